Source: an optimization exercise on an open RTL-to-GDS flow (aim: small area, a short achievable clock period and few clock cycles). Production flows keep margins and buffers that such runs may drop.
The RTL was checked by simulation tests, not by an equivalence proof against the original design.
The runs stand in the order in which they began. Some may have run side by side, so a run need not build on the results above it, and the first need not be the original design.
Some runs may be left out. An edit can pass the tests and still lose a function that they never use.
No activity file was given, so power comes from the tool's default toggle rates.

==> design/flow/design.v <==
`timescale 1ns / 1ps
package stkstat_pkg;
	localparam int DEPTH  = 64;
	localparam int PTR_W  = $clog2(DEPTH);
	localparam int FILL_W = 7;
	localparam int KIND_W = 2;
	localparam int STAT_W = 2;
	localparam int VAL_W  = 32;
	localparam int MEAN_W = 40;
	localparam int FRAC_W = 8;
	localparam int SUM_W  = VAL_W + PTR_W + 1;
	localparam int DIVD_W = SUM_W + FRAC_W;
	localparam int DCNT_W = $clog2(DIVD_W + 1);
	localparam logic [KIND_W-1:0] KIND_PUSH  = 2'd0;
	localparam logic [KIND_W-1:0] KIND_POP   = 2'd1;
	localparam logic [KIND_W-1:0] KIND_QUERY = 2'd2;
	localparam logic [STAT_W-1:0] STAT_OK    = 2'd0;
	localparam logic [STAT_W-1:0] STAT_FULL  = 2'd1;
	localparam logic [STAT_W-1:0] STAT_EMPTY = 2'd2;
	localparam logic [FILL_W-1:0] CAP_RESET = FILL_W'(DEPTH);
	typedef struct packed {
		logic busy;
		logic done;
	} div_stat_t;
endpackage
`timescale 1ns / 1ps
module stkstat_div (
	input  logic                             clk,
	input  logic                             arst_n,
	input  logic                             start,
	input  logic [stkstat_pkg::DIVD_W-1:0]   dividend,
	input  logic [stkstat_pkg::FILL_W-1:0]   divisor,
	output stkstat_pkg::div_stat_t           stat,
	output logic [stkstat_pkg::DIVD_W-1:0]   quotient
);
	logic [stkstat_pkg::DIVD_W-1:0] dvd_q;
	logic [stkstat_pkg::FILL_W-1:0] rem_q;
	logic [stkstat_pkg::DCNT_W-1:0] cnt_q;
	logic                           busy_q;
	logic                           done_q;
	logic [stkstat_pkg::FILL_W:0]   rem_sh;
	logic [stkstat_pkg::FILL_W:0]   rem_nx;
	logic                           ge;
	always_comb begin
		rem_sh = {rem_q, dvd_q[stkstat_pkg::DIVD_W-1]};
		ge     = rem_sh >= {1'b0, divisor};
		rem_nx = ge ? (rem_sh - {1'b0, divisor}) : rem_sh;
	end
	always_ff @(posedge clk or negedge arst_n) begin
		if (!arst_n) begin
			busy_q <= 1'b0;
			done_q <= 1'b0;
			cnt_q  <= '0;
		end else begin
			done_q <= 1'b0;
			if (start) begin
				busy_q <= 1'b1;
				cnt_q  <= stkstat_pkg::DCNT_W'(stkstat_pkg::DIVD_W);
			end else if (busy_q) begin
				cnt_q <= cnt_q - 1'b1;
				if (cnt_q == stkstat_pkg::DCNT_W'(1)) begin
					busy_q <= 1'b0;
					done_q <= 1'b1;
				end
			end
		end
	end
	always_ff @(posedge clk) begin
		if (start) begin
			dvd_q <= dividend;
			rem_q <= '0;
		end else if (busy_q) begin
			dvd_q <= {dvd_q[stkstat_pkg::DIVD_W-2:0], ge};
			rem_q <= rem_nx[stkstat_pkg::FILL_W-1:0];
		end
	end
	assign stat.busy = busy_q;
	assign stat.done = done_q;
	assign quotient  = dvd_q;
endmodule
`timescale 1ns / 1ps
module stack_with_min_max_mean_top (
	input  logic                                  clk,
	input  logic                                  arst_n,
	input  logic                                  req_valid,
	output logic                                  req_ready,
	input  logic [stkstat_pkg::KIND_W-1:0]        req_kind,
	input  logic signed [stkstat_pkg::VAL_W-1:0]  req_value,
	output logic                                  rsp_valid,
	input  logic                                  rsp_ready,
	output logic [stkstat_pkg::STAT_W-1:0]        rsp_status,
	output logic signed [stkstat_pkg::VAL_W-1:0]  rsp_popped,
	output logic signed [stkstat_pkg::VAL_W-1:0]  rsp_minimum,
	output logic signed [stkstat_pkg::VAL_W-1:0]  rsp_maximum,
	output logic signed [stkstat_pkg::MEAN_W-1:0] rsp_mean_q8,
	output logic [stkstat_pkg::FILL_W-1:0]        rsp_fill,
	input  logic                                  cfg_valid,
	output logic                                  cfg_ready,
	input  logic [stkstat_pkg::FILL_W-1:0]        cfg_data
);
	localparam logic [2:0] ST_IDLE  = 3'd0;
	localparam logic [2:0] ST_POPRD = 3'd1;
	localparam logic [2:0] ST_WALK  = 3'd2;
	localparam logic [2:0] ST_DGO   = 3'd3;
	localparam logic [2:0] ST_DWAIT = 3'd4;
	localparam logic [2:0] ST_RESP  = 3'd5;
	localparam int VAL_W  = stkstat_pkg::VAL_W;
	localparam int SUM_W  = stkstat_pkg::SUM_W;
	localparam int FILL_W = stkstat_pkg::FILL_W;
	localparam int PTR_W  = stkstat_pkg::PTR_W;
	localparam int MEAN_W = stkstat_pkg::MEAN_W;
	logic [2:0]                     state_q;
	logic [FILL_W-1:0]              cap_q;
	logic [FILL_W-1:0]              fill_q;
	logic [FILL_W-1:0]              rd_cnt_q;
	logic [FILL_W-1:0]              cons_cnt_q;
	logic                           rd_vld_s1;
	logic                           rsp_vld_q;
	logic [VAL_W-1:0]               mem [stkstat_pkg::DEPTH];
	logic [VAL_W-1:0]               rd_data_q;
	logic [stkstat_pkg::STAT_W-1:0] res_status_q;
	logic signed [VAL_W-1:0]        res_popped_q;
	logic signed [VAL_W-1:0]        min_q;
	logic signed [VAL_W-1:0]        max_q;
	logic signed [SUM_W-1:0]        sum_q;
	logic signed [MEAN_W-1:0]       res_mean_q;
	logic [stkstat_pkg::STAT_W-1:0] out_status_q;
	logic signed [VAL_W-1:0]        out_popped_q;
	logic signed [VAL_W-1:0]        out_min_q;
	logic signed [VAL_W-1:0]        out_max_q;
	logic signed [MEAN_W-1:0]       out_mean_q;
	logic [FILL_W-1:0]              out_fill_q;
	logic                           req_acc;
	logic                           full;
	logic                           empty;
	logic                           wr_en;
	logic                           rd_en;
	logic [PTR_W-1:0]               rd_addr;
	logic [FILL_W-1:0]              fill_m1;
	logic [FILL_W-1:0]              cons_nx;
	logic signed [VAL_W-1:0]        elem;
	logic signed [SUM_W-1:0]        elem_ext;
	logic                           last_elem;
	logic                           out_free;
	logic                           sum_neg;
	logic [SUM_W-1:0]               sum_mag;
	logic                           div_start;
	stkstat_pkg::div_stat_t         div_stat;
	logic [stkstat_pkg::DIVD_W-1:0] div_quot;
	logic [MEAN_W-1:0]              quot_lo;
	assign req_ready = (state_q == ST_IDLE);
	assign req_acc   = req_valid && req_ready;
	assign cfg_ready = 1'b1;
	assign full    = (fill_q >= cap_q) || (fill_q >= FILL_W'(stkstat_pkg::DEPTH));
	assign empty   = (fill_q == '0);
	assign fill_m1 = fill_q - 1'b1;
	assign wr_en   = req_acc && (req_kind == stkstat_pkg::KIND_PUSH) && !full;
	always_comb begin
		rd_en   = 1'b0;
		rd_addr = rd_cnt_q[PTR_W-1:0];
		if (req_acc && (req_kind == stkstat_pkg::KIND_POP) && !empty) begin
			rd_en   = 1'b1;
			rd_addr = fill_m1[PTR_W-1:0];
		end else if ((state_q == ST_WALK) && (rd_cnt_q < fill_q)) begin
			rd_en = 1'b1;
		end
	end
	always_ff @(posedge clk) begin
		if (wr_en) begin
			mem[fill_q[PTR_W-1:0]] <= req_value;
		end
		if (rd_en) begin
			rd_data_q <= mem[rd_addr];
		end
	end
	assign elem      = signed'(rd_data_q);
	assign elem_ext  = {{(SUM_W - VAL_W){elem[VAL_W-1]}}, elem};
	assign cons_nx   = cons_cnt_q + 1'b1;
	assign last_elem = rd_vld_s1 && (cons_nx == fill_q);
	assign sum_neg   = sum_q[SUM_W-1];
	assign sum_mag   = sum_neg ? unsigned'(-sum_q) : unsigned'(sum_q);
	assign div_start = (state_q == ST_DGO);
	assign quot_lo   = div_quot[MEAN_W-1:0];
	stkstat_div u_div (
		.clk      (clk),
		.arst_n   (arst_n),
		.start    (div_start),
		.dividend ({sum_mag, {stkstat_pkg::FRAC_W{1'b0}}}),
		.divisor  (fill_q),
		.stat     (div_stat),
		.quotient (div_quot)
	);
	assign out_free = !rsp_vld_q || rsp_ready;
	always_ff @(posedge clk or negedge arst_n) begin
		if (!arst_n) begin
			state_q    <= ST_IDLE;
			cap_q      <= stkstat_pkg::CAP_RESET;
			fill_q     <= '0;
			rd_cnt_q   <= '0;
			cons_cnt_q <= '0;
			rd_vld_s1  <= 1'b0;
			rsp_vld_q  <= 1'b0;
		end else begin
			if (cfg_valid) begin
				cap_q <= cfg_data;
			end
			if (rsp_vld_q && rsp_ready) begin
				rsp_vld_q <= 1'b0;
			end
			rd_vld_s1 <= 1'b0;
			unique case (state_q)
				ST_IDLE: begin
					if (req_acc) begin
						state_q    <= ST_RESP;
						rd_cnt_q   <= '0;
						cons_cnt_q <= '0;
						case (req_kind)
							stkstat_pkg::KIND_PUSH: begin
								if (!full) begin
									fill_q <= fill_q + 1'b1;
								end
							end
							stkstat_pkg::KIND_POP: begin
								if (!empty) begin
									fill_q  <= fill_m1;
									state_q <= ST_POPRD;
								end
							end
							stkstat_pkg::KIND_QUERY: begin
								if (!empty) begin
									state_q <= ST_WALK;
								end
							end
							default: begin
							end
						endcase
					end
				end
				ST_POPRD: begin
					state_q <= ST_RESP;
				end
				ST_WALK: begin
					if (rd_en) begin
						rd_cnt_q <= rd_cnt_q + 1'b1;
					end
					rd_vld_s1 <= rd_en;
					if (rd_vld_s1) begin
						cons_cnt_q <= cons_nx;
					end
					if (last_elem) begin
						state_q <= ST_DGO;
					end
				end
				ST_DGO: begin
					state_q <= ST_DWAIT;
				end
				ST_DWAIT: begin
					if (div_stat.done) begin
						state_q <= ST_RESP;
					end
				end
				ST_RESP: begin
					if (out_free) begin
						rsp_vld_q <= 1'b1;
						state_q   <= ST_IDLE;
					end
				end
				default: begin
					state_q <= ST_IDLE;
				end
			endcase
		end
	end
	always_ff @(posedge clk) begin
		if (req_acc) begin
			res_status_q <= stkstat_pkg::STAT_OK;
			res_popped_q <= '0;
			min_q        <= '0;
			max_q        <= '0;
			sum_q        <= '0;
			res_mean_q   <= '0;
			case (req_kind)
				stkstat_pkg::KIND_PUSH: begin
					if (full) begin
						res_status_q <= stkstat_pkg::STAT_FULL;
					end
				end
				stkstat_pkg::KIND_POP, stkstat_pkg::KIND_QUERY: begin
					if (empty) begin
						res_status_q <= stkstat_pkg::STAT_EMPTY;
					end
				end
				default: begin
				end
			endcase
		end
		if (state_q == ST_POPRD) begin
			res_popped_q <= elem;
		end
		if ((state_q == ST_WALK) && rd_vld_s1) begin
			sum_q <= sum_q + elem_ext;
			if ((cons_cnt_q == '0) || (elem < min_q)) begin
				min_q <= elem;
			end
			if ((cons_cnt_q == '0) || (elem > max_q)) begin
				max_q <= elem;
			end
		end
		if ((state_q == ST_DWAIT) && div_stat.done) begin
			res_mean_q <= sum_neg ? signed'(-quot_lo) : signed'(quot_lo);
		end
		if ((state_q == ST_RESP) && out_free) begin
			out_status_q <= res_status_q;
			out_popped_q <= res_popped_q;
			out_min_q    <= min_q;
			out_max_q    <= max_q;
			out_mean_q   <= res_mean_q;
			out_fill_q   <= fill_q;
		end
	end
	assign rsp_valid   = rsp_vld_q;
	assign rsp_status  = out_status_q;
	assign rsp_popped  = out_popped_q;
	assign rsp_minimum = out_min_q;
	assign rsp_maximum = out_max_q;
	assign rsp_mean_q8 = out_mean_q;
	assign rsp_fill    = out_fill_q;
endmodule
==> design/flow/run.sh <==
#!/bin/bash
# synth_recipe.tcl (not shown) runs the flow's synth.tcl, then flattens the netlist and writes it again
# the make line also repeats each setting of config.mk as NAME=value (left out here)
make -C /OpenROAD-flow-scripts/flow DESIGN_CONFIG=/design/flow/config.mk WORK_HOME=/design/flow/orfs CLKGATE_MAP_FILE= SYNTH_SCRIPT=/design/flow/synth_recipe.tcl finish
==> design/flow/config.mk <==
export PLATFORM = sky130hd
export DESIGN_NAME = stack_with_min_max_mean_top
export DESIGN_NICKNAME = stack_with_min_max_mean_top
export VERILOG_FILES = /design/flow/design.v
export SDC_FILE = /design/flow/constraint.sdc
export NUM_CORES = 4
export LEC_CHECK = 0
export CAP_MARGIN = 20
export CORE_MARGIN = 2
export CORE_UTILIZATION = 45
export SLEW_MARGIN = 20
==> design/flow/constraint.sdc <==
create_clock -name core_clock -period 8.0 [get_ports {clk}]
set_input_delay 1.6000 -clock core_clock [delete_from_list [all_inputs] [get_ports {clk}]]
set_output_delay 1.6000 -clock core_clock [all_outputs]
set_load 0.01 [all_outputs]
==> run notes, run 1 <==
status=no timing/DRC/antenna violations; Die Wd=476 um; fin cells=9920; type of the worst setup path=in -> reg; first-pass iteration count of the detailed router=6; die area=227000 um^2; vias in the first global route=56200; first-pass GRT wire length=397000 um; Root Buffer=clkbuf_16; RSZ-0062 raised after global routing=false; most frequent cells in the layout=2377 x edfxtp_1, 896 x mux2i_1, 594 x nand2_1; Total Nets Final=6924; post-synth cell types=79; CTS tree=done; sw frac=28.0%; setup bufs post-CTS=0; vias per inst=5.88; commonest non-fill, non-tap cell in the layout=edfxtp_1; All-Layer GR Usage=23.7%; Final min period=6030 ps; Synth Area per Inst=15.7 um^2; DRC errors left=0; power per cell area=294 nW/um^2; CTS Buffer Depth=4; Mapped Cells=6378; GRT overflow=0; warnings from Yosys=2; Max Cap Viol=0; CP Launch Type=primary input; worst slew pin tran=1120 ps; CTS Buf Count=279; placed cell count=9434; total power=34100 uW; synthesized net count=6561; Clock Latency Late Sink=930 ps; P_leak=0.0425 uW; final period utilization=75.3%; internal power=24600 uW; Initial Util=45.2%; die extent in y=476 um; Site Rows=173; Comb power frac=20.1%; fin. max-slew vios=0; DP HPWL=160000 um; setup TNS=0 ps; final hold violation count=0; Worst VDD drop=0.225 mV; routed len/inst=27.8 um; GP Congestion=0.822; setup violators final=0; CTS H-tree depth=5; Worst EP required=8560 ps; post-CTS resize count=0; Filler cells=18100; Clock Pin Slew Worst Setup and Hold Paths=60 ps; Seq pwr share=44.5%; Port Buffers=192; main flop type after synthesis=edfxtp_1; Layout area overhead=15.5%; highest clock rate=0.166 GHz; hold buffer count at CTS=0; worst rel slew slack=25.4%; Yosys top cell area share=71.1%; min-delay worst type=reg -> reg; Post-synth EDFFs=2377; crit end category=register; TritonCTS Sinks=2497; crit-path max FO=50; Seq/Total Area, Yosys=73.7%; dpl ws=1150 ps; Synth area leader=edfxtp_1; sw power=9560 uW; largest net degree at the start of global routing=139; clock skew=67.1 ps; drt initial violations=6449; initial antenna violation count=27; number of synthesized register bits=2497; post-route antenna net violation count=0; clock power share=35.4%; asr flop ratio synth=1.64%; I/O pins=194; final worst slack=1970 ps; Area contributors post-synth=edfxtp_1 71%, mux2i_1 8.9%, nand2_1 2.2%, a32oi_1 2.1%, ha_1 1.7%; vias post-DR=58300; share of cells above drive strength 1=10.9%; Routed WL=275000 um; Netlist Area Pre-Place=100000 um^2; core area=222000 um^2; WP data arrival=6590 ps
-- flip-flops by register name (all words and copies together), names as in the netlist, 6 cells and up --
register / flops
u_div.rem_q: 7
out_max_q: 32
min_q: 32
out_popped_q: 32
cap_q: 7
res_popped_q: 32
u_div.dvd_q: 47
rd_cnt_q: 7
u_div.cnt_q: 6
out_min_q: 32
max_q: 32
sum_q: 39
mem: 2048
out_fill_q: 7
res_mean_q: 40
fill_q: 7
rd_data_q: 32
out_mean_q: 40
cons_cnt_q: 7
-- cells by family (layout without fill, tap and decap cells) --
kind of cell / count (synthesis) / after routing / share of synthesized area (%)
multiplexers: 903 / 903 / 9.07
buffers and inverters: 500 / 1058 / 2.00
XOR/XNOR: 139 / 139 / 1.21
AO/OA/AOI/OAI: 1057 / 1057 / 7.20
adder cells (fa/ha/maj): 137 / 137 / 1.72
AND/OR/NAND/NOR: 1144 / 1144 / 5.08
other: 1 / 10 / 0.00374
flip-flops: 2497 / 2497 / 73.7
-- worst max-delay path, stage by stage --
cell,delay [ps]
clkdlybuf4s50_1,470
inv_1,110
ha_1,440
inv_1,190
a211o_1,460
nand2_1,210
a21boi_4,610
buf_12,400
buf_12,380
mux2i_1,240
o22ai_1,100
o21ai_0,240
and4_1,680
nand3_1,260
-- metal layers --
metal / track usage [%] / part of all wire, % / vias up
met5: 0 / 0 / -
met4: 6.17 / 2.5 / 0
met3: 3.34 / 6.7 / 426
met2: 38.5 / 48 / 2221
met1: 33.7 / 43 / 30000
li1: - / - / 25700
-- area by class of cell --
class                           count  area [um^2]  share of cell area [%]
Timing Repair Buffer              438         4070                    3.51
Inverter                          144          541                   0.466
Tap cell                         2975         3720                    3.21
Antenna cell                        9         22.5                  0.0194
Clock buffer                      348         7480                    6.45
Clock inverter                    128          988                   0.852
Sequential cell                  2497        74000                    63.8
Multi-Input combinational cell   3381        25200                    21.7
-- power groups by stage --
stage | Clock (uW) | Sequential [uW] | Combinational, uW
floorplan | 0 | 15400 | 4470
global placement | 0 | 15400 | 6740
detailed placement | 0 | 15500 | 6830
CTS | 12300 | 15200 | 6850
global route | 12700 | 15200 | 7360
finish | 12100 | 15200 | 6870
-- synthesized netlist by cell type, types with 4 or more instances --
library cell	count
mux4_2	5
clkbuf_1	229
o32ai_1	6
a21boi_0	4
nand4_1	27
o21ai_0	245
nand3_1	110
dfrtp_1	40
nor2_1	203
nor4_1	9
a32oi_1	242
o31ai_1	27
mux2i_1	896
a221oi_1	67
a211oi_1	7
edfxtp_1	2377
a21oi_1	78
o22ai_1	252
nand2b_1	20
or3_1	22
dfxtp_1	79
and4_1	33
buf_1	30
and3_1	8
o211ai_1	14
o21bai_1	10
and2_1	10
nor3_1	57
o41ai_1	6
ha_1	135
nand3b_1	4
buf_2	94
xor2_1	90
nand2_1	596
or2_2	6
a21o_1	40
inv_1	142
o21a_1	8
o21ai_1	14
xnor2_1	49
or4_1	13
a31oi_1	7
nor2b_1	11
-- per-stage QoR --
stage / utilization (%) / hold slack [ps] / cell area [um^2]
2_1_floorplan: - / 400 / 100000
3_3_place_gp: 48.3 / 403 / 107000
3_5_place_dp: 48.4 / 405 / 107000
4_1_cts: 52.2 / 409 / 116000
5_1_grt: 52.2 / 413 / 116000
6_report: 52.2 / 406 / 116000
-- path summary, 6_finish.rpt --
path	slack, ps	cells after the start	from	end
min in group asynchronous	670	1	arst_n	state_q[0]
max	1970	14	req_kind[1]	rd_data_q[18]
max in group asynchronous	6890	1	arst_n	rd_cnt_q[4]
min	410	0	res_mean_q[24]	out_mean_q[24]
max reg2reg	2090	14	fill_q[0]	rd_data_q[18]
min reg2reg	410	0	res_mean_q[24]	out_mean_q[24]
Testbench counts, summed over its fixed seeds: cycles 379,973.
==> run 2: changes to the inputs <==
==> design/flow/design.v (replaced) <==
`timescale 1ns / 1ps
package stkstat_pkg;
	localparam int DEPTH  = 64;
	localparam int PTR_W  = $clog2(DEPTH);
	localparam int FILL_W = 7;
	localparam int KIND_W = 2;
	localparam int STAT_W = 2;
	localparam int VAL_W  = 32;
	localparam int MEAN_W = 40;
	localparam int FRAC_W = 8;
	localparam int SUM_W  = VAL_W + PTR_W + 1;
	localparam int DIVD_W = SUM_W + FRAC_W;
	localparam int DCNT_W = $clog2(DIVD_W + 1);
	localparam logic [KIND_W-1:0] KIND_PUSH  = 2'd0;
	localparam logic [KIND_W-1:0] KIND_POP   = 2'd1;
	localparam logic [KIND_W-1:0] KIND_QUERY = 2'd2;
	localparam logic [STAT_W-1:0] STAT_OK    = 2'd0;
	localparam logic [STAT_W-1:0] STAT_FULL  = 2'd1;
	localparam logic [STAT_W-1:0] STAT_EMPTY = 2'd2;
	localparam logic [FILL_W-1:0] CAP_RESET = FILL_W'(DEPTH);
	typedef struct packed {
		logic busy;
		logic done;
	} div_stat_t;
endpackage
`timescale 1ns / 1ps
module stkstat_div #(
	parameter int STEPS = 2
) (
	input  logic [5:0]  rem_i,
	input  logic [39:0] dq_i,
	input  logic [6:0]  n_i,
	input  logic [7:0]  n3_i,
	input  logic        done_i,
	output logic [5:0]  rem_o,
	output logic [39:0] dq_o
);
	function automatic logic [6:0] sub8(input logic [7:0] a, input logic [7:0] b);
		logic [7:0] g, p, gg, pp, gn, pn;
		logic [5:0] d;
		g  = a & ~b;
		p  = ~(a ^ b);
		gg = {g[7:1], g[0] | p[0]};
		pp = p;
		for (int k = 1; k < 8; k = k * 2) begin
			gn = gg;
			pn = pp;
			for (int i = k; i < 8; i++) begin
				gn[i] = gg[i] | (pp[i] & gg[i-k]);
				pn[i] = pp[i] & pp[i-k];
			end
			gg = gn;
			pp = pn;
		end
		d[0] = ~p[0];
		for (int i = 1; i < 6; i++) d[i] = p[i] ^ gg[i-1];
		sub8 = {gg[7], d};
	endfunction
	logic [7:0]  n1, n2, n3;
	logic [5:0]  r;
	logic [39:0] d;
	logic [7:0]  t;
	logic [6:0]  s1, s2, s3;
	logic [1:0]  q;
	always_comb begin
		n1 = done_i ? 8'd1 : {1'b0, n_i};
		n2 = {n1[6:0], 1'b0};
		n3 = done_i ? 8'd3 : n3_i;
		r  = rem_i;
		d  = dq_i;
		for (int s = 0; s < STEPS; s++) begin
			t  = {r, d[39:38]};
			s1 = sub8(t, n1);
			s2 = sub8(t, n2);
			s3 = sub8(t, n3);
			q  = {s2[6], s3[6] | (s1[6] & ~s2[6])};
			r  = s3[6] ? s3[5:0] : s2[6] ? s2[5:0] : s1[6] ? s1[5:0] : t[5:0];
			d  = {d[37:0], q};
		end
		rem_o = r;
		dq_o  = d;
	end
endmodule
`timescale 1ns / 1ps
module stack_with_min_max_mean_top (
	input  logic                                  clk,
	input  logic                                  arst_n,
	input  logic                                  req_valid,
	output logic                                  req_ready,
	input  logic [stkstat_pkg::KIND_W-1:0]        req_kind,
	input  logic signed [stkstat_pkg::VAL_W-1:0]  req_value,
	output logic                                  rsp_valid,
	input  logic                                  rsp_ready,
	output logic [stkstat_pkg::STAT_W-1:0]        rsp_status,
	output logic signed [stkstat_pkg::VAL_W-1:0]  rsp_popped,
	output logic signed [stkstat_pkg::VAL_W-1:0]  rsp_minimum,
	output logic signed [stkstat_pkg::VAL_W-1:0]  rsp_maximum,
	output logic signed [stkstat_pkg::MEAN_W-1:0] rsp_mean_q8,
	output logic [stkstat_pkg::FILL_W-1:0]        rsp_fill,
	input  logic                                  cfg_valid,
	output logic                                  cfg_ready,
	input  logic [stkstat_pkg::FILL_W-1:0]        cfg_data
);
	localparam int DEPTH = stkstat_pkg::DEPTH;
	localparam int VAL_W = stkstat_pkg::VAL_W;
	localparam int SUM_W = stkstat_pkg::SUM_W;
	localparam int NT        = 10;
	localparam int STEPS_PER = 2;
	logic             rq_vld, sk_vld;
	logic [1:0]       rq_kind, sk_kind;
	logic [31:0]      rq_val, sk_val;
	logic [6:0]       rq_cap, sk_cap;
	logic [6:0]       cap_q;
	logic             o_vld;
	logic             o_free;
	logic             e_exit;
	logic             recirc;
	logic             rq_free;
	logic             acc;
	assign o_free    = !o_vld || rsp_ready;
	assign req_ready = !sk_vld;
	assign acc       = req_valid && !sk_vld;
	assign cfg_ready = 1'b1;
	always_ff @(posedge clk or negedge arst_n) begin
		if (!arst_n) begin
			rq_vld <= 1'b0;
			sk_vld <= 1'b0;
			cap_q  <= stkstat_pkg::CAP_RESET;
		end else begin
			if (cfg_valid) cap_q <= cfg_data;
			if (rq_free) begin
				if (sk_vld) begin
					rq_vld <= 1'b1;
					sk_vld <= 1'b0;
				end else begin
					rq_vld <= acc;
				end
			end else if (acc) begin
				if (rq_vld) sk_vld <= 1'b1;
				else        rq_vld <= 1'b1;
			end
		end
	end
	always_ff @(posedge clk) begin
		if (rq_free) begin
			if (sk_vld) begin
				rq_kind <= sk_kind;
				rq_val  <= sk_val;
				rq_cap  <= sk_cap;
			end else begin
				rq_kind <= req_kind;
				rq_val  <= req_value;
				rq_cap  <= cap_q;
			end
		end else if (acc) begin
			if (rq_vld) begin
				sk_kind <= req_kind;
				sk_val  <= req_value;
				sk_cap  <= cap_q;
			end else begin
				rq_kind <= req_kind;
				rq_val  <= req_value;
				rq_cap  <= cap_q;
			end
		end
	end
	logic [6:0]              fill_q;
	logic [DEPTH-1:0]        therm_q;     
	logic [VAL_W-1:0]        ent_q [DEPTH];
	logic [DEPTH-1:0]        fmin_q, fmax_q;
	logic signed [SUM_W-1:0] sum_q;
	logic signed [31:0]      top_q, min_q, max_q, minb_q, maxb_q;
	logic              ex;
	logic              full_q, full_nx;
	logic [6:0]        cap_nx, fill_p1, fill_m1;
	logic              empty, full;
	logic              k_push, k_pop, k_qry;
	logic              push_ok, pop_ok, qry_ok;
	logic [1:0]        status;
	logic [6:0]        fill_n;
	logic              lt_min, gt_max;
	logic [DEPTH-1:0]  wsel;      
	logic [DEPTH-1:0]  p2;        
	logic [DEPTH-1:0]  m3;        
	logic [DEPTH-1:0]  xmin, xmax, smin, smax, hmin, hmax, hsel;
	logic              rmin2, rmax2;
	logic [DEPTH-1:0]  psel;
	logic [31:0]       rd;
	logic              fix_q, fixmin_q, blk;
	logic [DEPTH-1:0]  hsel_q;
	assign blk     = fix_q && k_pop;
	assign ex      = rq_vld && !recirc && !blk;
	assign rq_free = !rq_vld || (!recirc && !blk);
	assign empty  = !therm_q[0];
	assign full   = full_q;
	assign k_push = (rq_kind == stkstat_pkg::KIND_PUSH);
	assign k_pop  = (rq_kind == stkstat_pkg::KIND_POP);
	assign k_qry  = (rq_kind == stkstat_pkg::KIND_QUERY);
	assign push_ok = k_push && !full;
	assign pop_ok  = k_pop && !empty;
	assign qry_ok  = k_qry && !empty;
	assign status  = (k_push && full) ? stkstat_pkg::STAT_FULL :
	                 ((k_pop || k_qry) && empty) ? stkstat_pkg::STAT_EMPTY :
	                 stkstat_pkg::STAT_OK;
	assign fill_p1 = fill_q + 7'd1;
	assign fill_m1 = fill_q - 7'd1;
	assign fill_n  = push_ok ? fill_p1 : (pop_ok ? fill_m1 : fill_q);
	always_comb begin
		if (rq_free) cap_nx = sk_vld ? sk_cap : cap_q;
		else         cap_nx = rq_cap;
		if (ex && push_ok)       full_nx = fill_p1[6] || (fill_p1 >= cap_nx);
		else if (ex && pop_ok)   full_nx = fill_m1[6] || (fill_m1 >= cap_nx);
		else                     full_nx = fill_q[6] || (fill_q >= cap_nx);
	end
	assign lt_min = empty || (signed'(rq_val) < min_q);
	assign gt_max = empty || (signed'(rq_val) > max_q);
	always_comb begin
		for (int i = 0; i < DEPTH; i++) begin
			wsel[i] = !therm_q[i] && ((i == 0) ? 1'b1 : therm_q[i-1]);
			p2[i]   = (i + 1 < DEPTH ? therm_q[i+1] : 1'b0) && !(i + 2 < DEPTH ? therm_q[i+2] : 1'b0);
			m3[i]   = (i + 2 < DEPTH) ? therm_q[i+2] : 1'b0;
		end
		rmin2 = |(p2 & fmin_q);
		rmax2 = |(p2 & fmax_q);
		xmin = fmin_q & m3;
		xmax = fmax_q & m3;
		smin = xmin;
		smax = xmax;
		for (int d = 1; d < DEPTH; d = d * 2) begin
			smin = smin | (smin >> d);
			smax = smax | (smax >> d);
		end
		hmin = xmin & ~(smin >> 1);
		hmax = xmax & ~(smax >> 1);
		hsel = rmin2 ? hmin : hmax;
		psel = fix_q ? hsel_q : p2;
		rd   = '0;
		for (int i = 0; i < DEPTH; i++) begin
			rd = rd | ({32{psel[i]}} & ent_q[i]);
		end
	end
	logic             fl_vld_q, fl_min_q, fl_max_q;
	logic [DEPTH-1:0] p1;        
	always_comb begin
		for (int i = 0; i < DEPTH; i++) begin
			p1[i] = therm_q[i] && !(i + 1 < DEPTH ? therm_q[i+1] : 1'b0);
		end
	end
	always_ff @(posedge clk or negedge arst_n) begin
		if (!arst_n) fl_vld_q <= 1'b0;
		else         fl_vld_q <= ex && push_ok;
	end
	always_ff @(posedge clk) begin
		fl_min_q <= lt_min;
		fl_max_q <= gt_max;
	end
	for (genvar g = 0; g < DEPTH; g++) begin : g_ent
		always_ff @(posedge clk) begin
			if (ex && push_ok && wsel[g]) begin
				ent_q[g] <= rq_val;
			end
			if (fl_vld_q && p1[g]) begin
				fmin_q[g] <= fl_min_q;
				fmax_q[g] <= fl_max_q;
			end
		end
	end
	always_ff @(posedge clk or negedge arst_n) begin
		if (!arst_n) begin
			fill_q  <= '0;
			therm_q <= '0;
			full_q  <= 1'b0;
			fix_q   <= 1'b0;
		end else begin
			full_q <= full_nx;
			fix_q  <= ex && pop_ok && (rmin2 || rmax2) && therm_q[2];
			if (ex) begin
				fill_q <= fill_n;
				if (push_ok) therm_q <= {therm_q[DEPTH-2:0], 1'b1};
				if (pop_ok)  therm_q <= {1'b0, therm_q[DEPTH-1:1]};
			end
		end
	end
	logic [SUM_W-1:0] sum_add;
	logic [SUM_W:0]   sum_ci;
	assign sum_add = push_ok ? {{(SUM_W-32){rq_val[31]}}, rq_val} : ~{{(SUM_W-32){top_q[31]}}, top_q};
	assign sum_ci  = {sum_q, 1'b1} + {sum_add, !push_ok};
	always_ff @(posedge clk or negedge arst_n) begin
		if (!arst_n) begin
			sum_q <= '0;
		end else if (ex && (push_ok || pop_ok)) begin
			sum_q <= sum_ci[SUM_W:1];
		end
	end
	always_ff @(posedge clk) begin
		if (ex && push_ok) begin
			top_q  <= rq_val;
			min_q  <= lt_min ? signed'(rq_val) : min_q;
			max_q  <= gt_max ? signed'(rq_val) : max_q;
			minb_q <= min_q;
			maxb_q <= max_q;
		end
		if (ex && pop_ok) begin
			top_q    <= rd;
			min_q    <= minb_q;
			max_q    <= maxb_q;
			hsel_q   <= hsel;
			fixmin_q <= rmin2;
		end
		if (fix_q && !(ex && push_ok)) begin
			if (fixmin_q) minb_q <= rd;
			else          maxb_q <= rd;
		end
	end
	logic        p_vld [NT];
	logic [3:0]  p_tag [NT];
	logic        p_done[NT];
	logic [1:0]  p_st  [NT];
	logic [6:0]  p_fill[NT];
	logic [31:0] p_a   [NT];
	logic [31:0] p_b   [NT];
	logic        p_isp [NT];
	logic        p_isq [NT];
	logic        p_sgn [NT];
	logic [5:0]  p_rem [NT];
	logic [39:0] p_dq  [NT];
	logic [7:0]  p_n3  [NT];
	logic [3:0]  ex_tag_q, out_tag_q;
	logic              sum_neg;
	logic [37:0]       dvd_hi;
	logic [7:0]        dvd_lo;
	assign sum_neg = sum_q[SUM_W-1];
	assign dvd_hi  = 38'(sum_q) ^ {38{sum_neg}};
	assign dvd_lo  = sum_neg ? 8'(-{1'b0, fill_q}) : 8'b0;
	logic [5:0]  rem_l;
	logic [39:0] quo_l;
	logic [39:0] mean_l;
	stkstat_div #(.STEPS(STEPS_PER)) u_div_l (
		.rem_i  (p_rem[NT-1]),
		.dq_i   (p_dq[NT-1]),
		.n_i    (p_fill[NT-1]),
		.n3_i   (p_n3[NT-1]),
		.done_i (p_done[NT-1]),
		.rem_o  (rem_l),
		.dq_o   (quo_l)
	);
	assign mean_l = p_isq[NT-1] ? (quo_l ^ {40{p_sgn[NT-1]}}) : 40'b0;
	assign e_exit = o_free && (p_tag[NT-1] == out_tag_q);
	assign recirc = p_vld[NT-1] && !e_exit;
	always_ff @(posedge clk or negedge arst_n) begin
		if (!arst_n) begin
			p_vld[0]  <= 1'b0;
			ex_tag_q  <= '0;
			out_tag_q <= '0;
		end else begin
			p_vld[0] <= recirc || ex;
			if (ex) ex_tag_q <= ex_tag_q + 4'd1;
			if (p_vld[NT-1] && e_exit) out_tag_q <= out_tag_q + 4'd1;
		end
	end
	always_ff @(posedge clk) begin
		if (recirc) begin
			p_tag[0]  <= p_tag[NT-1];
			p_done[0] <= 1'b1;
			p_st[0]   <= p_st[NT-1];
			p_fill[0] <= p_fill[NT-1];
			p_a[0]    <= p_a[NT-1];
			p_b[0]    <= p_b[NT-1];
			p_isp[0]  <= p_isp[NT-1];
			p_isq[0]  <= p_isq[NT-1];
			p_sgn[0]  <= 1'b0;
			p_rem[0]  <= 6'b0;
			p_dq[0]   <= mean_l;
			p_n3[0]   <= p_n3[NT-1];
		end else begin
			p_tag[0]  <= ex_tag_q;
			p_done[0] <= 1'b0;
			p_st[0]   <= status;
			p_fill[0] <= fill_n;
			p_a[0]    <= pop_ok ? top_q : min_q;
			p_b[0]    <= max_q;
			p_isp[0]  <= pop_ok;
			p_isq[0]  <= qry_ok;
			p_sgn[0]  <= sum_neg;
			p_rem[0]  <= dvd_hi[37:32];
			p_dq[0]   <= {dvd_hi[31:0], dvd_lo};
			p_n3[0]   <= 8'(fill_q) + 8'({fill_q, 1'b0});
		end
	end
	for (genvar g = 0; g < NT - 1; g++) begin : g_pipe
		logic [5:0]  rem_n;
		logic [39:0] dq_n;
		stkstat_div #(.STEPS(STEPS_PER)) u_div (
			.rem_i  (p_rem[g]),
			.dq_i   (p_dq[g]),
			.n_i    (p_fill[g]),
			.n3_i   (p_n3[g]),
			.done_i (p_done[g]),
			.rem_o  (rem_n),
			.dq_o   (dq_n)
		);
		always_ff @(posedge clk or negedge arst_n) begin
			if (!arst_n) begin
				p_vld[g+1] <= 1'b0;
			end else begin
				p_vld[g+1] <= p_vld[g];
			end
		end
		always_ff @(posedge clk) begin
			p_tag[g+1]  <= p_tag[g];
			p_done[g+1] <= p_done[g];
			p_st[g+1]   <= p_st[g];
			p_fill[g+1] <= p_fill[g];
			p_a[g+1]    <= p_a[g];
			p_b[g+1]    <= p_b[g];
			p_isp[g+1]  <= p_isp[g];
			p_isq[g+1]  <= p_isq[g];
			p_sgn[g+1]  <= p_sgn[g];
			p_rem[g+1]  <= rem_n;
			p_dq[g+1]   <= dq_n;
			p_n3[g+1]   <= p_n3[g];
		end
	end
	logic [31:0] out_pop_q, out_min_q, out_max_q;
	logic [39:0] out_mean_q;
	logic [1:0]  out_st_q;
	logic [6:0]  out_fill_q;
	always_ff @(posedge clk or negedge arst_n) begin
		if (!arst_n) begin
			o_vld <= 1'b0;
		end else if (o_free) begin
			o_vld <= p_vld[NT-1] && e_exit;
		end
	end
	always_ff @(posedge clk) begin
		if (o_free) begin
			out_st_q   <= p_st[NT-1];
			out_fill_q <= p_fill[NT-1];
			out_pop_q  <= p_isp[NT-1] ? p_a[NT-1] : '0;
			out_min_q  <= p_isq[NT-1] ? p_a[NT-1] : '0;
			out_max_q  <= p_isq[NT-1] ? p_b[NT-1] : '0;
			out_mean_q <= mean_l;
		end
	end
	assign rsp_valid   = o_vld;
	assign rsp_status  = out_st_q;
	assign rsp_popped  = out_pop_q;
	assign rsp_minimum = out_min_q;
	assign rsp_maximum = out_max_q;
	assign rsp_mean_q8 = out_mean_q;
	assign rsp_fill    = out_fill_q;
endmodule
--- a/design/flow/config.mk
+++ b/design/flow/config.mk
@@ -8,4 +8,6 @@
 export CAP_MARGIN = 20
 export CORE_MARGIN = 2
 export CORE_UTILIZATION = 45
+export CTS_BUF_LIST = sky130_fd_sc_hd__clkbuf_8
+export SETUP_SLACK_MARGIN = 3.5
 export SLEW_MARGIN = 20
==> run notes, run 2 <==
status=no timing/DRC/antenna violations (unchanged); placed cell area=163000 um^2 (was 107000 um^2); GP Congestion=0.948 (was 0.822); final hold violation count=0 (unchanged); Netlist Area Pre-Place=154000 um^2 (was 100000 um^2); routed len/inst=33.3 um (was 27.8 um); DRC errors left=0 (unchanged); crit end category=register (unchanged); post-synth cell types=99 (was 79); Sequential Area=108000 um^2 (was 74000 um^2); TritonCTS Sinks=4085 (was 2497); share of cells above drive strength 1=17.0% (was 10.9%); first-pass iteration count of the detailed router=10 (was 6); Filler cells=28000 (was 18100); asr flop ratio synth=3.45% (was 1.64%); Post-synth EDFFs=2528 (was 2377); DP HPWL=347000 um (was 160000 um); Root Buffer=clkbuf_8 (was clkbuf_16); setup violators final=0 (unchanged); type of the worst setup path=reg -> reg (was in -> reg); Total Nets Final=12800 (was 6924); Final min period=4690 ps (was 6030 ps); CTS H-tree depth=6 (was 5); adder-cell share of the synthesized area=5.37% (was 1.72%); die extent in y=589 um (was 476 um); vias post-DR=107000 (was 58300); Worst path most repeated cell=nand2_1; highest clock rate=0.213 GHz (was 0.166 GHz); worst slew pin tran=1250 ps (was 1120 ps); max reg flops=2016 (was 2048); largest net degree at the start of global routing=99 (was 139); R2R Setup Slk=3310 ps (was 2090 ps); Worst EP required=8980 ps (was 8560 ps); warnings from Yosys=30 (was 2); Mapped Cells=11100 (was 6378); Synth area leader=edfxtp_1 (unchanged); XOR/XNOR share of the synthesized area=1.66% (was 1.21%); simple-gate share of the synthesized area=8.12% (was 5.08%); core area=340000 um^2 (was 222000 um^2); vias in the first global route=101000 (was 56200); slowest stage cell on the critical path=or4_1 (was and4_1); Seq/Total Area, Yosys=69.9% (was 73.7%); crit-path max FO=60 (was 50); main flop type after synthesis=edfxtp_1 (unchanged); Layout area overhead=17.6% (was 15.5%); initial antenna violation count=36 (was 27); final instance area=181000 um^2 (was 116000 um^2); Crit path max-delay family=simple AND/OR/NAND/NOR gates (was buffers and inverters); synthesized net count=11800 (was 6561); Compound-Gate Fraction of Synth Area=12.1% (was 7.20%); commonest non-fill, non-tap cell in the layout=edfxtp_1 (unchanged); Area contributors post-synth=edfxtp_1 49%, dfxtp_1 18%, ha_1 4.8%, a221oi_1 2.7%, a22o_1 2.7% (was edfxtp_1 71%, mux2i_1 8.9%, nand2_1 2.2%, a32oi_1 2.1%, ha_1 1.7%); main combinational cell family by area after synthesis=compound AO/OA/AOI/OAI gates (was multiplexers); final period utilization=58.6% (was 75.3%); hold buffer count at CTS=0 (unchanged); CTS tree=done (unchanged); min-delay worst type=in -> async (was reg -> reg); vias per inst=6.20 (was 5.88); RSZ-0062 raised after global routing=true (was false); number of synthesized register bits=4085 (was 2497); clock skew=88.6 ps (was 67.1 ps); Yosys top cell area share=49.3% (was 71.1%); CP Launch Type=register (was primary input); All-Layer GR Usage=31.8% (was 23.7%); Clock Pin Slew Worst Setup and Hold Paths=60 ps (about the same); WP data arrival=5670 ps (was 6590 ps); Clock Latency Late Sink=1280 ps (was 930 ps); top cells by count, synth=2528 x edfxtp_1, 1416 x dfxtp_1, 1016 x nand2_1, 597 x ha_1, 531 x nor2_1 (was 2377 x edfxtp_1, 896 x mux2i_1, 596 x nand2_1, 252 x o22ai_1, 245 x o21ai_0); Synth Area per Inst=13.8 um^2 (was 15.7 um^2); Die Wd=589 um (was 476 um); post-synthesis mux area share=0.755% (was 9.07%); Port Buffers=192 (unchanged); Site Rows=214 (was 173); CTS Buffer Depth=4 (unchanged); fin. max-slew vios=0 (unchanged); first-pass GRT wire length=778000 um (was 397000 um); post-route antenna net violation count=0 (unchanged); Multi-input gate area=47100 um^2 (was 25200 um^2); I/O pins=194 (unchanged); critical path cell sequence=buf_16, mux2_2, buf_4, a221oi_1, nand4_1, or4_1, nand2_1, nand2_1 (was clkdlybuf4s50_1, inv_1, ha_1, inv_1, a211o_1, nand2_1, a21boi_4, buf_12, buf_12, mux2i_1, o22ai_1, o21ai_0, and4_1, nand3_1); WP buf/inv=2 (was 5); Max Cap Viol=0 (unchanged); GRT overflow=0 (unchanged); CTS Buf Count=639 (was 279); Routed WL=571000 um (was 275000 um); Initial Util=45.3% (was 45.2%); setup TNS=0 ps (unchanged); slowest stage delay, CP=970 ps (was 680 ps); worst rel slew slack=16.8% (was 25.4%); most frequent cell after synthesis=edfxtp_1 (unchanged); most frequent cells in the layout=2528 x edfxtp_1, 1383 x dfxtp_1, 1001 x nand2_1 (was 2377 x edfxtp_1, 896 x mux2i_1, 594 x nand2_1); die area=347000 um^2 (was 227000 um^2); drt initial violations=17300 (was 6449)
[run 2: cell type report]
| cell class | instances | area share, % |
|---|---|---|
| Multi-Input combinational cell | 6237 | 26.0 |
| Timing Repair Buffer | 807 | 3.98 |
| Inverter | 327 | 0.688 |
| Tap cell | 4536 | 3.13 |
| Sequential cell | 4085 | 59.5 |
| Antenna cell | 30 | 0.0414 |
| Clock inverter | 455 | 1.39 |
| Clock buffer | 696 | 5.29 |
[run 2: kinds of logic (layout without fill, tap and decap cells)]
family                     count (synthesis)  after routing
muxes                                    109            109
adders and majority gates                637            637
xor gates and xnor gates                 293            293
and+or+nand+nor                         2606           2608
DFF                                     4085           4085
other                                      1             31
AOI/OAI and AO/OA                       2586           2589
buffers and inverters                    820           2285
[run 2: final timing paths]
check / from / to / depth (start not counted)
setup / recovery: fix_q / top_q[25] / 8
hold / removal: arst_n / therm_q[53] / 1
setup reg to reg: fix_q / top_q[25] / 8
hold reg to reg: p_dq[3][3] / p_dq[4][7] / 0
max in group asynchronous: arst_n / sum_q[38] / 2
min in group core_clock: p_dq[3][3] / p_dq[4][7] / 0
[run 2: timing repair]
action / 4_1_cts / 5_1_grt
cloned: 6 / 7
pin swaps: 71 / 224
gates resized for setup: 318 / 419
setup buffers: 193 / 138
endpoints found under the setup margin: 1256 / 780
[run 2: stage by stage]
stage | hold slack, ps | std cells | setup WS, ps | util [%]
6_report | 298 | 17200 | 3310 | 53.3
5_1_grt | 287 | 17100 | 3330 | 53.2
4_1_cts | 281 | 17000 | 3470 | 52.4
3_5_place_dp | 312 | 15600 | 1760 | 48.0
3_3_place_gp | 310 | 15600 | 1800 | 48.0
2_1_floorplan | 310 | 11100 | 2680 | -
[run 2: per-layer routing]
metal / up-vias / track usage [%] / wire length, um
li1: 44000 / - / -
met1: 51900 / 39.7 / 205000
met2: 8486 / 47.6 / 246000
met3: 2120 / 10.9 / 78100
met4: 20 / 19.7 / 42000
met5: - / 0.178 / 195
Testbench counts for the RTL of run 2, summed over its fixed seeds: cycles 20,225.
Power of run 2 is not shown: the default activity estimate is doubtful for this run.
==> run 3: changes to the inputs <==
--- a/design/flow/design.v
+++ b/design/flow/design.v
@@ -31,7 +31,6 @@
 	input  logic [39:0] dq_i,
 	input  logic [6:0]  n_i,
 	input  logic [7:0]  n3_i,
-	input  logic        done_i,
 	output logic [5:0]  rem_o,
 	output logic [39:0] dq_o
 );
@@ -63,9 +62,9 @@
 	logic [6:0]  s1, s2, s3;
 	logic [1:0]  q;
 	always_comb begin
-		n1 = done_i ? 8'd1 : {1'b0, n_i};
-		n2 = {n1[6:0], 1'b0};
-		n3 = done_i ? 8'd3 : n3_i;
+		n1 = {1'b0, n_i};
+		n2 = {n_i, 1'b0};
+		n3 = n3_i;
 		r  = rem_i;
 		d  = dq_i;
 		for (int s = 0; s < STEPS; s++) begin
@@ -106,10 +105,10 @@
 	localparam int SUM_W = stkstat_pkg::SUM_W;
 	localparam int NT        = 10;
 	localparam int STEPS_PER = 2;
-	logic             rq_vld, sk_vld;
-	logic [1:0]       rq_kind, sk_kind;
-	logic [31:0]      rq_val, sk_val;
-	logic [6:0]       rq_cap, sk_cap;
+	logic             rq_vld;
+	logic [1:0]       rq_kind;
+	logic [31:0]      rq_val;
+	logic [6:0]       rq_cap;
 	logic [6:0]       cap_q;
 	logic             o_vld;
 	logic             o_free;
@@ -118,50 +117,23 @@
 	logic             rq_free;
 	logic             acc;
 	assign o_free    = !o_vld || rsp_ready;
-	assign req_ready = !sk_vld;
-	assign acc       = req_valid && !sk_vld;
+	assign req_ready = rq_free;
+	assign acc       = req_valid && rq_free;
 	assign cfg_ready = 1'b1;
 	always_ff @(posedge clk or negedge arst_n) begin
 		if (!arst_n) begin
 			rq_vld <= 1'b0;
-			sk_vld <= 1'b0;
 			cap_q  <= stkstat_pkg::CAP_RESET;
 		end else begin
 			if (cfg_valid) cap_q <= cfg_data;
-			if (rq_free) begin
-				if (sk_vld) begin
-					rq_vld <= 1'b1;
-					sk_vld <= 1'b0;
-				end else begin
-					rq_vld <= acc;
-				end
-			end else if (acc) begin
-				if (rq_vld) sk_vld <= 1'b1;
-				else        rq_vld <= 1'b1;
-			end
+			if (rq_free) rq_vld <= req_valid;
 		end
 	end
 	always_ff @(posedge clk) begin
-		if (rq_free) begin
-			if (sk_vld) begin
-				rq_kind <= sk_kind;
-				rq_val  <= sk_val;
-				rq_cap  <= sk_cap;
-			end else begin
-				rq_kind <= req_kind;
-				rq_val  <= req_value;
-				rq_cap  <= cap_q;
-			end
-		end else if (acc) begin
-			if (rq_vld) begin
-				sk_kind <= req_kind;
-				sk_val  <= req_value;
-				sk_cap  <= cap_q;
-			end else begin
-				rq_kind <= req_kind;
-				rq_val  <= req_value;
-				rq_cap  <= cap_q;
-			end
+		if (acc) begin
+			rq_kind <= req_kind;
+			rq_val  <= req_value;
+			rq_cap  <= cap_q;
 		end
 	end
 	logic [6:0]              fill_q;
@@ -184,10 +156,11 @@
 	logic [DEPTH-1:0]  m3;        
 	logic [DEPTH-1:0]  xmin, xmax, smin, smax, hmin, hmax, hsel;
 	logic              rmin2, rmax2;
-	logic [DEPTH-1:0]  psel;
+	logic [DEPTH-1:0]  p1;        
+	logic [DEPTH-1:0]  p3;        
+	logic [DEPTH-1:0]  psel_q, psel_nx;
 	logic [31:0]       rd;
-	logic              fix_q, fixmin_q, blk;
-	logic [DEPTH-1:0]  hsel_q;
+	logic              fix_q, fixmin_q, blk, fix_nx;
 	assign blk     = fix_q && k_pop;
 	assign ex      = rq_vld && !recirc && !blk;
 	assign rq_free = !rq_vld || (!recirc && !blk);
@@ -206,7 +179,7 @@
 	assign fill_m1 = fill_q - 7'd1;
 	assign fill_n  = push_ok ? fill_p1 : (pop_ok ? fill_m1 : fill_q);
 	always_comb begin
-		if (rq_free) cap_nx = sk_vld ? sk_cap : cap_q;
+		if (rq_free) cap_nx = cap_q;
 		else         cap_nx = rq_cap;
 		if (ex && push_ok)       full_nx = fill_p1[6] || (fill_p1 >= cap_nx);
 		else if (ex && pop_ok)   full_nx = fill_m1[6] || (fill_m1 >= cap_nx);
@@ -218,6 +191,7 @@
 		for (int i = 0; i < DEPTH; i++) begin
 			wsel[i] = !therm_q[i] && ((i == 0) ? 1'b1 : therm_q[i-1]);
 			p2[i]   = (i + 1 < DEPTH ? therm_q[i+1] : 1'b0) && !(i + 2 < DEPTH ? therm_q[i+2] : 1'b0);
+			p3[i]   = (i + 2 < DEPTH ? therm_q[i+2] : 1'b0) && !(i + 3 < DEPTH ? therm_q[i+3] : 1'b0);
 			m3[i]   = (i + 2 < DEPTH) ? therm_q[i+2] : 1'b0;
 		end
 		rmin2 = |(p2 & fmin_q);
@@ -233,14 +207,17 @@
 		hmin = xmin & ~(smin >> 1);
 		hmax = xmax & ~(smax >> 1);
 		hsel = rmin2 ? hmin : hmax;
-		psel = fix_q ? hsel_q : p2;
-		rd   = '0;
+		fix_nx = ex && pop_ok && (rmin2 || rmax2) && therm_q[2];
+		if (fix_nx)              psel_nx = hsel;
+		else if (ex && push_ok)  psel_nx = p1;
+		else if (ex && pop_ok)   psel_nx = p3;
+		else                     psel_nx = p2;
+		rd = '0;
 		for (int i = 0; i < DEPTH; i++) begin
-			rd = rd | ({32{psel[i]}} & ent_q[i]);
+			rd = rd | ({32{psel_q[i]}} & ent_q[i]);
 		end
 	end
 	logic             fl_vld_q, fl_min_q, fl_max_q;
-	logic [DEPTH-1:0] p1;        
 	always_comb begin
 		for (int i = 0; i < DEPTH; i++) begin
 			p1[i] = therm_q[i] && !(i + 1 < DEPTH ? therm_q[i+1] : 1'b0);
@@ -253,6 +230,7 @@
 	always_ff @(posedge clk) begin
 		fl_min_q <= lt_min;
 		fl_max_q <= gt_max;
+		psel_q   <= psel_nx;
 	end
 	for (genvar g = 0; g < DEPTH; g++) begin : g_ent
 		always_ff @(posedge clk) begin
@@ -273,7 +251,7 @@
 			fix_q   <= 1'b0;
 		end else begin
 			full_q <= full_nx;
-			fix_q  <= ex && pop_ok && (rmin2 || rmax2) && therm_q[2];
+			fix_q  <= fix_nx;
 			if (ex) begin
 				fill_q <= fill_n;
 				if (push_ok) therm_q <= {therm_q[DEPTH-2:0], 1'b1};
@@ -304,7 +282,6 @@
 			top_q    <= rd;
 			min_q    <= minb_q;
 			max_q    <= maxb_q;
-			hsel_q   <= hsel;
 			fixmin_q <= rmin2;
 		end
 		if (fix_q && !(ex && push_ok)) begin
@@ -314,7 +291,7 @@
 	end
 	logic        p_vld [NT];
 	logic [3:0]  p_tag [NT];
-	logic        p_done[NT];
+	logic [6:0]  p_dv  [NT];
 	logic [1:0]  p_st  [NT];
 	logic [6:0]  p_fill[NT];
 	logic [31:0] p_a   [NT];
@@ -332,15 +309,26 @@
 	assign sum_neg = sum_q[SUM_W-1];
 	assign dvd_hi  = 38'(sum_q) ^ {38{sum_neg}};
 	assign dvd_lo  = sum_neg ? 8'(-{1'b0, fill_q}) : 8'b0;
+	logic [5:0]  rem_x;
+	logic [39:0] dq_x;
+	logic [7:0]  n3_x;
+	assign n3_x = 8'(fill_q) + 8'({fill_q, 1'b0});
+	stkstat_div #(.STEPS(1)) u_div_x (
+		.rem_i  (dvd_hi[37:32]),
+		.dq_i   ({dvd_hi[31:0], dvd_lo}),
+		.n_i    (fill_q),
+		.n3_i   (n3_x),
+		.rem_o  (rem_x),
+		.dq_o   (dq_x)
+	);
 	logic [5:0]  rem_l;
 	logic [39:0] quo_l;
 	logic [39:0] mean_l;
-	stkstat_div #(.STEPS(STEPS_PER)) u_div_l (
+	stkstat_div #(.STEPS(1)) u_div_l (
 		.rem_i  (p_rem[NT-1]),
 		.dq_i   (p_dq[NT-1]),
-		.n_i    (p_fill[NT-1]),
+		.n_i    (p_dv[NT-1]),
 		.n3_i   (p_n3[NT-1]),
-		.done_i (p_done[NT-1]),
 		.rem_o  (rem_l),
 		.dq_o   (quo_l)
 	);
@@ -361,7 +349,7 @@
 	always_ff @(posedge clk) begin
 		if (recirc) begin
 			p_tag[0]  <= p_tag[NT-1];
-			p_done[0] <= 1'b1;
+			p_dv[0]   <= 7'd1;
 			p_st[0]   <= p_st[NT-1];
 			p_fill[0] <= p_fill[NT-1];
 			p_a[0]    <= p_a[NT-1];
@@ -370,11 +358,11 @@
 			p_isq[0]  <= p_isq[NT-1];
 			p_sgn[0]  <= 1'b0;
 			p_rem[0]  <= 6'b0;
-			p_dq[0]   <= mean_l;
-			p_n3[0]   <= p_n3[NT-1];
+			p_dq[0]   <= {mean_l[37:0], mean_l[39:38]};
+			p_n3[0]   <= 8'd3;
 		end else begin
 			p_tag[0]  <= ex_tag_q;
-			p_done[0] <= 1'b0;
+			p_dv[0]   <= fill_q;
 			p_st[0]   <= status;
 			p_fill[0] <= fill_n;
 			p_a[0]    <= pop_ok ? top_q : min_q;
@@ -382,9 +370,9 @@
 			p_isp[0]  <= pop_ok;
 			p_isq[0]  <= qry_ok;
 			p_sgn[0]  <= sum_neg;
-			p_rem[0]  <= dvd_hi[37:32];
-			p_dq[0]   <= {dvd_hi[31:0], dvd_lo};
-			p_n3[0]   <= 8'(fill_q) + 8'({fill_q, 1'b0});
+			p_rem[0]  <= rem_x;
+			p_dq[0]   <= dq_x;
+			p_n3[0]   <= n3_x;
 		end
 	end
 	for (genvar g = 0; g < NT - 1; g++) begin : g_pipe
@@ -393,9 +381,8 @@
 		stkstat_div #(.STEPS(STEPS_PER)) u_div (
 			.rem_i  (p_rem[g]),
 			.dq_i   (p_dq[g]),
-			.n_i    (p_fill[g]),
+			.n_i    (p_dv[g]),
 			.n3_i   (p_n3[g]),
-			.done_i (p_done[g]),
 			.rem_o  (rem_n),
 			.dq_o   (dq_n)
 		);
@@ -408,7 +395,7 @@
 		end
 		always_ff @(posedge clk) begin
 			p_tag[g+1]  <= p_tag[g];
-			p_done[g+1] <= p_done[g];
+			p_dv[g+1]   <= p_dv[g];
 			p_st[g+1]   <= p_st[g];
 			p_fill[g+1] <= p_fill[g];
 			p_a[g+1]    <= p_a[g];
@@ -421,7 +408,8 @@
 			p_n3[g+1]   <= p_n3[g];
 		end
 	end
-	logic [31:0] out_pop_q, out_min_q, out_max_q;
+	logic [31:0] out_a_q, out_max_q;
+	logic        out_isp_q, out_isq_q;
 	logic [39:0] out_mean_q;
 	logic [1:0]  out_st_q;
 	logic [6:0]  out_fill_q;
@@ -436,16 +424,17 @@
 		if (o_free) begin
 			out_st_q   <= p_st[NT-1];
 			out_fill_q <= p_fill[NT-1];
-			out_pop_q  <= p_isp[NT-1] ? p_a[NT-1] : '0;
-			out_min_q  <= p_isq[NT-1] ? p_a[NT-1] : '0;
+			out_a_q    <= p_a[NT-1];
+			out_isp_q  <= p_isp[NT-1];
+			out_isq_q  <= p_isq[NT-1];
 			out_max_q  <= p_isq[NT-1] ? p_b[NT-1] : '0;
 			out_mean_q <= mean_l;
 		end
 	end
 	assign rsp_valid   = o_vld;
 	assign rsp_status  = out_st_q;
-	assign rsp_popped  = out_pop_q;
-	assign rsp_minimum = out_min_q;
+	assign rsp_popped  = out_a_q & {32{out_isp_q}};
+	assign rsp_minimum = out_a_q & {32{out_isq_q}};
 	assign rsp_maximum = out_max_q;
 	assign rsp_mean_q8 = out_mean_q;
 	assign rsp_fill    = out_fill_q;
--- a/design/flow/config.mk
+++ b/design/flow/config.mk
@@ -9,5 +9,8 @@
 export CORE_MARGIN = 2
 export CORE_UTILIZATION = 45
 export CTS_BUF_LIST = sky130_fd_sc_hd__clkbuf_8
+export CTS_CLUSTER_DIAMETER = 50
+export CTS_CLUSTER_SIZE = 14
 export SETUP_SLACK_MARGIN = 3.5
 export SLEW_MARGIN = 20
+export TNS_END_PERCENT = 10
==> run notes, run 3 <==
die extent in y=587 um (was 589 um); final worst slack=3110 ps (was 3310 ps); initial antenna violation count=41 (was 36); post-route antenna net violation count=0 (unchanged); vias in the first global route=97200 (was 101000); status=no timing/DRC/antenna violations (unchanged); Worst EP required=8830 ps (was 8980 ps); synthesized net count=11600 (was 11800); Clock Latency Late Sink=1220 ps (was 1280 ps); setup TNS=0 ps (unchanged); GP Congestion=0.931 (was 0.948); Netlist Area Pre-Place=153000 um^2 (was 154000 um^2); Sequential Area=107000 um^2 (was 108000 um^2); vias post-DR=102000 (was 107000); top cells by count, synth=2427 x edfxtp_1, 1530 x dfxtp_1, 857 x nand2_1, 578 x ha_1, 564 x a221oi_1 (was 2528 x edfxtp_1, 1416 x dfxtp_1, 1016 x nand2_1, 597 x ha_1, 531 x nor2_1); Area contributors post-synth=edfxtp_1 48%, dfxtp_1 20%, ha_1 4.7%, a221oi_1 3.2%, a22o_1 3.2% (was edfxtp_1 49%, dfxtp_1 18%, ha_1 4.8%, a221oi_1 2.7%, a22o_1 2.7%); Initial Util=45.1% (was 45.3%); fin cells=16400 (was 17200); fin. max-slew vios=0 (unchanged); Mapped Cells=10900 (was 11100); Synth area leader=edfxtp_1 (unchanged); critical path cell sequence=clkdlybuf4s50_1, nand2b_4, nand2_2, nor4_4, nand2b_4, buf_4, and3_2, buf_4, and3_2, buf_4 (was buf_16, mux2_2, buf_4, a221oi_1, nand4_1, or4_1, nand2_1, nand2_1); Seq/Total Area, Yosys=70.0% (was 69.9%); largest net degree at the start of global routing=97 (was 99); R2R Setup Slk=3270 ps (was 3310 ps); CTS tree=done (unchanged); Routed WL=564000 um (was 571000 um); first-pass GRT wire length=767000 um (was 778000 um); I/O pins=194 (unchanged); routed len/inst=34.5 um (was 33.3 um); post-synth cell types=87 (was 99); DRC errors left=0 (unchanged); CTS Buf Count=412 (was 639); commonest non-fill, non-tap cell in the layout=edfxtp_1 (unchanged); RSZ-0062 raised after global routing=true (unchanged); Filler cells=28600 (was 28000); first-pass iteration count of the detailed router=6 (was 10); Clock Pin Slew Worst Setup and Hold Paths=80 ps (was 60 ps); most frequent cells in the layout=2427 x edfxtp_1, 1429 x dfxtp_1, 833 x nand2_1 (was 2528 x edfxtp_1, 1383 x dfxtp_1, 1001 x nand2_1); number of synthesized register bits=4097 (was 4085); warnings from Yosys=31 (was 30); GRT overflow=0 (unchanged); Worst path most repeated cell=buf_4 (was nand2_1); main flop type after synthesis=edfxtp_1 (unchanged); highest clock rate=0.204 GHz (was 0.213 GHz); reg2reg end=min_q[17] (was top_q[25]); asr flop ratio synth=3.42% (was 3.45%); Max Cap Viol=0 (unchanged); final hold violation count=0 (unchanged); DP HPWL=349000 um (was 347000 um); drt initial violations=15100 (was 17300); CTS H-tree depth=5 (was 6); worst slew pin tran=1350 ps (was 1250 ps); slowest stage cell on the critical path=and3_2 (was or4_1); crit end category=register (unchanged); Layout area overhead=14.1% (was 17.6%); core area=339000 um^2 (was 340000 um^2); worst rel slew slack=10.1% (was 16.8%); type of the worst setup path=in -> reg (was reg -> reg); setup violators final=0 (unchanged); Site Rows=214 (unchanged); CP endpoint=ent_q[31][4] (was top_q[25]); worst r2r src=rq_val[25] (was fix_q); worst r2r path cells=13 (was 8); Die Wd=587 um (was 589 um); All-Layer GR Usage=31.6% (was 31.8%); WP data arrival=5720 ps (was 5670 ps); Yosys top cell area share=47.6% (was 49.3%); Root Buffer=clkbuf_8 (unchanged); CP Launch Type=primary input (was register); Synth Area per Inst=14.0 um^2 (was 13.8 um^2); vias per inst=6.24 (was 6.20); max reg flops=2048 (was 2016); clock skew=171 ps (was 88.6 ps); final period utilization=61.2% (was 58.6%); min-delay worst type=reg -> reg (was in -> async); die area=345000 um^2 (was 347000 um^2); Port Buffers=192 (unchanged); placed cell count=15400 (was 15600); crit-path max FO=63 (was 60); Final min period=4890 ps (was 4690 ps); share of cells above drive strength 1=14.6% (was 17.0%); Total Nets Final=12200 (was 12800); dpl ws=1440 ps (was 1760 ps); Multi-input gate area=45400 um^2 (was 47100 um^2); TritonCTS Sinks=4097 (was 4085); Post-synth EDFFs=2427 (was 2528); slowest stage delay, CP=1150 ps (was 970 ps); most frequent cell after synthesis=edfxtp_1 (unchanged); CTS Buffer Depth=4 (unchanged); CP startpoint=rsp_ready (was fix_q)
[run 3: area by class of cell]
type | count | area share (%)
Antenna cell | 25 | 0.0358
Clock buffer | 426 | 3.36
Clock inverter | 282 | 1.53
Inverter | 378 | 0.842
Multi-Input combinational cell | 5948 | 26.0
Sequential cell | 4097 | 61.5
Tap cell | 4536 | 3.25
Timing Repair Buffer | 691 | 3.53
[run 3: how the worst min path moves through the flow]
stage                     cells after the start         start            to  slack, ps
after global placement                        0  p_fill[8][4]  p_fill[9][4]        310
after CTS                                     0    p_b[4][30]    p_b[5][30]        270
final                                         0   p_dq[7][35]   p_dq[8][39]        260
after global routing                          0    p_b[4][30]    p_b[5][30]        270
after floorplan                               0     p_a[0][0]     p_a[1][0]        310
after detailed placement                      0      p_isq[8]      p_isq[9]        310
[run 3: per-layer routing]
metal	GRT usage (%)	vias to the layer above	part of all wire, %	wire length, um
met5	0	-	0.070	394
li1	-	42400	-	-
met4	18.4	46	7.0	39700
met1	39.5	50300	36	203000
met2	48.3	7605	44	247000
met3	10.1	1932	13	73400
[run 3: timing repair]
item | 4_1_cts | 5_1_grt
pin swaps | 61 | 174
setup buffers | 139 | 88
cloned | 5 | 1
resized for setup | 331 | 317
endpoints found under the hold margin | 0 | 0
setup endpoints to repair | 1655 | 810
hold buffers | 0 | 0
[run 3: metrics by stage]
stage | instance area, um^2 | util [%] | hold WS [ps]
5_1_grt | 175000 | 51.5 | 269
6_report | 175000 | 51.5 | 263
3_3_place_gp | 161000 | 47.6 | 310
4_1_cts | 172000 | 50.9 | 269
2_1_floorplan | 153000 | - | 310
3_5_place_dp | 161000 | 47.6 | 312
[run 3: critical path: cells and delay by family]
kind	cells	cell delay, ps
and+or+nand+nor	6	2140
buffers and inverters	4	1830
[run 3: kinds of logic after synthesis]
family	count (synthesis)	synth area share (%)
AND/OR/NAND/NOR	2226	7.12
flip-flops	4097	70.0
XOR/XNOR	348	1.99
multiplexers	133	0.890
adder cells (fa/ha/maj)	618	5.25
other	1	0.00245
buffers and inverters	883	2.20
AO/OA/AOI/OAI	2616	12.6
Testbench counts for the RTL of run 3, summed over its fixed seeds: cycles 20,225.
Power of run 3 is not shown: the default activity estimate is doubtful for this run.
==> run 4: changes to the inputs <==
--- a/design/flow/design.v
+++ b/design/flow/design.v
@@ -108,6 +108,7 @@
 	logic             rq_vld;
 	logic [1:0]       rq_kind;
 	logic [31:0]      rq_val;
+	logic [31:0]      rq_wdn;      
 	logic [6:0]       rq_cap;
 	logic [6:0]       cap_q;
 	logic             o_vld;
@@ -133,6 +134,7 @@
 		if (acc) begin
 			rq_kind <= req_kind;
 			rq_val  <= req_value;
+			rq_wdn  <= ~req_value;
 			rq_cap  <= cap_q;
 		end
 	end
@@ -234,8 +236,8 @@
 	end
 	for (genvar g = 0; g < DEPTH; g++) begin : g_ent
 		always_ff @(posedge clk) begin
-			if (ex && push_ok && wsel[g]) begin
-				ent_q[g] <= rq_val;
+			if (wsel[g]) begin
+				ent_q[g] <= ~rq_wdn;
 			end
 			if (fl_vld_q && p1[g]) begin
 				fmin_q[g] <= fl_min_q;
@@ -259,15 +261,17 @@
 			end
 		end
 	end
-	logic [SUM_W-1:0] sum_add;
-	logic [SUM_W:0]   sum_ci;
-	assign sum_add = push_ok ? {{(SUM_W-32){rq_val[31]}}, rq_val} : ~{{(SUM_W-32){top_q[31]}}, top_q};
-	assign sum_ci  = {sum_q, 1'b1} + {sum_add, !push_ok};
+	logic [SUM_W-1:0] sum_push;
+	logic [SUM_W:0]   sum_pop;
+	assign sum_push = sum_q + {{(SUM_W-32){rq_val[31]}}, rq_val};
+	assign sum_pop  = {sum_q, 1'b1} + {~{{(SUM_W-32){top_q[31]}}, top_q}, 1'b1};
 	always_ff @(posedge clk or negedge arst_n) begin
 		if (!arst_n) begin
 			sum_q <= '0;
-		end else if (ex && (push_ok || pop_ok)) begin
-			sum_q <= sum_ci[SUM_W:1];
+		end else if (ex && push_ok) begin
+			sum_q <= sum_push;
+		end else if (ex && pop_ok) begin
+			sum_q <= sum_pop[SUM_W:1];
 		end
 	end
 	always_ff @(posedge clk) begin
==> run notes, run 4 <==
CTS Buffer Depth=4 (unchanged); Netlist Area Pre-Place=156000 um^2 (was 153000 um^2); Post-synth EDFFs=2459 (was 2427); Yosys top cell area share=47.4% (was 47.6%); vias per inst=6.26 (was 6.24); final period utilization=56.9% (was 61.2%); Root Buffer=clkbuf_8 (unchanged); sw power=32600 uW; WP data arrival=5640 ps (was 5720 ps); Site Rows=216 (was 214); core area=345000 um^2 (was 339000 um^2); highest clock rate=0.220 GHz (was 0.204 GHz); final hold violation count=0 (unchanged); final core occ=50.7% (was 51.5%); fin. max-slew vios=0 (unchanged); status=no timing/DRC/antenna violations (unchanged); share of cells above drive strength 1=11.7% (was 14.6%); clock skew=161 ps (was 171 ps); Routed WL=561000 um (was 564000 um); Total Nets Final=12500 (was 12200); sw frac=39.3%; commonest non-fill, non-tap cell in the layout=edfxtp_1 (unchanged); routed len/inst=33.7 um (was 34.5 um); worst r2r src=therm_q[29] (was rq_val[25]); worst slew pin tran=1360 ps (was 1350 ps); synthesized net count=12000 (was 11600); Comb power frac=45.4%; CTS Buf Count=407 (was 412); top cells by count, synth=2459 x edfxtp_1, 1530 x dfxtp_1, 923 x nand2_1, 616 x ha_1, 574 x a21oi_1 (was 2427 x edfxtp_1, 1530 x dfxtp_1, 857 x nand2_1, 578 x ha_1, 564 x a221oi_1); first-pass GRT wire length=760000 um (was 767000 um); asr flop ratio synth=3.39% (was 3.42%); CTS tree=done (unchanged); total power=82900 uW; min-delay worst type=reg -> reg (unchanged); vias in the first global route=96900 (was 97200); DRC errors left=0 (unchanged); most frequent cells in the layout=2459 x edfxtp_1, 1439 x dfxtp_1, 914 x nand2_1 (was 2427 x edfxtp_1, 1429 x dfxtp_1, 833 x nand2_1); fin cells=16700 (was 16400); main flop type after synthesis=edfxtp_1 (unchanged); crit-path max FO=14 (was 63); Synth Area per Inst=13.8 um^2 (was 14.0 um^2); GRT overflow=0 (unchanged); Min-Delay Startpoint=p_a[6][0] (was p_dq[7][35]); TritonCTS Sinks=4129 (was 4097); Layout area overhead=12.4% (was 14.1%); Die Wd=592 um (was 587 um); hold path cells=0 (unchanged); type of the worst setup path=reg -> reg (was in -> reg); first-pass iteration count of the detailed router=10 (was 6); Worst EP required=9090 ps (was 8830 ps); clock power share=16.7%; Synth area leader=edfxtp_1 (unchanged); CP Launch Type=register (was primary input); power per cell area=474 nW/um^2; post-synth cell types=87 (unchanged); die area=351000 um^2 (was 345000 um^2); Port Buffers=192 (unchanged); worst rel slew slack=9.16% (was 10.1%); GP Congestion=0.919 (was 0.931); initial antenna violation count=31 (was 41); most frequent cell after synthesis=edfxtp_1 (unchanged); Max Cap Viol=0 (unchanged); Final min period=4550 ps (was 4890 ps); Filler cells=29100 (was 28600); Mapped Cells=11300 (was 10900); drt initial violations=16100 (was 15100); All-Layer GR Usage=31.1% (was 31.6%); setup TNS=0 ps (unchanged); Clock Pin Slew Worst Setup and Hold Paths=100 ps (was 80 ps); warnings from Yosys=31 (unchanged); number of synthesized register bits=4129 (was 4097); internal power=50300 uW; largest net degree at the start of global routing=122 (was 97); Initial Util=45.1% (about the same); reg2reg end=psel_q[0] (was min_q[17]); CTS H-tree depth=5 (unchanged); R2R Setup Slk=3450 ps (was 3270 ps); Hold EP=p_a[7][0] (was p_dq[8][39]); Seq/Total Area, Yosys=69.3% (was 70.0%); P_leak=0.0654 uW; Area contributors post-synth=edfxtp_1 47%, dfxtp_1 20%, ha_1 4.9%, a221oi_1 3.0%, a22o_1 2.9% (was edfxtp_1 48%, dfxtp_1 20%, ha_1 4.7%, a221oi_1 3.2%, a22o_1 3.2%); vias post-DR=104000 (was 102000); die extent in y=592 um (was 587 um); RSZ-0062 raised after global routing=true (unchanged); worst r2r path cells=11 (was 13); Seq pwr share=37.9%; Worst VDD drop=0.366 mV; Clock Latency Late Sink=1240 ps (was 1220 ps); I/O pins=194 (unchanged); crit end category=register (unchanged); placed cell count=15800 (was 15400); setup violators final=0 (unchanged); DP HPWL=324000 um (was 349000 um); max reg flops=2048 (unchanged); hold buffer count at CTS=0 (unchanged); post-route antenna net violation count=0 (unchanged)
run 4: area by class of cell:
| type | count | area, um^2 | area share (%) |
|---|---|---|---|
| inverters | 515 | 1960 | 1.12 |
| well taps | 4578 | 5730 | 3.27 |
| multi-input cells | 6158 | 45900 | 26.2 |
| clock inverters | 290 | 2550 | 1.46 |
| flip-flops and latches | 4129 | 108000 | 61.8 |
| clock buffers | 430 | 5920 | 3.38 |
| repair buffers | 541 | 4710 | 2.69 |
| diodes | 27 | 67.6 | 0.0386 |
run 4: power by group through the flow:
stage                     Combinational [uW]  Sequential (uW)  Clock [uW]
after floorplan                        22800            30200           0
after global placement                 31600            31700           0
after detailed placement               32100            31800           0
after CTS                              34600            31400       14000
after global routing                   41100            31800       14800
final                                  37600            31400       13800
run 4: through the flow:
stage / hold WS, ps / setup WS (ps) / area [um^2]
after floorplan: 310 / 3080 / 156000
after global placement: 310 / 1820 / 164000
after detailed placement: 312 / 1780 / 164000
after CTS: 276 / 3430 / 173000
after global routing: 297 / 3270 / 175000
final: 296 / 3450 / 175000
run 4: worst max-delay path, cell delays in order (launching register included):
cell and delay, ps:
dfrtp_1 680, nor2b_4 1050, a2111oi_0 260, and4_1 310, nand4_2 350, nand4_1 230, and4b_1 320, buf_4 210
nand3_1 330, nand3b_1 300, or2_2 310, a31oi_1 160
run 4: cell families after synthesis:
kind of cell / Yosys count / synth area share, %
AOI/OAI and AO/OA: 2754 / 12.6
xor gates and xnor gates: 358 / 2.01
adders and majority gates: 657 / 5.47
buffers and inverters: 1000 / 2.45
DFF: 4129 / 69.3
muxes: 234 / 1.53
other: 1 / 0.00241
and+or+nand+nor: 2148 / 6.66
run 4: worst max path at each step:
stage / depth (start not counted) / to / from
floorplan: 8 / max_q[0] / rsp_ready
finish: 11 / psel_q[0] / therm_q[29]
global route: 23 / p_rem[6][2] / p_dv[5][1]
CTS: 21 / p_rem[1][1] / p_dq[0][38]
detailed placement: 8 / min_q[16] / rsp_ready
global placement: 8 / min_q[15] / rsp_ready
run 4: per-layer routing:
metal  GRT usage (%)  share of wire [%]  routed length [um]  up-vias
li1                -                  -                   -    43200
met1            40.1                 36              205000    51600
met2            47.8                 44              246000     7572
met3            8.28                 13               72300     1849
met4            17.2                6.8               38000       35
met5               0              0.049                 275        -
run 4: timing repair:
item,in CTS,in global routing
resized for setup,178,214
pin swaps,34,77
setup endpoints to repair,157,187
gates cloned,4,2
setup buffers,48,88
Testbench counts for the RTL of run 4, summed over its fixed seeds: cycles 20,225.
==> run 5: changes to the inputs <==
--- a/design/flow/config.mk
+++ b/design/flow/config.mk
@@ -7,7 +7,7 @@
 export LEC_CHECK = 0
 export CAP_MARGIN = 20
 export CORE_MARGIN = 2
-export CORE_UTILIZATION = 45
+export CORE_UTILIZATION = 55
 export CTS_BUF_LIST = sky130_fd_sc_hd__clkbuf_8
 export CTS_CLUSTER_DIAMETER = 50
 export CTS_CLUSTER_SIZE = 14
==> run notes, run 5 <==
Synth Area per Inst=13.8 um^2 (unchanged); Routed WL=557000 um (was 561000 um); sw frac=39.1% (was 39.3%); clock skew=130 ps (was 161 ps); Worst EP required=6400 ps (was 9090 ps); Sequential Area=108000 um^2 (about the same); CTS H-tree depth=5 (unchanged); critical path cell sequence=clkdlybuf4s50_1, nor2b_4, o41ai_4, buf_6, nand2_1, nand2_4, clkdlybuf4s15_2 (was nor2b_4, a2111oi_0, and4_1, nand4_2, nand4_1, and4b_1, buf_4, nand3_1, nand3b_1, or2_2, a31oi_1); clock power share=17.4% (was 16.7%); crit end category=output pin (was register); main combinational cell family by area after synthesis=compound AO/OA/AOI/OAI gates (unchanged); sw power=32800 uW (was 32600 uW); top cells by count, synth=2459 x edfxtp_1, 1530 x dfxtp_1, 923 x nand2_1, 616 x ha_1, 574 x a21oi_1 (unchanged); crit-path max FO=3 (was 14); All-Layer GR Usage=38.0% (was 31.1%); vias in the first global route=97400 (was 96900); slowest stage cell on the critical path=clkdlybuf4s50_1 (was nor2b_4); setup TNS=0 ps (unchanged); vias post-DR=104000 (about the same); vias per inst=6.57 (was 6.26); adder-cell share of the synthesized area=5.47% (unchanged); P_leak=0.0655 uW (was 0.0654 uW); synthesized net count=12000 (unchanged); Site Rows=195 (was 216); routed len/inst=35.2 um (was 33.7 um); GP Congestion=0.920 (was 0.919); main flop type after synthesis=edfxtp_1 (unchanged); CP Launch Type=primary input (was register); Multi-input gate area=45800 um^2 (was 45900 um^2); Port Buffers=192 (unchanged); hold path cells=0 (unchanged); DRC errors left=0 (unchanged); initial antenna violation count=26 (was 31); WP data arrival=3100 ps (was 5640 ps); status=no timing/DRC/antenna violations (unchanged); fin. max-slew vios=0 (unchanged); Mapped Cells=11300 (unchanged); share of cells above drive strength 1=11.8% (was 11.7%); RSZ-0062 raised after global routing=true (unchanged); Total Nets Final=12500 (about the same); worst slew pin tran=1370 ps (was 1360 ps); setup violators final=0 (unchanged); Worst VDD drop=0.410 mV (was 0.366 mV); die extent in y=536 um (was 592 um); I/O pins=194 (unchanged); commonest non-fill, non-tap cell in the layout=edfxtp_1 (unchanged); worst rel slew slack=8.70% (was 9.16%); asr flop ratio synth=3.39% (unchanged); highest clock rate=0.213 GHz (was 0.220 GHz); worst r2r path cells=12 (was 11); Synth area leader=edfxtp_1 (unchanged); max reg flops=2048 (unchanged); die area=288000 um^2 (was 351000 um^2); Root Buffer=clkbuf_8 (unchanged); first-pass GRT wire length=758000 um (was 760000 um); final period utilization=58.7% (was 56.9%); warnings from Yosys=31 (unchanged); simple-gate share of the synthesized area=6.66% (unchanged); TritonCTS Sinks=4129 (unchanged); min-delay worst type=reg -> reg (unchanged); first-pass iteration count of the detailed router=7 (was 10); largest net degree at the start of global routing=119 (was 122); slowest stage delay, CP=500 ps (was 1050 ps); Compound-Gate Fraction of Synth Area=12.6% (unchanged); Clock Pin Slew Worst Setup and Hold Paths=80 ps (was 100 ps); post-route antenna net violation count=0 (unchanged); total power=83700 uW (was 82900 uW); CTS Buffer Depth=4 (unchanged); Max Cap Viol=0 (unchanged); drt initial violations=14000 (was 16100); power per cell area=480 nW/um^2 (was 474 nW/um^2); Comb power frac=45.6% (was 45.4%); final hold violation count=0 (unchanged); Clock Latency Late Sink=1200 ps (was 1240 ps); most frequent cells in the layout=2459 x edfxtp_1, 1438 x dfxtp_1, 917 x nand2_1 (was 2459 x edfxtp_1, 1439 x dfxtp_1, 914 x nand2_1); Final min period=4700 ps (was 4550 ps); DP HPWL=324000 um (about the same); Seq pwr share=37.0% (was 37.9%); number of synthesized register bits=4129 (unchanged); most frequent cell after synthesis=edfxtp_1 (unchanged); Post-synth EDFFs=2459 (unchanged); core area=282000 um^2 (was 345000 um^2); XOR/XNOR share of the synthesized area=2.01% (unchanged); Area contributors post-synth=edfxtp_1 47%, dfxtp_1 20%, ha_1 4.9%, a221oi_1 3.0%, a22o_1 2.9% (unchanged); Netlist Area Pre-Place=156000 um^2 (unchanged); type of the worst setup path=in -> out (was reg -> reg); post-synth cell types=87 (unchanged); post-synthesis mux area share=1.53% (unchanged); CTS Buf Count=412 (was 407); Yosys top cell area share=47.4% (unchanged); Filler cells=21600 (was 29100); GRT overflow=0 (unchanged); Die Wd=536 um (was 592 um); CTS tree=done (unchanged); Initial Util=55.2% (was 45.1%); Layout area overhead=12.0% (was 12.4%); internal power=51000 uW (was 50300 uW); Seq/Total Area, Yosys=69.3% (unchanged)
-- run 5: through the flow --
| stage | hold slack, ps | instance area, um^2 | setup slack, ps | util [%] | instances |
|---|---|---|---|---|---|
| after floorplan | 310 | 156000 | 3080 | - | 11300 |
| after global placement | 310 | 163000 | 2150 | 57.8 | 15000 |
| after detailed placement | 312 | 163000 | 2120 | 57.8 | 15000 |
| after CTS | 250 | 173000 | 3290 | 61.2 | 15700 |
| after global routing | 277 | 174000 | 3180 | 61.8 | 15800 |
| final | 250 | 174000 | 3300 | 61.9 | 15800 |
-- run 5: path summary, 6_finish.rpt --
| kind | start | endpoint | slack [ps] |
|---|---|---|---|
| hold / removal | p_tag[0][3] | p_tag[1][3] | 250 |
| min in group asynchronous | arst_n | therm_q[17] | 300 |
| hold reg to reg | p_tag[0][3] | p_tag[1][3] | 250 |
| setup reg to reg | therm_q[30] | psel_q[0] | 3440 |
| max in group asynchronous | arst_n | sum_q[38] | 6400 |
| setup / recovery | rsp_ready | req_ready | 3300 |
-- run 5: layout make-up --
class	instances	share of cell area, %
Antenna cell	34	0.0488
Multi-Input combinational cell	6160	26.3
Sequential cell	4129	62.1
Clock buffer	430	3.39
Timing Repair Buffer	544	2.65
Inverter	515	1.13
Clock inverter	273	1.79
Tap cell	3743	2.68
-- run 5: routing by layer --
layer	GRT usage (%)	part of all wire, %
met5	0.583	0.055
met2	59.3	45
met4	24.4	7.9
met3	9.88	12
met1	47.1	35
-- run 5: cells by family (layout without fill, tap and decap cells) --
logic type                 count (synthesis)  after routing
muxes                                    234            234
xor gates and xnor gates                 358            358
AOI/OAI and AO/OA                       2754           2762
DFF                                     4129           4129
buffers and inverters                   1000           1762
other                                      1             35
adders and majority gates                657            657
and+or+nand+nor                         2148           2148
-- run 5: what timing repair did --
item                       in CTS  in global routing
gates cloned                    5                  4
gates resized for setup       138                225
pin swaps                      15                 68
hold endpoints to repair        0                  0
setup buffers                  23                100
hold buffers                    0                  0
setup endpoints to repair     106                281
-- run 5: critical path, delay by kind of cell --
family | cells | cell delay, ps
buffers and inverters | 3 | 870
AND/OR/NAND/NOR | 3 | 230
AO/OA/AOI/OAI | 1 | 390
-- run 5: power by group through the flow --
stage	Clock (uW)	Sequential (uW)	Combinational (uW)
2_1_floorplan	0	30200	22800
3_3_place_gp	0	31300	32200
3_5_place_dp	0	31400	32600
4_1_cts	14700	31000	34200
5_1_grt	15500	31400	41500
6_report	14600	31000	38200
==> run 6: changes to the inputs <==
--- a/design/flow/design.v
+++ b/design/flow/design.v
@@ -163,8 +163,10 @@
 	logic [DEPTH-1:0]  psel_q, psel_nx;
 	logic [31:0]       rd;
 	logic              fix_q, fixmin_q, blk, fix_nx;
-	assign blk     = fix_q && k_pop;
-	assign ex      = rq_vld && !recirc && !blk;
+	logic              ex_pred, fix_pred, stale_q;
+	assign blk     = (fix_q && k_pop) || stale_q;
+	assign ex_pred = rq_vld && !blk;
+	assign ex      = ex_pred && !recirc;
 	assign rq_free = !rq_vld || (!recirc && !blk);
 	assign empty  = !therm_q[0];
 	assign full   = full_q;
@@ -209,11 +211,12 @@
 		hmin = xmin & ~(smin >> 1);
 		hmax = xmax & ~(smax >> 1);
 		hsel = rmin2 ? hmin : hmax;
-		fix_nx = ex && pop_ok && (rmin2 || rmax2) && therm_q[2];
-		if (fix_nx)              psel_nx = hsel;
-		else if (ex && push_ok)  psel_nx = p1;
-		else if (ex && pop_ok)   psel_nx = p3;
-		else                     psel_nx = p2;
+		fix_pred = ex_pred && pop_ok && (rmin2 || rmax2) && therm_q[2];
+		fix_nx   = fix_pred && !recirc;
+		if (fix_pred)                 psel_nx = hsel;
+		else if (ex_pred && push_ok)  psel_nx = p1;
+		else if (ex_pred && pop_ok)   psel_nx = p3;
+		else                          psel_nx = p2;
 		rd = '0;
 		for (int i = 0; i < DEPTH; i++) begin
 			rd = rd | ({32{psel_q[i]}} & ent_q[i]);
@@ -251,9 +254,11 @@
 			therm_q <= '0;
 			full_q  <= 1'b0;
 			fix_q   <= 1'b0;
+			stale_q <= 1'b0;
 		end else begin
 			full_q <= full_nx;
-			fix_q  <= fix_nx;
+			fix_q   <= fix_nx;
+			stale_q <= ex_pred && recirc;
 			if (ex) begin
 				fill_q <= fill_n;
 				if (push_ok) therm_q <= {therm_q[DEPTH-2:0], 1'b1};
--- a/design/flow/config.mk
+++ b/design/flow/config.mk
@@ -7,7 +7,7 @@
 export LEC_CHECK = 0
 export CAP_MARGIN = 20
 export CORE_MARGIN = 2
-export CORE_UTILIZATION = 55
+export CORE_UTILIZATION = 45
 export CTS_BUF_LIST = sky130_fd_sc_hd__clkbuf_8
 export CTS_CLUSTER_DIAMETER = 50
 export CTS_CLUSTER_SIZE = 14
==> run notes, run 6 <==
Initial Util=45.2% (was 55.2%); Mapped Cells=11400 (was 11300); Sequential Area=108000 um^2 (about the same); DRC errors left=0 (unchanged); status=no timing/DRC/antenna violations (unchanged); top cells by count, synth=2459 x edfxtp_1, 1530 x dfxtp_1, 969 x nand2_1, 616 x ha_1, 553 x inv_1 (was 2459 x edfxtp_1, 1530 x dfxtp_1, 923 x nand2_1, 616 x ha_1, 574 x a21oi_1); setup TNS=0 ps (unchanged); WP data arrival=5730 ps (was 3100 ps); main flop type after synthesis=edfxtp_1 (unchanged); asr flop ratio synth=3.41% (was 3.39%); crit end category=register (was output pin); Area contributors post-synth=edfxtp_1 47%, dfxtp_1 20%, ha_1 4.9%, a221oi_1 3.0%, a22o_1 2.9% (unchanged); post-route antenna net violation count=0 (unchanged); Synth area leader=edfxtp_1 (unchanged); Root Buffer=clkbuf_8 (unchanged); GRT overflow=0 (unchanged); GP Congestion=0.927 (was 0.920); worst slew pin tran=1300 ps (was 1370 ps); max reg flops=2048 (unchanged); CP Launch Type=register (was primary input); Multi-input gate area=47200 um^2 (was 45800 um^2); vias per inst=6.36 (was 6.57); Layout area overhead=13.1% (was 12.0%); DP HPWL=339000 um (was 324000 um); Seq/Total Area, Yosys=69.1% (was 69.3%); first-pass iteration count of the detailed router=8 (was 7); TritonCTS Sinks=4130 (was 4129); crit-path max FO=61 (was 3); synthesized net count=12100 (was 12000); fin. max-slew vios=0 (unchanged); commonest non-fill, non-tap cell in the layout=edfxtp_1 (unchanged); Port Buffers=192 (unchanged); most frequent cell after synthesis=edfxtp_1 (unchanged); final hold violation count=0 (unchanged); min-delay worst type=reg -> reg (unchanged); share of cells above drive strength 1=13.0% (was 11.8%); setup violators final=0 (unchanged); core area=346000 um^2 (was 282000 um^2); final period utilization=59.6% (was 58.7%); Yosys top cell area share=47.2% (was 47.4%); Clock Pin Slew Worst Setup and Hold Paths=90 ps (was 80 ps); vias in the first global route=99800 (was 97400); number of synthesized register bits=4130 (was 4129); CTS Buffer Depth=4 (unchanged); die area=352000 um^2 (was 288000 um^2); Post-synth EDFFs=2459 (unchanged); most frequent cells in the layout=2459 x edfxtp_1, 1428 x dfxtp_1, 948 x nand2_1 (was 2459 x edfxtp_1, 1438 x dfxtp_1, 917 x nand2_1); Total Nets Final=12600 (was 12500); drt initial violations=16000 (was 14000); routed len/inst=34.4 um (was 35.2 um); All-Layer GR Usage=32.2% (was 38.0%); initial antenna violation count=52 (was 26); highest clock rate=0.210 GHz (was 0.213 GHz); Worst EP required=8960 ps (was 6400 ps); Max Cap Viol=0 (unchanged); CTS Buf Count=409 (was 412); Site Rows=216 (was 195); Final min period=4770 ps (was 4700 ps); I/O pins=194 (unchanged); Clock Latency Late Sink=1180 ps (was 1200 ps); CTS tree=done (unchanged); worst rel slew slack=13.5% (was 8.70%); Filler cells=29100 (was 21600); RSZ-0062 raised after global routing=true (unchanged); CTS H-tree depth=5 (unchanged); largest net degree at the start of global routing=128 (was 119); Synth Area per Inst=13.7 um^2 (was 13.8 um^2); warnings from Yosys=31 (unchanged); post-synth cell types=92 (was 87); Routed WL=581000 um (was 557000 um); first-pass GRT wire length=789000 um (was 758000 um); type of the worst setup path=reg -> reg (was in -> out); Netlist Area Pre-Place=156000 um^2 (about the same); die extent in y=593 um (was 536 um); clock skew=127 ps (was 130 ps); Die Wd=593 um (was 536 um); vias post-DR=107000 (was 104000)
## run 6: cell types whose count changed after synthesis, sizes merged, moves of 33 or more
cell    delta
a21oi    -187
mux2i    -129
a31oi    +127
nor2      +87
o21ai     -79
o211ai    +62
a21o      +54
nand2     +47
nand3b    +45
inv       +44
and3      +33
## run 6: worst max-delay path, stage by stage (launching register included)
cell and delay [ps]:
dfrtp_1 530, nand2b_1 250, inv_2 480, a22oi_1 680, nand3_1 150, or4_1 590, o311ai_4 300, buf_4 390
buf_4 680, o211ai_1 330, o31ai_1 160
## run 6: path summary, 6_finish.rpt
kind / slack (ps) / cells past startpoint / from / to
worst max-delay path: 3230 / 10 / therm_q[3] / psel_q[5]
worst min-delay path: 300 / 0 / p_dq[4][28] / p_dq[5][32]
worst max register to register: 3230 / 10 / therm_q[3] / psel_q[5]
worst min register to register: 300 / 0 / p_dq[4][28] / p_dq[5][32]
max in group asynchronous: 6120 / 2 / arst_n / therm_q[12]
min in group asynchronous: 450 / 1 / arst_n / rq_vld
## run 6: cell families after synthesis
group	after synthesis	synth area share, %
compound gates	2817	13.3
xor+xnor	350	1.96
fa+ha+maj	657	5.46
buf+inv	1034	2.51
flops	4130	69.1
mux	89	0.588
other cells	1	0.00240
simple gates	2318	7.10
## run 6: cell type report
class / instances / area share, %
sequential: 4130 / 61.2
clock inverter: 270 / 1.34
tap: 4578 / 3.24
clock buffer: 425 / 3.31
multi-input combinational: 6236 / 26.7
inverter: 559 / 1.21
antenna: 60 / 0.0849
timing repair buffer: 605 / 2.92
## run 6: what timing repair did
action	CTS	global route
setup buffers	133	71
endpoints found under the setup margin	120	226
pin swaps	127	139
cloned	4	0
resized for setup	437	160
hold buffers	0	0
## run 6: through the flow
stage | cell area (um^2) | std cells | hold WS (ps) | utilization [%] | setup WS [ps]
3_5_place_dp | 165000 | 15900 | 312 | 47.6 | 1990
3_3_place_gp | 165000 | 15900 | 310 | 47.6 | 2120
6_report | 177000 | 16900 | 298 | 51.1 | 3230
5_1_grt | 177000 | 16800 | 302 | 51.1 | 3130
2_1_floorplan | 156000 | 11400 | 310 | - | 3000
4_1_cts | 175000 | 16700 | 298 | 50.7 | 3360
## run 6: metal layers
layer / share of wire, % / track usage (%) / vias to the layer above / routed length [um]
met5: 0.086 / 0.0135 / - / 501
met4: 6.9 / 18.6 / 38 / 40200
met3: 13 / 8.90 / 2090 / 73400
met2: 44 / 49.3 / 7842 / 257000
met1: 36 / 41.0 / 53300 / 210000
li1: - / - / 44000 / -
Testbench counts for the RTL of run 6, summed over its fixed seeds: cycles 20,225.
Power of run 6 is not shown: the default activity estimate is doubtful for this run.

## what the ideal ports hide
No port has a modelled driver above. Below, the same layouts with a new extraction and two added sets of constraints.
Step 1, drivers: a clkbuf_16 drives clk and a buf_2 each remaining input, both assumed.
Step 2 also shifts input and output timing later by t, the mid clock arrival at the registers, as if the neighbouring blocks saw the same clock.
Three values: ideal ports, drivers, drivers and shift; two values: the first two.
run | shift t [ns] | setup slack, ns | latest minus earliest clock arrival (ns)
run 1 | 1.002 | 1.973 / 2.052 / 1.049 | 0.067 / 0.067
run 2 | 1.341 | 3.310 / 3.310 / 2.276 | 0.095 / 0.095
run 3 | 1.248 | 3.105 / 3.188 / 1.939 | 0.175 / 0.175
run 4 | 1.256 | 3.450 / 3.449 / 2.326 | 0.172 / 0.172
run 5 | 1.238 | 3.303 / 3.273 / 2.487 | 0.134 / 0.133
run 6 | 1.222 | 3.232 / 3.232 / 2.344 | 0.133 / 0.134
After both steps setup and hold are still met in every run listed. The setup slack of run 3, which loses most, moves by +0.083 ns with the drivers and by -1.166 ns with both steps.
